Context: an optimization exercise on an open-source flow, tuned for small area. The choices shown serve that exercise and are no tape-out recipe.
Where RTL was checked, it was by simulation tests only, not by an equivalence proof against the original.
Order is by start time. A run may have started before the one above it ended, and the first run may already hold edits.
Some runs may be left out. An edit can pass the tests and still lose a function that they never use.
Function not checked in runs 1 to 3: the RTL went through the layout flow alone.
No activity file was given, so power comes from the tool's default toggle rates.

### flow/design.v
module record_packer #(
    parameter int unsigned P_LOG = 4,
    parameter int unsigned DATW  = 64,
    parameter int unsigned KEYW  = 32
) (
    input  logic                     CLK,
    input  logic                     RST,
    input  logic [DATW-1:0]          DIN,
    input  logic                     DINEN,
    input  logic                     DINLAST,
    input  logic                     FLUSH,
    output logic                     DIN_RDY,
    output logic [(DATW<<P_LOG)-1:0] DOT,
    output logic                     DOTEN,
    output logic [P_LOG:0]           DOTCNT,
    output logic                     DOTLAST
);
    localparam int unsigned LANES = 1 << P_LOG;
    localparam int unsigned BW    = DATW * LANES;
    localparam int unsigned CW    = P_LOG + 1;
    typedef logic [CW-1:0]    cnt_t;
    typedef logic [P_LOG-1:0] lane_t;
    localparam logic [DATW-1:0] KEY_MASK =
        (KEYW >= DATW) ? {DATW{1'b1}} : ((DATW'(1) << KEYW) - DATW'(1));
    localparam logic [DATW-1:0] PAD_REC = KEY_MASK | ~KEY_MASK;
    typedef enum logic {
        RESET_HOLD = 1'b0,
        RUN        = 1'b1
    } state_e;
    state_e        state_q, state_d;
    logic          rdy_q, rdy_d;
    cnt_t          cnt_q, cnt_d;
    logic [BW-1:0] buf_q, buf_d;
    logic [BW-1:0] dot_q, dot_d;
    logic          doten_q, doten_d;
    cnt_t          dotcnt_q, dotcnt_d;
    logic          dotlast_q, dotlast_d;
    logic          accept;
    logic          close;
    cnt_t          fill_n;
    always_comb begin
        state_d   = state_q;
        rdy_d     = 1'b0;
        cnt_d     = cnt_q;
        buf_d     = buf_q;
        dot_d     = dot_q;
        doten_d   = 1'b0;
        dotcnt_d  = dotcnt_q;
        dotlast_d = dotlast_q;
        accept    = 1'b0;
        close     = 1'b0;
        fill_n    = cnt_q;
        case (state_q)
            RESET_HOLD: state_d = RUN;
            RUN:        state_d = RUN;
            default:    state_d = RESET_HOLD;
        endcase
        rdy_d = (state_d == RUN);
        accept = DINEN & rdy_q;
        if (accept) begin
            fill_n = cnt_q + cnt_t'(1);
            cnt_d  = cnt_q + cnt_t'(1);
            for (int unsigned i = 0; i < LANES; i++) begin
                if (lane_t'(i) == cnt_q[P_LOG-1:0]) begin
                    buf_d[i*DATW +: DATW] = DIN;
                end
            end
        end
        close = (accept && ((cnt_q == cnt_t'(LANES - 1)) || DINLAST || FLUSH))
              || (FLUSH && (cnt_q != '0));
        if (close) begin
            for (int unsigned i = 0; i < LANES; i++) begin
                dot_d[i*DATW +: DATW] = (cnt_t'(i) < fill_n) ? buf_d[i*DATW +: DATW] : PAD_REC;
            end
            doten_d   = 1'b1;
            dotcnt_d  = fill_n;
            dotlast_d = accept & DINLAST;
            cnt_d     = '0;
        end
    end
    always_ff @(posedge CLK) begin
        if (RST) begin
            state_q   <= RESET_HOLD;
            rdy_q     <= 1'b0;
            cnt_q     <= '0;
            dot_q     <= '0;
            doten_q   <= 1'b0;
            dotcnt_q  <= '0;
            dotlast_q <= 1'b0;
        end else begin
            state_q   <= state_d;
            rdy_q     <= rdy_d;
            cnt_q     <= cnt_d;
            dot_q     <= dot_d;
            doten_q   <= doten_d;
            dotcnt_q  <= dotcnt_d;
            dotlast_q <= dotlast_d;
        end
    end
    always_ff @(posedge CLK) begin
        buf_q <= buf_d;
    end
    assign DIN_RDY = rdy_q;
    assign DOT     = dot_q;
    assign DOTEN   = doten_q;
    assign DOTCNT  = dotcnt_q;
    assign DOTLAST = dotlast_q;
endmodule
### flow/run.sh
#!/bin/bash
# synth_recipe.tcl (not shown) runs the flow's synth.tcl, then flattens the netlist and writes it again
# the make line also repeats each setting of config.mk as NAME=value (left out here)
make -C /OpenROAD-flow-scripts/flow DESIGN_CONFIG=/design/flow/config.mk WORK_HOME=/design/flow/orfs CLKGATE_MAP_FILE= SYNTH_SCRIPT=/design/flow/synth_recipe.tcl finish
### flow/config.mk
export PLATFORM = sky130hd
export DESIGN_NAME = record_packer
export DESIGN_NICKNAME = record_packer
export VERILOG_FILES = /design/flow/design.v
export SDC_FILE = /design/flow/constraint.sdc
export NUM_CORES = 4
export LEC_CHECK = 0
export CAP_MARGIN = 20
export CORE_MARGIN = 2
export CORE_UTILIZATION = 40
export SLEW_MARGIN = 20
### flow/constraint.sdc
create_clock -name core_clock -period 4.0 [get_ports {CLK}]
set_input_delay 0.8000 -clock core_clock [delete_from_list [all_inputs] [get_ports {CLK}]]
set_output_delay 0.8000 -clock core_clock [all_outputs]
set_load 0.01 [all_outputs]
==> results_dict.tcl, run 1 <==
set metrics [dict create \
    finish.net_count 6280 \
    ys_top_cells_by_area "sky130_fd_sc_hd__dfxtp_1 (61%), sky130_fd_sc_hd__mux2_2 (15%), sky130_fd_sc_hd__a221o_1 (10%)" \
    r2r.worst_path.cells 6 \
    worstHoldPathCells 1 \
    result_of_the_run "no timing/DRC/antenna violations" \
    syn_to_final_growth_pct 30.5 \
    report.final.slew_viol_count 0 \
    whs_ps 450 \
    synth_enable_flop_cells 0 \
    placed_area_mm2 0.0811 \
    synth.yosys.warnings 1 \
    dp.final_hpwl_um 164000 \
    tritoncts.num_buffers 210 \
    skew_ps 22.2 \
    proportion_of_power_drawn_by_the_clock_network_pct 40.4 \
    pin_count 1101 \
    cts.root.buffer_cell "sky130_fd_sc_hd__clkbuf_16" \
    min-delay-start "dot_q[491]" \
    sequential_share_of_power_pct 46.6 \
    synth_simple_gate_area_share_pct 2.44 \
    total_buffers_and_inverters_traversed_by_the_critical_path 1 \
    postSynth.asyncResetShare_pct 0 \
    finalCritPeriodShare_pct 78.7 \
    path_common_cell "sky130_fd_sc_hd__nand3_4" \
    synthesis.area_mm2 0.0676 \
    timing.critical_path.slowest_stage_cell "sky130_fd_sc_hd__dfxtp_1" \
    slew_headroom_pct 24.3 \
    final_critical_path_setup_slack_ps 851 \
    cpPeakStageDelay_ps 850 \
    timing.max_cap.violations 0 \
    post_synth.cell_area_avg_um2 12.9 \
    post_route_cells_drive_above_1_share_pct 22.7 \
    die_width_um 415 \
    grt_antenna_before_repair 23 \
    floorplan.die_area_mm2 0.172 \
    timing.critical_path.cells "nand3_4 > o21ai_4 > nand3_4 > nor3b_2 > buf_4 > a221o_1" \
    rr_startpoint "cnt_q[2]" \
    post_synthesis_adder_cell_area_fraction_pct 0.0741 \
    min-delay-path-class "flop to flop" \
    synthDominantCellAreaShare_pct 61.1 \
    rsz0062_at_grt "no" \
    critPathRequiredTime_ps 4750 \
    post_synth_mux_area_share_pct 16.8 \
    grt_pass1_vias 46028 \
    internal_power_w 0.0369 \
    netlist-cell-type-count 53 \
    i_o_buffers 1100 \
    synth_compound_area_share_pct 15.5 \
    flop_and_latch_count_out_of_synthesis 2061 \
    cell_count_after_synthesis 5241 \
    comb_power_share_pct 13.0 \
    vias_post_dr 47752 \
    tritoncts "done" \
    drt_wl_total_um 254000 \
    fp-row-count 150 \
    synth_top_area_cell "sky130_fd_sc_hd__dfxtp_1" \
    combinational_family_with_the_most_area_after_synthesis "multiplexers" \
    r2r_end "dot_q[1]" \
    total_leakage_power_nw 35.9 \
    final_hold_viol_count 0 \
    yosysMostFrequentCell "sky130_fd_sc_hd__dfxtp_1" \
    ctsLongestPathBuffers 3 \
    power_switching_share_pct 25.2 \
    whs_endpoint "dot_q[491]" \
    total_track_usage_pct 28.3 \
    routedWlPerCell_um 29.6 \
    p_per_cell_area_mw_per_mm2 560 \
    grt_pass1_wl_um 354000 \
    die_h_um 415 \
    period_needed_ps 3150 \
    pre_repair_dr_iteration_count 7 \
    synth_fp_nets 5314 \
    path_type_of_the_worst_setup_path "flop to flop" \
    grt_start_max_net_pins 136 \
    setup_violations 0 \
    tritoncts_num_sinks 2061 \
    core_area_mm2 0.167 \
    clk_transition_reported_paths_ps 60 \
    final_design_area_no_fill_mm2 0.0882 \
    drt-vias-per-instance 5.56 \
    timing.fmax_ghz 0.318 \
    end_kind "flop" \
    htreeDepth 4 \
    place_congestion 0.818 \
    switchingPower_w 0.0125 \
    clk-insertion-delay-late_ps 840 \
    critical_path_peak_fanout 23 \
    timing.critical_path.from_type "flop" \
    place_ws_ps 214 \
    kind_of_cell_with_the_highest_combined_delay_on_the_critical_path "simple AND/OR/NAND/NOR gates" \
    drt_drc_violations_left 0 \
    detail_route.iter0.violations 3726 \
    fin_setup_tns_ps 0 \
    timing_worst_slew_pin_value_ps 1140 \
    ys_seq_area_share_pct 61.1 \
    initial_utilization_pct 40.4 \
    drtAntennaViolNets 0 \
    post_cts.repair.setup_buffers 0 \
    synth_xor_area_share_pct 0.0500 \
    globalRoute.totalOverflow 0 \
    post_cts_resized 0 \
    setup.reg_to_reg.worst_slack_ps 850 \
    hold_buffers 0 \
    synth.cells.most_frequent "sky130_fd_sc_hd__dfxtp_1 (2061), sky130_fd_sc_hd__mux2_2 (896), sky130_fd_sc_hd__a221o_1 (704)" \
    cp.arrival_ps 3900 \
    worst_ir_drop_vdd_uv 449 \
    ys_dominant_reg_cell "sky130_fd_sc_hd__dfxtp_1" \
]
worst register-to-register path, delay by kind of cell (launching register included):
kind / cells / cell delay [ps]
AND/OR/NAND/NOR: 3 / 1150
flip-flops: 1 / 850
buffers and inverters: 1 / 440
AO/OA/AOI/OAI: 2 / 640
through the flow:
stage / cells / total power [W] / util [%]
final: 8586 / 0.0494 / 52.7
after floorplan: 5241 / 0.0258 / -
after global placement: 8198 / 0.0298 / 48.5
after CTS: 8573 / 0.0496 / 52.6
after detailed placement: 8198 / 0.0299 / 48.5
after global routing: 8576 / 0.0508 / 52.7
power by group through the flow:
| stage | Sequential [W] | Clock, W | Combinational (W) |
|---|---|---|---|
| 6_report | 0.0230 | 0.0199 | 0.00643 |
| 5_1_grt | 0.0231 | 0.0210 | 0.00670 |
| 4_1_cts | 0.0230 | 0.0202 | 0.00646 |
| 3_5_place_dp | 0.0234 | 0 | 0.00644 |
| 3_3_place_gp | 0.0234 | 0 | 0.00637 |
| 2_1_floorplan | 0.0237 | 0 | 0.00211 |
worst max-delay path by stage:
| stage | end | from | slack [ps] | cells after the start |
|---|---|---|---|---|
| after detailed placement | dot_q[938] | DINEN | 210 | 8 |
| after global placement | dot_q[937] | DINEN | 250 | 8 |
| after floorplan | dot_q[259] | DINEN | 1310 | 8 |
| final | dot_q[1] | cnt_q[2] | 850 | 6 |
| after global routing | dot_q[53] | cnt_q[2] | 700 | 6 |
| after CTS | dot_q[1] | cnt_q[2] | 870 | 6 |
final cells by class:
class                   count  area (um2)
fillers                 14449       79200
flip-flops and latches   2061       41300
multi-input cells        2540       23700
repair buffers           1261       12900
clock buffers             305        6150
well taps                2204        2760
clock inverters            70         847
inverters                 133         507
diodes                     12        30.0
registers in the layout, indices dropped and copies added (netlist names):
name,flops
buf_q,1024
cnt_q,5
dot_q,1024
dotcnt_q,5
doten_q,1
dotlast_q,1
rdy_q,1
cell usage in the layout (no fill, tap or decap), drive strengths merged, types with 90 or more instances in the layout:
cell type / count
a221o: 704
buf: 175
nor2: 90
inv: 143
o211ai: 128
dfxtp: 2061
mux2i: 128
clkbuf: 305
nand2: 139
mux2: 896
clkdlybuf4s50: 1086
metal layers:
| layer | vias up | global-route usage [%] | wire length (um) |
|---|---|---|---|
| li1 | 21302 | - | - |
| met1 | 24193 | 33.9 | 101000 |
| met2 | 1773 | 46.5 | 120000 |
| met3 | 484 | 6.56 | 17200 |
| met4 | 0 | 16.7 | 15900 |
| met5 | - | 0 | 0 |
logic make-up (layout without fill, tap and decap cells):
group	after synthesis	after routing
multiplexers	1024	1024
other	0	12
flip-flops	2061	2061
AND/OR/NAND/NOR	329	329
XOR/XNOR	3	3
adder cells (fa/ha/maj)	4	4
AO/OA/AOI/OAI	1180	1180
buffers and inverters	640	1769
==> inputs of run 2 (changes only) <==
==> flow/design.v (replaced) <==
module record_packer #(
    parameter int unsigned P_LOG = 4,
    parameter int unsigned DATW  = 64,
    parameter int unsigned KEYW  = 32
) (
    input  logic                     CLK,
    input  logic                     RST,
    input  logic [DATW-1:0]          DIN,
    input  logic                     DINEN,
    input  logic                     DINLAST,
    input  logic                     FLUSH,
    output logic                     DIN_RDY,
    output logic [(DATW<<P_LOG)-1:0] DOT,
    output logic                     DOTEN,
    output logic [P_LOG:0]           DOTCNT,
    output logic                     DOTLAST
);
    localparam int unsigned LANES = 1 << P_LOG;
    localparam int unsigned BW    = DATW * LANES;
    localparam int unsigned CW    = P_LOG + 1;
    typedef logic [CW-1:0]    cnt_t;
    typedef logic [P_LOG-1:0] lane_t;
    logic          rdy_q;
    lane_t         cnt_q;
    logic [BW-1:0] dot_q;
    logic          doten_q;
    cnt_t          dotcnt_q;
    logic          dotlast_q;
    logic             accept;
    logic             close;
    logic [LANES-1:0] upd;    
    logic [LANES-1:0] nwr;    
    assign accept = DINEN & rdy_q;
    assign close  = (accept && ((cnt_q == lane_t'(LANES - 1)) || DINLAST || FLUSH))
                  || (FLUSH && (cnt_q != '0));
    always_comb begin
        for (int unsigned i = 0; i < LANES; i++) begin
            upd[i] = (lane_t'(i) >= cnt_q);
            nwr[i] = !(accept && (lane_t'(i) == cnt_q));
        end
    end
    always_ff @(posedge CLK) begin
        for (int unsigned i = 0; i < LANES; i++) begin
            dot_q[i*DATW +: DATW] <= (dot_q[i*DATW +: DATW] | {DATW{upd[i]}})
                                   & (DIN | {DATW{nwr[i]}});
        end
    end
    always_ff @(posedge CLK) begin
        if (RST) begin
            rdy_q   <= 1'b0;
            cnt_q   <= '0;
            doten_q <= 1'b0;
        end else begin
            rdy_q   <= 1'b1;
            cnt_q   <= close ? lane_t'(0) : cnt_q + lane_t'(accept);
            doten_q <= close;
        end
    end
    always_ff @(posedge CLK) begin
        dotcnt_q  <= cnt_t'(cnt_q) + cnt_t'(accept);
        dotlast_q <= accept & DINLAST;
    end
    assign DIN_RDY = rdy_q;
    assign DOT     = dot_q;
    assign DOTEN   = doten_q;
    assign DOTCNT  = dotcnt_q;
    assign DOTLAST = dotlast_q;
endmodule
==> results_dict.tcl, run 2 <==
set metrics [dict create \
    flop_and_latch_count_out_of_synthesis 1036 \
    yosysMostFrequentCell "sky130_fd_sc_hd__dfxtp_1" \
    die_width_um 285 \
    result_of_the_run "stopped before the end" \
    post_synth.cell_area_avg_um2 12.9 \
    cell_count_after_synthesis 2447 \
    postSynth.asyncResetShare_pct 0 \
    netlist-cell-type-count 35 \
    synthDominantCellAreaShare_pct 65.9 \
    synth.yosys.warnings 1 \
    synthesis.area_mm2 0.0315 \
    synth_enable_flop_cells 0 \
    ys_dominant_reg_cell "sky130_fd_sc_hd__dfxtp_1" \
    fp-row-count 102 \
    synth_top_area_cell "sky130_fd_sc_hd__dfxtp_1" \
    initial_utilization_pct 40.5 \
    toolErrorMsg "[ERROR PPL-0024] Number of IO pins (1101) exceeds maximum number of available positions (1026). Increase the die perimeter from 1138.38um to 1497.36um." \
    ys_seq_area_share_pct 65.9 \
    synth_fp_nets 2518 \
    ys_top_cells_by_area "sky130_fd_sc_hd__dfxtp_1 (66%), sky130_fd_sc_hd__o22a_1 (25%), sky130_fd_sc_hd__buf_2 (2.4%)" \
    failing_step "I/O pin placement (3_2_place_iop)" \
    synth.cells.most_frequent "sky130_fd_sc_hd__dfxtp_1 (1036), sky130_fd_sc_hd__o22a_1 (896), sky130_fd_sc_hd__buf_2 (151)" \
    die_h_um 285 \
]
run 2: cell families after synthesis:
logic type / Yosys count / synth area share, %
xor+xnor: 2 / 0.0556
simple gates: 106 / 2.17
buf+inv: 333 / 4.81
compound gates: 968 / 27.0
flops: 1036 / 65.9
fa+ha+maj: 2 / 0.0794
==> inputs of run 3 (changes only) <==
--- a/flow/config.mk
+++ b/flow/config.mk
@@ -6,6 +6,6 @@
 export NUM_CORES = 4
 export LEC_CHECK = 0
 export CAP_MARGIN = 20
-export CORE_MARGIN = 2
-export CORE_UTILIZATION = 40
+export CORE_AREA = 2 2 648 108
+export DIE_AREA = 0 0 650 110
 export SLEW_MARGIN = 20
==> results_dict.tcl, run 3 <==
set metrics [dict create \
    result_of_the_run "no timing/DRC/antenna violations" \
    gr-usage-met1_pct 50.9 \
    cell_count_after_synthesis 2447 \
    finish.net_count 3447 \
    grt_pass1_vias 24337 \
    ctsLongestPathBuffers 3 \
    min-delay-start "dot_q[479]" \
    slew_headroom_pct 19.7 \
    yosysMostFrequentCell "sky130_fd_sc_hd__dfxtp_1" \
    drt_wl_total_um 134000 \
    post_synth_mux_area_share_pct 0 \
    synth_fp_nets 2518 \
    post_cts_resized 0 \
    period_needed_ps 3080 \
    syn_to_final_growth_pct 43.4 \
    skew_ps 18.3 \
    post-route-util_pct 67.7 \
    fin_setup_tns_ps 0 \
    ys_seq_area_share_pct 65.9 \
    finalCritPeriodShare_pct 77.0 \
    clk-insertion-delay-late_ps 630 \
    globalRoute.busiestLayer "met2" \
    timing.critical_path.slowest_stage_cell "sky130_fd_sc_hd__dfxtp_1" \
    routedWlPerCell_um 30.8 \
    gr-usage-met2_pct 55.9 \
    drt-vias-per-instance 5.87 \
    grt_antenna_before_repair 1 \
    ys_top_cells_by_area "sky130_fd_sc_hd__dfxtp_1 (66%), sky130_fd_sc_hd__o22a_1 (25%), sky130_fd_sc_hd__buf_2 (2.4%)" \
    post_route_cells_drive_above_1_share_pct 5.08 \
    synth_enable_flop_cells 0 \
    tritoncts_num_sinks 1036 \
    timing.fmax_ghz 0.325 \
    timing.critical_path.from_type "flop" \
    initial_utilization_pct 47.2 \
    final_common_cell "sky130_fd_sc_hd__clkdlybuf4s50_1" \
    drt_drc_violations_left 0 \
    whs_endpoint "dot_q[479]" \
    place_ws_ps 858 \
    post_cts.repair.setup_buffers 0 \
    cts.root.buffer_cell "sky130_fd_sc_hd__clkbuf_16" \
    fp-row-count 38 \
    synth_simple_gate_area_share_pct 2.17 \
    end_kind "flop" \
    grt_start_max_net_pins 65 \
    synth.cells.most_frequent "sky130_fd_sc_hd__dfxtp_1 (1036), sky130_fd_sc_hd__o22a_1 (896), sky130_fd_sc_hd__buf_2 (151)" \
    whs_ps 447 \
    cp.arrival_ps 3580 \
    floorplan.die_area_mm2 0.0715 \
    grt.met3_usage_pct 9.16 \
    die_width_um 650 \
    worstHoldPathCells 2 \
    flop_and_latch_count_out_of_synthesis 1036 \
    critical_path_peak_fanout 64 \
    grt_pass1_wl_um 185000 \
    timing_worst_slew_pin_value_ps 1200 \
    final_hold_viol_count 0 \
    detail_route.iter0.violations 2480 \
    r2r_end "dot_q[790]" \
    postSynth.asyncResetShare_pct 0 \
    htreeDepth 3 \
    min-delay-path-class "flop to flop" \
    tritoncts "done" \
    synth_xor_area_share_pct 0.0556 \
    post_synth.cell_area_avg_um2 12.9 \
    critPathRequiredTime_ps 4500 \
    clk_transition_reported_paths_ps 90 \
    i_o_buffers 1100 \
    rsz0062_at_grt "no" \
    hold_buffers 0 \
    r2r.worst_path.cells 3 \
    drtAntennaViolNets 0 \
    ys_dominant_reg_cell "sky130_fd_sc_hd__dfxtp_1" \
    timing.critical_path.cells "and2_1 > nand2_4 > o22a_1" \
    cpPeakStageDelay_ps 1000 \
    dp.final_hpwl_um 94200 \
    synth.yosys.warnings 1 \
    timing.max_cap.violations 0 \
    top_register "dot_q" \
    vias_post_dr 25547 \
    worst_ir_drop_vdd_uv 268 \
    report.final.slew_viol_count 0 \
    core_area_mm2 0.0667 \
    final_cells 4350 \
    largest_reg_flops 1024 \
    total_leakage_power_nw 16.3 \
    synth_top_area_cell "sky130_fd_sc_hd__dfxtp_1" \
    netlist-cell-type-count 35 \
    top_regs "dot_q x1024, dotcnt_q x5, cnt_q x4" \
    placed_cells 4223 \
    final_cell_mix "sky130_fd_sc_hd__clkdlybuf4s50_1 (1098), sky130_fd_sc_hd__dfxtp_1 (1035), sky130_fd_sc_hd__o22a_1 (896)" \
    rr_startpoint "cnt_q[2]" \
    synth_compound_area_share_pct 27.0 \
    place_congestion 0.885 \
    setup.reg_to_reg.worst_slack_ps 920 \
    pin_count 1101 \
    tritoncts.num_buffers 68 \
    synthesis.area_mm2 0.0315 \
    fillers 4970 \
    synthDominantCellAreaShare_pct 65.9 \
    combinational_family_with_the_most_area_after_synthesis "compound AO/OA/AOI/OAI gates" \
    path_type_of_the_worst_setup_path "flop to flop" \
    p_per_cell_area_mw_per_mm2 423 \
    setup_violations 0 \
    pre_repair_dr_iteration_count 7 \
    total_track_usage_pct 35.9 \
    post_synthesis_adder_cell_area_fraction_pct 0.0795 \
    final_critical_path_setup_slack_ps 921 \
    die_h_um 110 \
    globalRoute.totalOverflow 0 \
]
-- run 3: cell counts after synthesis --
Identical to the previous run, type by type.
-- run 3: metrics by stage --
| step | instance area (um2) | total power, W |
|---|---|---|
| after floorplan | 31500 | 0.0109 |
| after global placement | 42700 | 0.0113 |
| after detailed placement | 42700 | 0.0113 |
| after CTS | 45100 | 0.0191 |
| after global routing | 45200 | 0.0196 |
| final | 45200 | 0.0191 |
-- run 3: worst max-delay path: cells and delay by family (launching register included) --
kind / cells / cell delay [ps]
simple gates: 2 / 1350
flops: 1 / 1000
compound gates: 1 / 480
-- run 3: cells by family (layout without fill, tap and decap cells) --
group                      count (synthesis)  count (layout)
and+or+nand+nor                          106             106
buffers and inverters                    333            1313
xor gates and xnor gates                   2               2
AOI/OAI and AO/OA                        968             968
DFF                                     1036            1036
other                                      0               3
adders and majority gates                  2               2
-- run 3: final cells by class --
type | count | area (um2) | area share [%]
repair buffers | 1125 | 11300 | 25.0
clock buffers | 89 | 1920 | 4.26
well taps | 920 | 1150 | 2.55
multi-input cells | 1078 | 9360 | 20.7
flip-flops and latches | 1036 | 20700 | 45.9
clock inverters | 32 | 455 | 1.01
inverters | 67 | 251 | 0.557
diodes | 3 | 7.51 | 0.0166
-- run 3: report_power, final --
group	internal (W)	switching (W)	leakage, nW
combinational	0.000270	0.000431	6.77
sequential	0.0104	0.0000365	8.40
clock	0.00415	0.00384	1.17
total	0.0148	0.00431	16.3
-- run 3: how the worst max path moves through the flow --
stage | to | from | cells past startpoint | slack, ps
4_1_cts | dot_q[787] | cnt_q[2] | 3 | 1040
3_3_place_gp | dot_q[530] | DINEN | 6 | 1010
2_1_floorplan | dot_q[1007] | DINEN | 6 | 2190
5_1_grt | dot_q[788] | cnt_q[2] | 3 | 870
3_5_place_dp | dot_q[529] | DINEN | 6 | 860
6_report | dot_q[790] | cnt_q[2] | 3 | 920
-- run 3: layer usage --
| metal | wire length, um | up-vias |
|---|---|---|
| met5 | 51 | - |
| met2 | 59700 | 1025 |
| met4 | 2610 | 2 |
| met3 | 10900 | 184 |
| li1 | - | 10984 |
| met1 | 60800 | 13352 |
==> inputs of run 4 (changes only) <==
--- a/flow/design.v
+++ b/flow/design.v
@@ -22,6 +22,7 @@
     typedef logic [P_LOG-1:0] lane_t;
     logic          rdy_q;
     lane_t         cnt_q;
+    lane_t         cnt_r;     
     logic [BW-1:0] dot_q;
     logic          doten_q;
     cnt_t          dotcnt_q;
@@ -30,6 +31,7 @@
     logic             close;
     logic [LANES-1:0] upd;    
     logic [LANES-1:0] nwr;    
+    assign cnt_q  = cnt_r ^ lane_t'(LANES / 2);
     assign accept = DINEN & rdy_q;
     assign close  = (accept && ((cnt_q == lane_t'(LANES - 1)) || DINLAST || FLUSH))
                   || (FLUSH && (cnt_q != '0));
@@ -48,11 +50,11 @@
     always_ff @(posedge CLK) begin
         if (RST) begin
             rdy_q   <= 1'b0;
-            cnt_q   <= '0;
+            cnt_r   <= lane_t'(LANES / 2);
             doten_q <= 1'b0;
         end else begin
             rdy_q   <= 1'b1;
-            cnt_q   <= close ? lane_t'(0) : cnt_q + lane_t'(accept);
+            cnt_r   <= (close ? lane_t'(0) : cnt_q + lane_t'(accept)) ^ lane_t'(LANES / 2);
             doten_q <= close;
         end
     end
==> results_dict.tcl, run 4 <==
set metrics [dict create \
    floorplan.die_area_mm2 0.0715 \
    final_common_cell "sky130_fd_sc_hd__clkdlybuf4s50_1" \
    final_hold_viol_count 0 \
    i_o_buffers 1100 \
    place_congestion 0.884 \
    clk_transition_reported_paths_ps 90 \
    r2r_end "dot_q[664]" \
    tritoncts "done" \
    synth_top_area_cell "sky130_fd_sc_hd__dfxtp_1" \
    initial_utilization_pct 47.3 \
    worst_ir_drop_vdd_uv 304 \
    cp.arrival_ps 3360 \
    routedWlPerCell_um 30.9 \
    synth_fp_nets 2453 \
    globalRoute.totalOverflow 0 \
    grt_antenna_before_repair 3 \
    result_of_the_run "no timing/DRC/antenna violations" \
    path_type_of_the_worst_setup_path "flop to flop" \
    die_h_um 110 \
    report.final.slew_viol_count 0 \
    fp-row-count 38 \
    ys_top_cells_by_area "sky130_fd_sc_hd__dfxtp_1 (66%), sky130_fd_sc_hd__o22a_1 (27%), sky130_fd_sc_hd__buf_6 (1.9%)" \
    synth.cells.most_frequent "sky130_fd_sc_hd__dfxtp_1 (1036), sky130_fd_sc_hd__o22a_1 (960), sky130_fd_sc_hd__buf_2 (105)" \
    top_register "dot_q" \
    post_synth.cell_area_avg_um2 13.3 \
    cts.root.buffer_cell "sky130_fd_sc_hd__clkbuf_16" \
    dp.final_hpwl_um 91800 \
    synth.yosys.warnings 1 \
    grt_pass1_vias 23467 \
    total_track_usage_pct 35.2 \
    top_regs "dot_q x1024, dotcnt_q x5, cnt_r x4" \
    finish.net_count 3389 \
    critPathRequiredTime_ps 4500 \
    timing.max_cap.violations 0 \
    synth_enable_flop_cells 0 \
    detail_route.iter0.violations 2565 \
    synth_xor_area_share_pct 0.0555 \
    setup_violations 0 \
    core_area_mm2 0.0667 \
    rsz0062_at_grt "no" \
    post_cts.repair.setup_buffers 0 \
    flop_and_latch_count_out_of_synthesis 1036 \
    ys_seq_area_share_pct 65.7 \
    htreeDepth 3 \
    pre_repair_dr_iteration_count 5 \
    timing.critical_path.from_type "flop" \
    yosysMostFrequentCell "sky130_fd_sc_hd__dfxtp_1" \
    ys_dominant_reg_cell "sky130_fd_sc_hd__dfxtp_1" \
    syn_to_final_growth_pct 42.4 \
    post_route_cells_drive_above_1_share_pct 5.29 \
    vias_post_dr 25383 \
    cell_count_after_synthesis 2382 \
    drtAntennaViolNets 0 \
    final_critical_path_setup_slack_ps 1140 \
    grt_pass1_wl_um 181000 \
    combinational_family_with_the_most_area_after_synthesis "compound AO/OA/AOI/OAI gates" \
    pin_count 1101 \
    drt_drc_violations_left 0 \
    skew_ps 30.0 \
    grt_start_max_net_pins 65 \
    tritoncts_num_sinks 1036 \
    synth_compound_area_share_pct 27.0 \
    placed_cells 4165 \
    largest_reg_flops 1024 \
    die_width_um 650 \
    post_synthesis_adder_cell_area_fraction_pct 0.0793 \
    p_per_cell_area_mw_per_mm2 423 \
    final_cells 4289 \
    ctsLongestPathBuffers 3 \
    slew_headroom_pct 17.4 \
    critical_path_peak_fanout 44 \
    timing.fmax_ghz 0.350 \
    final_cell_mix "sky130_fd_sc_hd__clkdlybuf4s50_1 (1099), sky130_fd_sc_hd__dfxtp_1 (1035), sky130_fd_sc_hd__o22a_1 (960)" \
    period_needed_ps 2860 \
    finalCritPeriodShare_pct 71.5 \
    synthDominantCellAreaShare_pct 65.7 \
    drt_wl_total_um 132000 \
    post_cts_resized 0 \
    post_synth_mux_area_share_pct 0 \
    synth_simple_gate_area_share_pct 2.25 \
    clk-insertion-delay-late_ps 640 \
    setup.reg_to_reg.worst_slack_ps 1140 \
    rr_startpoint "cnt_r[2]" \
    timing_worst_slew_pin_value_ps 1240 \
    end_kind "flop" \
    r2r.worst_path.cells 5 \
    postSynth.asyncResetShare_pct 0 \
    min-delay-path-class "flop to flop" \
    synthesis.area_mm2 0.0316 \
    hold_buffers 0 \
    fin_setup_tns_ps 0 \
    setup.worst_path.start "cnt_r[2]" \
    place_ws_ps 890 \
    worst_setup_path_endpoint "dot_q[664]" \
    drt-vias-per-instance 5.92 \
    tritoncts.num_buffers 68 \
    netlist-cell-type-count 36 \
    total_leakage_power_nw 15.5 \
]
[run 4: changes by cell type after synthesis, moves of 12 or more]
cell	previous run	this run
sky130_fd_sc_hd__o22a_1	896	960
sky130_fd_sc_hd__buf_6	8	52
sky130_fd_sc_hd__a2bb2oi_1	64	0
sky130_fd_sc_hd__clkbuf_1	102	90
sky130_fd_sc_hd__inv_1	67	1
sky130_fd_sc_hd__buf_2	151	105
[run 4: logic make-up (layout without fill, tap and decap cells)]
logic type               Yosys count  after routing
buffers and inverters            267           1253
adder cells (fa/ha/maj)            2              2
AND/OR/NAND/NOR                  106            106
other                              0              1
flip-flops                      1036           1036
XOR/XNOR                           2              2
AO/OA/AOI/OAI                    969            969
[run 4: metal layers]
layer  global-route usage, %  vias to the layer above  wire length, um
met5                       0                        -                0
met4                    6.78                        0             2230
met3                    7.38                      171             9590
met2                    55.5                      988            59900
met1                    50.4                    13338            60700
li1                        -                    10886                -
[run 4: worst min path at each step]
stage	depth (start not counted)	from	end
finish	1	dot_q[451]	dot_q[451]
global route	1	dot_q[497]	dot_q[497]
CTS	1	dot_q[454]	dot_q[454]
detailed placement	1	dot_q[454]	dot_q[454]
global placement	1	dot_q[450]	dot_q[450]
floorplan	1	cnt_r[0]	dotcnt_q[0]
[run 4: power by group]
part	switching [W]	internal, W	total, W
Sequential	0.0000368	0.0104	0.0104
Combinational	0.000439	0.000257	0.000696
Clock	0.00387	0.00406	0.00793
Total	0.00434	0.0147	0.0190
[run 4: metrics by stage]
| step | total power [W] | util [%] | hold slack [ps] | instance area, um2 |
|---|---|---|---|---|
| 2_1_floorplan | 0.0109 | - | 492 | 31600 |
| 3_3_place_gp | 0.0113 | 63.8 | 456 | 42600 |
| 3_5_place_dp | 0.0113 | 63.8 | 460 | 42600 |
| 4_1_cts | 0.0190 | 67.3 | 478 | 44900 |
| 5_1_grt | 0.0195 | 67.4 | 488 | 45000 |
| 6_report | 0.0190 | 67.4 | 476 | 45000 |
[run 4: layout make-up]
type                    instances  area, um2
diodes                          1       2.50
clock buffers                  89       1940
clock inverters                31        409
fillers                      4946      21700
inverters                       2       7.51
multi-input cells            1079       9370
flip-flops and latches       1036      20700
well taps                     920       1150
repair buffers               1131      11300
[run 4: critical path, cell delays in order, from the launching register on]
cell and delay (ps):
sky130_fd_sc_hd__dfxtp_1 480, sky130_fd_sc_hd__buf_4 310, sky130_fd_sc_hd__nor2_1 550, sky130_fd_sc_hd__nand2_2 540, sky130_fd_sc_hd__buf_4 470, sky130_fd_sc_hd__o22a_1 290
==> inputs of run 5 (changes only) <==
==> flow/flow/run.sh (new file) <==
#!/bin/bash
# Standard ORFS layout with two changes: the port buffers are buf_1 instead of the
# resizer's default choice, and CTS inserts no dummy loads.
set -euo pipefail
export BUFFER_PORTS_ARGS="-buffer_cell sky130_fd_sc_hd__buf_1"
export CTS_ARGS="-sink_clustering_enable -repair_clock_nets -dont_use_dummy_load"
bash standard.sh finish > standard_flow.log 2>&1
==> flow/standard.sh (new file) <==
#!/bin/bash
# synth_recipe.tcl (not shown) runs the flow's synth.tcl, then flattens the netlist and writes it again
# the make line also repeats each setting of config.mk as NAME=value (left out here)
make -C /OpenROAD-flow-scripts/flow DESIGN_CONFIG=/design/flow/config.mk WORK_HOME=/design/flow/orfs CLKGATE_MAP_FILE= SYNTH_SCRIPT=/design/flow/synth_recipe.tcl "${@:-finish}"
removed: flow/run.sh
==> results_dict.tcl, run 5 <==
set metrics [dict create \
    result_of_the_run "no timing/DRC/antenna violations" \
    timing.critical_path.slowest_stage_cell "sky130_fd_sc_hd__nand3_4" \
    final_common_cell "sky130_fd_sc_hd__buf_1" \
    grt_pass1_vias 23632 \
    tritoncts.num_buffers 69 \
    fp-row-count 38 \
    switchingPower_w 0.00396 \
    pin_count 1101 \
    finalCritPeriodShare_pct 72.1 \
    synthDominantCellAreaShare_pct 65.7 \
    cell_count_after_synthesis 2382 \
    fillers 5886 \
    hold_buffers 0 \
    path_type_of_the_worst_setup_path "flop to flop" \
    finish.net_count 3408 \
    sequential_share_of_power_pct 59.2 \
    worst_ir_drop_vdd_uv 234 \
    detail_route.iter0.violations 2246 \
    comb_power_share_pct 3.3 \
    cts.root.buffer_cell "sky130_fd_sc_hd__clkbuf_16" \
    final_hold_viol_count 0 \
    yosysMostFrequentCell "sky130_fd_sc_hd__dfxtp_1" \
    drt_drc_violations_left 0 \
    top_regs "dot_q x1024, dotcnt_q x5, cnt_r x4" \
    total_track_usage_pct 31.0 \
    power_switching_share_pct 22.6 \
    tritoncts "done" \
    synth_fp_nets 2453 \
    internal_power_w 0.0136 \
    ys_top_cells_by_area "sky130_fd_sc_hd__dfxtp_1 (66%), sky130_fd_sc_hd__o22a_1 (27%), sky130_fd_sc_hd__buf_6 (1.9%)" \
    clk-insertion-delay-late_ps 610 \
    rsz0062_at_grt "no" \
    core_area_mm2 0.0667 \
    timing.critical_path.from_type "flop" \
    timing.fmax_ghz 0.347 \
    i_o_buffers 1100 \
    skew_ps 31.9 \
    htreeDepth 3 \
    post-route-util_pct 56.3 \
    post_cts.repair.setup_buffers 0 \
    tritoncts_num_sinks 1036 \
    flop_and_latch_count_out_of_synthesis 1036 \
    vias_post_dr 24814 \
    setup_violations 0 \
    dp.final_hpwl_um 80300 \
    ctsLongestPathBuffers 3 \
    worstHoldPathCells 2 \
    cp.arrival_ps 3360 \
    pre_repair_dr_iteration_count 5 \
    floorplan.die_area_mm2 0.0715 \
    grt_start_max_net_pins 65 \
    critPathRequiredTime_ps 4480 \
    proportion_of_power_drawn_by_the_clock_network_pct 37.5 \
    globalRoute.totalOverflow 0 \
    p_per_cell_area_mw_per_mm2 467 \
    min-delay-path-class "input pin to flop" \
    place_congestion 0.880 \
    die_h_um 110 \
    ys_seq_area_share_pct 65.7 \
    diodes 0 \
    synth_top_area_cell "sky130_fd_sc_hd__dfxtp_1" \
    synth.cells.most_frequent "sky130_fd_sc_hd__dfxtp_1 (1036), sky130_fd_sc_hd__o22a_1 (960), sky130_fd_sc_hd__buf_2 (105)" \
    post_synth.cell_area_avg_um2 13.3 \
    drt_wl_total_um 118000 \
    largest_reg_flops 1024 \
    die_width_um 650 \
    post_cts_resized 0 \
    post_route_cells_drive_above_1_share_pct 4.89 \
    cpPeakStageDelay_ps 930 \
    period_needed_ps 2880 \
    timing_worst_slew_pin_value_ps 1260 \
    syn_to_final_growth_pct 19.0 \
    report.final.slew_viol_count 0 \
    grt_antenna_before_repair 2 \
    clk_transition_reported_paths_ps 80 \
    routedWlPerCell_um 27.6 \
    synthesis.area_mm2 0.0316 \
    timing.critical_path.cells "buf_4 > nand3_4 > o22a_1" \
    final_cell_mix "sky130_fd_sc_hd__buf_1 (1089), sky130_fd_sc_hd__dfxtp_1 (1035), sky130_fd_sc_hd__o22a_1 (960)" \
    r2r.worst_path.cells 3 \
    synth.yosys.warnings 1 \
    initial_utilization_pct 47.3 \
    slew_headroom_pct 16.3 \
    ys_dominant_reg_cell "sky130_fd_sc_hd__dfxtp_1" \
    fin_setup_tns_ps 0 \
    total_leakage_power_nw 11.8 \
    critical_path_peak_fanout 64 \
    grt_pass1_wl_um 163000 \
    synth_enable_flop_cells 0 \
    end_kind "flop" \
    top_register "dot_q" \
    postSynth.asyncResetShare_pct 0 \
    drtAntennaViolNets 0 \
    timing.max_cap.violations 0 \
    netlist-cell-type-count 36 \
    drt-vias-per-instance 5.83 \
]
==> run 5: changes by cell type in the layout (fill, tap and decap cells not counted), sizes merged <==
cell and delta:
clkdlybuf4s50 -1099, clkbuf -11, inv -2, clkinvlp -4, diode -1, bufinv -9, buf +1108, clkinv -16
==> run 5: final timing paths <==
check | startpoint | end | slack, ps
worst max-delay path | cnt_r[3] | dot_q[286] | 1120
worst min-delay path | RST | rdy_q | 380
worst max register to register | cnt_r[3] | dot_q[286] | 1120
worst min register to register | dot_q[448] | dot_q[448] | 480
==> run 5: metrics by stage <==
stage,std cells,instance area (um2),hold slack [ps],worst slack (ps),power (W)
5_1_grt,4255,37600,381,1030,0.0180
2_1_floorplan,2382,31600,492,2170,0.0109
3_3_place_gp,4182,35800,457,1200,0.0112
6_report,4255,37600,382,1120,0.0176
4_1_cts,4254,37600,358,1200,0.0176
3_5_place_dp,4185,35800,459,1150,0.0112
==> run 5: kinds of logic (layout without fill, tap and decap cells) <==
kind of cell | count (synthesis) | count (layout) | synth area share [%]
buf+inv | 267 | 1220 | 4.95
simple gates | 106 | 106 | 2.25
flops | 1036 | 1036 | 65.7
compound gates | 969 | 969 | 27.0
xor+xnor | 2 | 2 | 0.0555
fa+ha+maj | 2 | 2 | 0.0792
==> run 5: critical path, delay by kind of cell, from the launching register on <==
family / cells / cell delay [ps]
compound gates: 1 / 460
buf+inv: 1 / 660
flops: 1 / 560
simple gates: 1 / 930
==> run 5: layer usage <==
| layer | GRT usage [%] | share of wire, % | up-vias |
|---|---|---|---|
| met5 | 0 | 0 | - |
| met3 | 5.34 | 5.8 | 165 |
| met1 | 41.4 | 44 | 12948 |
| li1 | - | - | 10876 |
| met4 | 7.43 | 1.9 | 0 |
| met2 | 53.3 | 49 | 825 |
==> run 5: cell type report <==
| type | instances | area [um2] | area share, % |
|---|---|---|---|
| tap | 920 | 1150 | 3.06 |
| timing repair buffer | 1149 | 4580 | 12.2 |
| multi-input combinational | 1079 | 9380 | 24.9 |
| clock buffer | 69 | 1730 | 4.59 |
| sequential | 1036 | 20700 | 55.2 |
| inverter | 2 | 7.51 | 0.0200 |
==> run 5: power groups by stage <==
stage          Combinational, W  Clock [W]  Sequential, W
2_1_floorplan          0.000238          0         0.0107
3_3_place_gp           0.000552          0         0.0106
3_5_place_dp           0.000562          0         0.0106
4_1_cts                0.000563    0.00663         0.0104
5_1_grt                0.000590    0.00705         0.0104
6_report               0.000578    0.00658         0.0104
==> inputs of run 6 (changes only) <==
==> flow/flow/run.sh (replaced) <==
#!/bin/bash
# Standard ORFS layout with these changes: the port buffers are buf_1 instead of the
# resizer's default choice, and CTS inserts no dummy loads and clusters more sinks per
# leaf buffer.
set -euo pipefail
export BUFFER_PORTS_ARGS="-buffer_cell sky130_fd_sc_hd__buf_1"
export CTS_ARGS="-sink_clustering_enable -repair_clock_nets -dont_use_dummy_load -sink_clustering_size 28 -sink_clustering_max_diameter 60"
bash standard.sh finish > standard_flow.log 2>&1
==> results_dict.tcl, run 6 <==
set metrics [dict create \
    tritoncts.num_buffers 42 \
    routedWlPerCell_um 27.5 \
    yosysMostFrequentCell "sky130_fd_sc_hd__dfxtp_1" \
    total_track_usage_pct 30.7 \
    detail_route.iter0.violations 2291 \
    worst_ir_drop_vdd_uv 278 \
    htreeDepth 2 \
    setup_violations 0 \
    finish.net_count 3382 \
    post_synth.cell_area_avg_um2 13.3 \
    grt_start_max_net_pins 65 \
    grt_pass1_vias 23197 \
    fillers 5956 \
    netlist-cell-type-count 36 \
    kind_of_cell_with_the_highest_combined_delay_on_the_critical_path "simple AND/OR/NAND/NOR gates" \
    placed_area_mm2 0.0358 \
    drt-vias-per-instance 5.84 \
    critPathRequiredTime_ps 4510 \
    flop_and_latch_count_out_of_synthesis 1036 \
    critical_path_peak_fanout 64 \
    end_kind "flop" \
    postSynth.asyncResetShare_pct 0 \
    skew_ps 25.1 \
    ctsLongestPathBuffers 3 \
    synth.yosys.warnings 1 \
    final_critical_path_setup_slack_ps 1170 \
    fin_setup_tns_ps 0 \
    vias_post_dr 24691 \
    timing.critical_path.slowest_stage_cell "sky130_fd_sc_hd__nand3_4" \
    report.final.slew_viol_count 0 \
    tritoncts "done" \
    core_area_mm2 0.0667 \
    total_leakage_power_nw 11.5 \
    cpPeakStageDelay_ps 940 \
    timing.max_cap.violations 0 \
    place_ws_ps 1150 \
    fp-row-count 38 \
    path_type_of_the_worst_setup_path "flop to flop" \
    top_register "dot_q" \
    clk-insertion-delay-late_ps 630 \
    finalCritPeriodShare_pct 70.7 \
    min-delay-start "RST" \
    die_width_um 650 \
    post_cts.repair.setup_buffers 0 \
    grt_pass1_wl_um 162000 \
    timing.critical_path.from_type "flop" \
    place_congestion 0.880 \
    initial_utilization_pct 47.3 \
    worstHoldPathCells 2 \
    pre_repair_dr_iteration_count 9 \
    synthDominantCellAreaShare_pct 65.7 \
    result_of_the_run "no timing/DRC/antenna violations" \
    whs_endpoint "rdy_q" \
    min-delay-path-class "input pin to flop" \
    pin_count 1101 \
    ys_top_cells_by_area "sky130_fd_sc_hd__dfxtp_1 (66%), sky130_fd_sc_hd__o22a_1 (27%), sky130_fd_sc_hd__buf_6 (1.9%)" \
    dp.final_hpwl_um 80300 \
    i_o_buffers 1100 \
    synth_fp_nets 2453 \
    drt_wl_total_um 116000 \
    clk_transition_reported_paths_ps 110 \
    post_cts_resized 0 \
    r2r_end "dot_q[412]" \
    slew_headroom_pct 18.6 \
    setup.reg_to_reg.worst_slack_ps 1170 \
    synthesis.area_mm2 0.0316 \
    cell_count_after_synthesis 2382 \
    ys_seq_area_share_pct 65.7 \
    final_common_cell "sky130_fd_sc_hd__buf_1" \
    synth_enable_flop_cells 0 \
    timing_worst_slew_pin_value_ps 1220 \
    period_needed_ps 2830 \
    synth_top_area_cell "sky130_fd_sc_hd__dfxtp_1" \
    final_hold_viol_count 0 \
    p_per_cell_area_mw_per_mm2 437 \
    ys_dominant_reg_cell "sky130_fd_sc_hd__dfxtp_1" \
    synth.cells.most_frequent "sky130_fd_sc_hd__dfxtp_1 (1036), sky130_fd_sc_hd__o22a_1 (960), sky130_fd_sc_hd__buf_2 (105)" \
    floorplan.die_area_mm2 0.0715 \
    timing.fmax_ghz 0.353 \
    globalRoute.totalOverflow 0 \
    r2r.worst_path.cells 3 \
    cts.root.buffer_cell "sky130_fd_sc_hd__clkbuf_16" \
    final_design_area_no_fill_mm2 0.0369 \
    die_h_um 110 \
    hold_buffers 0 \
    tritoncts_num_sinks 1036 \
    cp.arrival_ps 3340 \
    drt_drc_violations_left 0 \
    grt_antenna_before_repair 2 \
    total_buffers_and_inverters_traversed_by_the_critical_path 1 \
    largest_reg_flops 1024 \
    drtAntennaViolNets 0 \
    top_regs "dot_q x1024, dotcnt_q x5, cnt_r x4" \
    rr_startpoint "cnt_r[3]" \
    rsz0062_at_grt "no" \
    final_cell_mix "sky130_fd_sc_hd__buf_1 (1087), sky130_fd_sc_hd__dfxtp_1 (1035), sky130_fd_sc_hd__o22a_1 (960)" \
    syn_to_final_growth_pct 17.0 \
    timing.critical_path.cells "buf_4 > nand3_4 > o22a_1" \
    post_route_cells_drive_above_1_share_pct 4.20 \
]
run 6: where the power goes:
part / switching, W / internal, W / leakage [nW] / total, W
Sequential: 0.0000353 / 0.0104 / 8.40 / 0.0104
Combinational: 0.000418 / 0.000158 / 2.53 / 0.000577
Clock: 0.00325 / 0.00191 / 0.518 / 0.00516
run 6: per-layer routing:
layer,up-vias,track usage (%),wire length (um)
li1,10820,-,-
met1,12984,41.2,51100
met3,161,4.98,6130
met4,0,6.89,2120
met2,726,53.2,57000
met5,-,0,0
run 6: cell families after synthesis:
group                    after synthesis  share of synthesized area [%]
AND/OR/NAND/NOR                      106                           2.25
XOR/XNOR                               2                         0.0555
flip-flops                          1036                           65.7
adder cells (fa/ha/maj)                2                         0.0792
AO/OA/AOI/OAI                        969                           27.0
buffers and inverters                267                           4.95
run 6: worst max path at each step:
stage / start / to / slack [ps] / cells after the start
2_1_floorplan: DINEN / dot_q[1011] / 2170 / 6
3_3_place_gp: DINEN / dot_q[286] / 1200 / 5
3_5_place_dp: DINEN / dot_q[284] / 1150 / 5
4_1_cts: cnt_r[3] / dot_q[419] / 1200 / 3
5_1_grt: cnt_r[3] / dot_q[283] / 1030 / 3
6_report: cnt_r[3] / dot_q[412] / 1170 / 3
run 6: cell type report:
class | count | area [um2] | area share [%]
timing repair buffer | 1150 | 4590 | 12.4
sequential | 1036 | 20700 | 56.2
tap | 920 | 1150 | 3.12
multi-input combinational | 1079 | 9380 | 25.4
clock buffer | 42 | 1050 | 2.85
antenna | 1 | 2.50 | 0.00678
inverter | 2 | 7.51 | 0.0203
run 6: through the flow:
| stage | total power (W) | hold slack, ps | std cells | utilization, % |
|---|---|---|---|---|
| floorplan | 0.0109 | 492 | 2382 | - |
| global placement | 0.0112 | 457 | 4182 | 53.7 |
| detailed placement | 0.0112 | 459 | 4185 | 53.7 |
| CTS | 0.0162 | 306 | 4227 | 55.3 |
| global route | 0.0166 | 326 | 4229 | 55.4 |
| finish | 0.0161 | 340 | 4230 | 55.4 |
==> inputs of run 7 (changes only) <==
--- a/flow/config.mk
+++ b/flow/config.mk
@@ -8,4 +8,5 @@
 export CAP_MARGIN = 20
 export CORE_AREA = 2 2 648 108
 export DIE_AREA = 0 0 650 110
+export PLACE_DENSITY = 0.8
 export SLEW_MARGIN = 20
==> results_dict.tcl, run 7 <==
set metrics [dict create \
    hold_buffers 0 \
    netlist-cell-type-count 36 \
    globalRoute.totalOverflow 0 \
    ys_dominant_reg_cell "sky130_fd_sc_hd__dfxtp_1" \
    total_track_usage_pct 30.4 \
    place_congestion 0.871 \
    post_synth.cell_area_avg_um2 13.3 \
    synthDominantCellAreaShare_pct 65.7 \
    critical_path_peak_fanout 44 \
    synth_top_area_cell "sky130_fd_sc_hd__dfxtp_1" \
    timing.max_cap.violations 0 \
    total_leakage_power_nw 11.5 \
    drt_drc_violations_left 0 \
    grt_start_max_net_pins 65 \
    grt_pass1_wl_um 159000 \
    path_type_of_the_worst_setup_path "flop to flop" \
    yosysMostFrequentCell "sky130_fd_sc_hd__dfxtp_1" \
    cts.root.buffer_cell "sky130_fd_sc_hd__clkbuf_16" \
    slew_headroom_pct 19.7 \
    core_area_mm2 0.0667 \
    cell_count_after_synthesis 2382 \
    drtAntennaViolNets 0 \
    timing_worst_slew_pin_value_ps 1200 \
    clk_transition_reported_paths_ps 110 \
    highest-signal-layer "met5" \
    postSynth.asyncResetShare_pct 0 \
    pin_count 1101 \
    place_ws_ps 1080 \
    fin_setup_tns_ps 0 \
    clk-insertion-delay-late_ps 610 \
    dp.final_hpwl_um 80200 \
    grt_antenna_before_repair 5 \
    ys_top_cells_by_area "sky130_fd_sc_hd__dfxtp_1 (66%), sky130_fd_sc_hd__o22a_1 (27%), sky130_fd_sc_hd__buf_6 (1.9%)" \
    worst_ir_drop_vdd_uv 282 \
    synth.cells.most_frequent "sky130_fd_sc_hd__dfxtp_1 (1036), sky130_fd_sc_hd__o22a_1 (960), sky130_fd_sc_hd__buf_2 (105)" \
    flop_and_latch_count_out_of_synthesis 1036 \
    rsz0062_at_grt "no" \
    synth_fp_nets 2453 \
    drt_wl_total_um 117000 \
    skew_ps 26.7 \
    post_cts.repair.setup_buffers 0 \
    detail_route.iter0.violations 3243 \
    vias_post_dr 25350 \
    post_cts_resized 0 \
    tritoncts.num_buffers 42 \
    die_width_um 650 \
    die_h_um 110 \
    top_regs "dot_q x1024, dotcnt_q x5, cnt_r x4" \
    routedWlPerCell_um 27.5 \
    met2_wirelength_um 56700 \
    post_route_cells_drive_above_1_share_pct 5.00 \
    pre_repair_dr_iteration_count 6 \
    top_register "dot_q" \
    initial_utilization_pct 47.3 \
    tritoncts "done" \
    result_of_the_run "no timing/DRC/antenna violations" \
    timing.fmax_ghz 0.329 \
    timing.critical_path.from_type "flop" \
    htreeDepth 2 \
    final_critical_path_setup_slack_ps 959 \
    ys_seq_area_share_pct 65.7 \
    fillers 5735 \
    i_o_buffers 1100 \
    ctsLongestPathBuffers 3 \
    finalCritPeriodShare_pct 76.0 \
    critPathRequiredTime_ps 4490 \
    end_kind "flop" \
    final_design_area_no_fill_mm2 0.0371 \
    drt-vias-per-instance 5.94 \
    finish.net_count 3416 \
    synth.yosys.warnings 1 \
    min-delay-path-class "input pin to flop" \
    placed_area_mm2 0.0361 \
    final_common_cell "sky130_fd_sc_hd__buf_1" \
    report.final.slew_viol_count 0 \
    tritoncts_num_sinks 1036 \
    synth_enable_flop_cells 0 \
    setup_violations 0 \
    p_per_cell_area_mw_per_mm2 435 \
    period_needed_ps 3040 \
    cp.arrival_ps 3540 \
    final_cell_mix "sky130_fd_sc_hd__buf_1 (1093), sky130_fd_sc_hd__dfxtp_1 (1035), sky130_fd_sc_hd__o22a_1 (960)" \
    syn_to_final_growth_pct 17.7 \
    grt_pass1_vias 23210 \
    floorplan.die_area_mm2 0.0715 \
    largest_reg_flops 1024 \
    synthesis.area_mm2 0.0316 \
    wirelength_met1_um 45400 \
    fp-row-count 38 \
    routed-wl-met3_um 11200 \
    final_hold_viol_count 0 \
]
## run 7: worst max-delay path: stages, from the launching register on
cell and delay (ps):
sky130_fd_sc_hd__dfxtp_4 530, sky130_fd_sc_hd__nor2b_1 760, sky130_fd_sc_hd__nand2_2 850, sky130_fd_sc_hd__buf_4 520, sky130_fd_sc_hd__o22a_1 240
## run 7: area by class of cell
class | count | area [um2] | area share, %
Antenna cell | 4 | 10.0 | 0.0269
Clock buffer | 42 | 1050 | 2.83
Inverter | 2 | 7.51 | 0.0202
Multi-Input combinational cell | 1079 | 9340 | 25.1
Sequential cell | 1036 | 20700 | 55.8
Tap cell | 920 | 1150 | 3.10
Timing Repair Buffer | 1184 | 4840 | 13.0
## run 7: layer usage
layer	up-vias	global-route usage (%)
li1	10879	-
met1	12804	38.0
met2	1344	52.1
met3	319	7.21
met4	4	11.5
met5	-	2.08
## run 7: kinds of logic (layout without fill, tap and decap cells)
group                      count (synthesis)  count (layout)  share of synthesized area (%)
xor gates and xnor gates                   2               2                         0.0555
and+or+nand+nor                          106             106                           2.25
buffers and inverters                    267            1228                           4.95
other                                      0               4                              0
DFF                                     1036            1036                           65.7
adders and majority gates                  2               2                         0.0792
AOI/OAI and AO/OA                        969             969                           27.0
## run 7: where the power goes
part / switching, W / internal, W
combinational: 0.000491 / 0.000170
clock: 0.00318 / 0.00191
sequential: 0.0000342 / 0.0104
total: 0.00371 / 0.0124
## run 7: worst paths after layout
path	start	end	slack, ps	cells after the start
max	cnt_r[3]	dot_q[953]	960	4
min	RST	rdy_q	420	2
max reg2reg	cnt_r[3]	dot_q[953]	960	4
min reg2reg	dot_q[508]	dot_q[508]	480	1
## run 7: per-stage QoR
| step | cells | power (W) | hold WS [ps] | utilization (%) |
|---|---|---|---|---|
| 2_1_floorplan | 2382 | 0.0109 | 492 | - |
| 3_3_place_gp | 4221 | 0.0113 | 453 | 54.1 |
| 3_5_place_dp | 4221 | 0.0113 | 459 | 54.1 |
| 4_1_cts | 4263 | 0.0161 | 403 | 55.7 |
| 5_1_grt | 4264 | 0.0165 | 404 | 55.7 |
| 6_report | 4267 | 0.0161 | 422 | 55.7 |
==> inputs of run 8 (changes only) <==
--- a/flow/config.mk
+++ b/flow/config.mk
@@ -6,7 +6,6 @@
 export NUM_CORES = 4
 export LEC_CHECK = 0
 export CAP_MARGIN = 20
-export CORE_AREA = 2 2 648 108
-export DIE_AREA = 0 0 650 110
-export PLACE_DENSITY = 0.8
+export CORE_AREA = 2 2 378 378
+export DIE_AREA = 0 0 380 380
 export SLEW_MARGIN = 20
==> results_dict.tcl, run 8 <==
set metrics [dict create \
    post_synthesis_adder_cell_area_fraction_pct 0.0793 \
    post_synth.cell_area_avg_um2 13.3 \
    timing.fmax_ghz 0.347 \
    setup_violations 0 \
    synth_fp_nets 2453 \
    end_kind "flop" \
    floorplan.die_area_mm2 0.144 \
    finalCritPeriodShare_pct 72.0 \
    vias_post_dr 25194 \
    synth_compound_area_share_pct 27.0 \
    timing.critical_path.slowest_stage_cell "sky130_fd_sc_hd__dfxtp_4" \
    place_congestion 0.772 \
    wirelength_met1_um 51500 \
    htreeDepth 3 \
    grt_pass1_wl_um 187000 \
    met2_wirelength_um 69700 \
    critPathRequiredTime_ps 4500 \
    post_synth_mux_area_share_pct 0 \
    fp-row-count 137 \
    initial_utilization_pct 22.6 \
    synthesis.area_mm2 0.0316 \
    r2r_end "dot_q[91]" \
    postSynth.asyncResetShare_pct 0 \
    timing.critical_path.cells "nor2b_4 > buf_4 > nand2_4 > buf_4 > o22a_1" \
    combinational_family_with_the_most_area_after_synthesis "compound AO/OA/AOI/OAI gates" \
    proportion_of_power_drawn_by_the_clock_network_pct 38.6 \
    synth.cells.most_frequent "sky130_fd_sc_hd__dfxtp_1 (1036), sky130_fd_sc_hd__o22a_1 (960), sky130_fd_sc_hd__buf_2 (105)" \
    min-delay-path-class "input pin to flop" \
    fin_setup_tns_ps 0 \
    pin_count 1101 \
    drt-vias-per-instance 4.78 \
    timing.critical_path.from_type "flop" \
    detail_route.iter0.violations 1763 \
    final_cells 5271 \
    top_register "dot_q" \
    report.final.slew_viol_count 0 \
    worstHoldPathCells 2 \
    i_o_buffers 1100 \
    p_per_cell_area_mw_per_mm2 457 \
    syn_to_final_growth_pct 24.9 \
    cts.root.buffer_cell "sky130_fd_sc_hd__clkbuf_16" \
    final_critical_path_setup_slack_ps 1120 \
    internal_power_w 0.0140 \
    whs_endpoint "rdy_q" \
    clk_transition_reported_paths_ps 60 \
    timing_worst_slew_pin_value_ps 1210 \
    rr_startpoint "cnt_r[3]" \
    routed-wl-met3_um 10100 \
    netlist-cell-type-count 36 \
    grt_pass1_vias 24250 \
    ys_seq_area_share_pct 65.7 \
    synthDominantCellAreaShare_pct 65.7 \
    die_width_um 380 \
    grt_antenna_before_repair 9 \
    die_h_um 380 \
    timing.max_cap.violations 0 \
    tritoncts_num_sinks 1036 \
    dp.final_hpwl_um 94200 \
    tritoncts.num_buffers 78 \
    final_common_cell "sky130_fd_sc_hd__buf_1" \
    critical_path_peak_fanout 64 \
    report.power.total_w 0.0180 \
    hold_buffers 0 \
    flop_and_latch_count_out_of_synthesis 1036 \
    cp.arrival_ps 3380 \
    synth_top_area_cell "sky130_fd_sc_hd__dfxtp_1" \
    grt_start_max_net_pins 65 \
    ys_top_cells_by_area "sky130_fd_sc_hd__dfxtp_1 (66%), sky130_fd_sc_hd__o22a_1 (27%), sky130_fd_sc_hd__buf_6 (1.9%)" \
    drtAntennaViolNets 0 \
    path_common_cell "sky130_fd_sc_hd__buf_4" \
    routedWlPerCell_um 26.1 \
    post_cts_resized 0 \
    top_regs "dot_q x1024, dotcnt_q x5, cnt_r x4" \
    skew_ps 98.3 \
    placed_cells 5189 \
    drt_wl_total_um 137000 \
    rsz0062_at_grt "no" \
    place_ws_ps 767 \
    power_switching_share_pct 22.4 \
    ctsLongestPathBuffers 3 \
    drt_drc_violations_left 0 \
    pre_repair_dr_iteration_count 5 \
    final_hold_viol_count 0 \
    setup.reg_to_reg.worst_slack_ps 1120 \
    worst_ir_drop_vdd_uv 377 \
    finish.net_count 3465 \
    total_leakage_power_nw 12.2 \
    synth.yosys.warnings 1 \
    synth_simple_gate_area_share_pct 2.25 \
    slew_headroom_pct 19.2 \
    highest-signal-layer "met5" \
    cpPeakStageDelay_ps 830 \
    globalRoute.totalOverflow 0 \
    sequential_share_of_power_pct 57.7 \
    cell_count_after_synthesis 2382 \
    result_of_the_run "no timing/DRC/antenna violations" \
    largest_reg_flops 1024 \
    core_area_mm2 0.140 \
    period_needed_ps 2880 \
    path_type_of_the_worst_setup_path "flop to flop" \
    total_track_usage_pct 18.0 \
    ys_dominant_reg_cell "sky130_fd_sc_hd__dfxtp_1" \
    synth_enable_flop_cells 0 \
    post_route_cells_drive_above_1_share_pct 6.52 \
    yosysMostFrequentCell "sky130_fd_sc_hd__dfxtp_1" \
    post_cts.repair.setup_buffers 0 \
    final_cell_mix "sky130_fd_sc_hd__buf_1 (1089), sky130_fd_sc_hd__dfxtp_1 (1035), sky130_fd_sc_hd__o22a_1 (960)" \
    r2r.worst_path.cells 5 \
    clk-insertion-delay-late_ps 700 \
    synth_xor_area_share_pct 0.0555 \
    min-delay-start "RST" \
    tritoncts "done" \
    comb_power_share_pct 3.6 \
    switchingPower_w 0.00404 \
    fillers 14809 \
]
run 8: changes by cell type in the layout (fill, tap and decap cells not counted), sizes merged:
cell    change
buf         +9
clkbuf     +40
diode       -1
run 8: how the worst max path moves through the flow:
stage                     startpoint     endpoint  slack (ps)  depth (start not counted)
final                       cnt_r[3]    dot_q[91]        1120                          5
after global routing        cnt_r[3]    dot_q[90]        1010                          5
after global placement         DINEN   dot_q[488]         780                          5
after detailed placement       DINEN   dot_q[493]         770                          5
after floorplan                DINEN  dot_q[1011]        2170                          6
after CTS                   cnt_r[3]    dot_q[91]        1150                          5
run 8: power groups by stage:
stage	sequential [W]	combinational [W]	clock [W]
finish	0.0104	0.000656	0.00696
global route	0.0104	0.000673	0.00743
CTS	0.0104	0.000649	0.00710
detailed placement	0.0106	0.000648	0
global placement	0.0106	0.000641	0
floorplan	0.0107	0.000238	0
run 8: metrics by stage:
| stage | instance area [um2] | hold slack [ps] | utilization (%) |
|---|---|---|---|
| 2_1_floorplan | 31600 | 492 | - |
| 3_3_place_gp | 37400 | 453 | 26.8 |
| 3_5_place_dp | 37500 | 460 | 26.8 |
| 4_1_cts | 39400 | 291 | 28.2 |
| 5_1_grt | 39400 | 328 | 28.2 |
| 6_report | 39400 | 382 | 28.2 |
run 8: area by class of cell:
type                    count  area (um2)  share of cell area, %
diodes                      3        7.51                 0.0190
well taps                1876        2350                   5.95
multi-input cells        1079        9410                   23.9
repair buffers           1197        4970                   12.6
clock buffers              78        1950                   4.95
inverters                   2        7.51                 0.0190
flip-flops and latches   1036       20700                   52.6
run 8: layer usage:
metal	up-vias	track usage (%)
met2	1187	32.4
met5	-	0
met4	2	8.01
met3	294	4.18
li1	10995	-
met1	12716	20.1
run 8: critical path: cells and delay by family (launching register included):
| kind | cells | cell delay [ps] |
|---|---|---|
| buffers and inverters | 2 | 960 |
| and+or+nand+nor | 2 | 490 |
| AOI/OAI and AO/OA | 1 | 330 |
| DFF | 1 | 830 |
run 8: cell families after synthesis:
| logic type | Yosys count |
|---|---|
| DFF | 1036 |
| AOI/OAI and AO/OA | 969 |
| buffers and inverters | 267 |
| and+or+nand+nor | 106 |
| xor gates and xnor gates | 2 |
| adders and majority gates | 2 |
==> inputs of run 9 (changes only) <==
--- a/flow/config.mk
+++ b/flow/config.mk
@@ -6,6 +6,6 @@
 export NUM_CORES = 4
 export LEC_CHECK = 0
 export CAP_MARGIN = 20
-export CORE_AREA = 2 2 378 378
-export DIE_AREA = 0 0 380 380
+export CORE_AREA = 2 2 678 78
+export DIE_AREA = 0 0 680 80
 export SLEW_MARGIN = 20
==> results_dict.tcl, run 9 <==
set metrics [dict create \
    ys_seq_area_share_pct 65.7 \
    ff_latch_area_mm2 0.0207 \
    worst_ir_drop_vdd_uv 322 \
    cell_count_after_synthesis 2382 \
    post_cts.repair.setup_buffers 0 \
    synthDominantCellAreaShare_pct 65.7 \
    pre_repair_dr_iteration_count 6 \
    skew_ps 16.7 \
    post_cts_resized 0 \
    power_switching_share_pct 22.8 \
    min-delay-path-class "input pin to flop" \
    routedWlPerCell_um 25.6 \
    vias_post_dr 24329 \
    yosysMostFrequentCell "sky130_fd_sc_hd__dfxtp_1" \
    period_needed_ps 2790 \
    drt_wl_total_um 102000 \
    postSynth.asyncResetShare_pct 0 \
    whs_ps 347 \
    synth_enable_flop_cells 0 \
    critPathRequiredTime_ps 4530 \
    setup_violations 0 \
    p_per_cell_area_mw_per_mm2 440 \
    synth_top_area_cell "sky130_fd_sc_hd__dfxtp_1" \
    critical_path_peak_fanout 64 \
    synthesis.area_mm2 0.0316 \
    ctsLongestPathBuffers 3 \
    slew_headroom_pct 11.8 \
    timing.fmax_ghz 0.359 \
    timing.max_cap.violations 0 \
    finish.net_count 3364 \
    grt_pass1_vias 22537 \
    netlist-cell-type-count 36 \
    post_synthesis_adder_cell_area_fraction_pct 0.0793 \
    drt_drc_violations_left 0 \
    top_register "dot_q" \
    pin_count 1101 \
    final_common_cell "sky130_fd_sc_hd__buf_1" \
    synth_compound_area_share_pct 27.0 \
    switchingPower_w 0.00366 \
    post_synth.cell_area_avg_um2 13.3 \
    fin_setup_tns_ps 0 \
    cp.arrival_ps 3310 \
    timing.critical_path.from_type "flop" \
    finalCritPeriodShare_pct 69.6 \
    clk-insertion-delay-late_ps 640 \
    detail_route.iter0.violations 2226 \
    htreeDepth 2 \
    synth_simple_gate_area_share_pct 2.25 \
    report.final.slew_viol_count 0 \
    dp.final_hpwl_um 69200 \
    comb_power_share_pct 3.3 \
    proportion_of_power_drawn_by_the_clock_network_pct 32.0 \
    grt_antenna_before_repair 0 \
    syn_to_final_growth_pct 15.8 \
    multi_input_comb_area_mm2 0.00937 \
    hold_buffers 0 \
    final_hold_viol_count 0 \
    combinational_family_with_the_most_area_after_synthesis "compound AO/OA/AOI/OAI gates" \
    die_h_um 80 \
    sequential_share_of_power_pct 64.7 \
    place_ws_ps 1220 \
    grt_start_max_net_pins 65 \
    tritoncts.num_buffers 42 \
    tritoncts_num_sinks 1036 \
    fillers 3675 \
    die_width_um 680 \
    end_kind "flop" \
    final_cell_mix "sky130_fd_sc_hd__buf_1 (1096), sky130_fd_sc_hd__dfxtp_1 (1035), sky130_fd_sc_hd__o22a_1 (960)" \
    synth.cells.most_frequent "sky130_fd_sc_hd__dfxtp_1 (1036), sky130_fd_sc_hd__o22a_1 (960), sky130_fd_sc_hd__buf_2 (105)" \
    clk_transition_reported_paths_ps 110 \
    synth.yosys.warnings 1 \
    ys_dominant_reg_cell "sky130_fd_sc_hd__dfxtp_1" \
    fp-row-count 27 \
    internal_power_w 0.0124 \
    cts.root.buffer_cell "sky130_fd_sc_hd__clkbuf_16" \
    floorplan.die_area_mm2 0.0544 \
    grt_pass1_wl_um 144000 \
    result_of_the_run "no timing/DRC/antenna violations" \
    initial_utilization_pct 63.7 \
    timing_worst_slew_pin_value_ps 1320 \
    path_type_of_the_worst_setup_path "flop to flop" \
    tritoncts "done" \
    core_area_mm2 0.0496 \
    synth_xor_area_share_pct 0.0555 \
    largest_reg_flops 1024 \
    drtAntennaViolNets 0 \
    flop_and_latch_count_out_of_synthesis 1036 \
    place_congestion 0.850 \
    total_leakage_power_nw 11.4 \
    final_critical_path_setup_slack_ps 1210 \
    globalRoute.totalOverflow 0 \
    i_o_buffers 1100 \
    ys_top_cells_by_area "sky130_fd_sc_hd__dfxtp_1 (66%), sky130_fd_sc_hd__o22a_1 (27%), sky130_fd_sc_hd__buf_6 (1.9%)" \
    rsz0062_at_grt "no" \
    synth_fp_nets 2453 \
    post_route_cells_drive_above_1_share_pct 3.40 \
    top_regs "dot_q x1024, dotcnt_q x5, cnt_r x4" \
    post_synth_mux_area_share_pct 0 \
    drt-vias-per-instance 6.09 \
    total_track_usage_pct 36.1 \
]
run 9: power groups by stage:
stage          clock (W)  combinational, W  sequential (W)
2_1_floorplan          0          0.000238          0.0107
3_3_place_gp           0          0.000507          0.0106
3_5_place_dp           0          0.000513          0.0106
4_1_cts          0.00514          0.000514          0.0104
5_1_grt          0.00553          0.000550          0.0104
6_report         0.00514          0.000538          0.0104
run 9: through the flow:
stage	area (um2)	util [%]	cells	total power [W]
3_3_place_gp	35400	71.4	3941	0.0111
2_1_floorplan	31600	-	2382	0.0109
5_1_grt	36600	73.7	3987	0.0165
3_5_place_dp	35400	71.4	3941	0.0112
6_report	36600	73.7	3992	0.0161
4_1_cts	36500	73.6	3983	0.0161
run 9: cells by family (layout without fill, tap and decap cells):
kind of cell	Yosys count	after routing
fa+ha+maj	2	2
buf+inv	267	1176
other cells	0	5
compound gates	969	969
flops	1036	1036
simple gates	106	106
xor+xnor	2	2
run 9: area by class of cell:
class	instances	share of cell area, %
Sequential cell	1036	56.7
Multi-Input combinational cell	1079	25.6
Timing Repair Buffer	1132	12.3
Clock buffer	42	2.87
Tap cell	696	2.38
Antenna cell	5	0.0342
Inverter	2	0.0205
run 9: path summary, 6_finish.rpt:
check | start | to | slack (ps) | cells past startpoint
worst min register to register | dot_q[503] | dot_q[503] | 480 | 1
worst min-delay path | RST | rdy_q | 350 | 2
worst max register to register | cnt_r[1] | dot_q[412] | 1210 | 3
worst max-delay path | cnt_r[1] | dot_q[412] | 1210 | 3
run 9: layer usage:
metal | routed length (um) | global-route usage [%]
met3 | 9170 | 7.85
met1 | 43500 | 48.4
met5 | 0 | 0
met2 | 47700 | 60.6
met4 | 1970 | 8.49
run 9: critical path, stage by stage (launching register included):
cell and delay, ps:
sky130_fd_sc_hd__dfxtp_1 870, sky130_fd_sc_hd__and4b_1 540, sky130_fd_sc_hd__nand3_4 750, sky130_fd_sc_hd__o22a_1 460
==> inputs of run 10 (changes only) <==
==> flow/config.mk (replaced) <==
export PLATFORM = sky130hd
export DESIGN_NAME = record_packer
export DESIGN_NICKNAME = record_packer
export VERILOG_FILES = /design/flow/design.v
export SDC_FILE = /design/flow/constraint.sdc
export NUM_CORES = 4
export LEC_CHECK = 0
export CAP_MARGIN = 0
export CORE_AREA = 2 2 648 108
export DIE_AREA = 0 0 650 110
export SLEW_MARGIN = 0
==> results_dict.tcl, run 10 <==
set metrics [dict create \
    flop_and_latch_count_out_of_synthesis 1036 \
    tritoncts_num_sinks 1036 \
    fin_setup_tns_ps 0 \
    setup.reg_to_reg.worst_slack_ps 1170 \
    drt_drc_violations_left 0 \
    place_congestion 0.880 \
    r2r.worst_path.cells 3 \
    hold_buffers 0 \
    worst_setup_path_endpoint "dot_q[511]" \
    synth.cells.most_frequent "sky130_fd_sc_hd__dfxtp_1 (1036), sky130_fd_sc_hd__o22a_1 (960), sky130_fd_sc_hd__buf_2 (105)" \
    timing.critical_path.from_type "flop" \
    grt_antenna_before_repair 0 \
    drtAntennaViolNets 0 \
    report.power.total_w 0.0161 \
    synth.yosys.warnings 1 \
    p_per_cell_area_mw_per_mm2 438 \
    final_common_cell "sky130_fd_sc_hd__buf_1" \
    setup.worst_path.start "cnt_r[1]" \
    vias_post_dr 24696 \
    fp-row-count 38 \
    post_cts_resized 0 \
    timing_worst_slew_pin_value_ps 1320 \
    end_kind "flop" \
    die_h_um 110 \
    combinational_family_with_the_most_area_after_synthesis "compound AO/OA/AOI/OAI gates" \
    setup_violations 0 \
    finish.net_count 3377 \
    cpPeakStageDelay_ps 890 \
    top_regs "dot_q x1024, dotcnt_q x5, cnt_r x4" \
    synth_compound_area_share_pct 27.0 \
    timing.critical_path.slowest_stage_cell "sky130_fd_sc_hd__dfxtp_1" \
    slew_headroom_pct 12.0 \
    floorplan.die_area_mm2 0.0715 \
    path_type_of_the_worst_setup_path "flop to flop" \
    synthesis.area_mm2 0.0316 \
    cp.arrival_ps 3340 \
    top_register "dot_q" \
    routedWlPerCell_um 27.6 \
    final_hold_viol_count 0 \
    rsz0062_at_grt "no" \
    min-delay-path-class "input pin to flop" \
    clk-insertion-delay-late_ps 630 \
    drt_wl_total_um 117000 \
    post-route-util_pct 55.2 \
    tritoncts "done" \
    final_cell_mix "sky130_fd_sc_hd__buf_1 (1100), sky130_fd_sc_hd__dfxtp_1 (1035), sky130_fd_sc_hd__o22a_1 (960)" \
    kind_of_cell_with_the_highest_combined_delay_on_the_critical_path "simple AND/OR/NAND/NOR gates" \
    ctsLongestPathBuffers 3 \
    total_track_usage_pct 30.5 \
    total_buffers_and_inverters_traversed_by_the_critical_path 0 \
    ys_seq_area_share_pct 65.7 \
    skew_ps 20.7 \
    report.final.slew_viol_count 0 \
    fillers 5937 \
    initial_utilization_pct 47.3 \
    timing.critical_path.cells "and4_1 > nand3_4 > o22a_1" \
    yosysMostFrequentCell "sky130_fd_sc_hd__dfxtp_1" \
    post_synth_mux_area_share_pct 0 \
    detail_route.iter0.violations 2039 \
    ys_dominant_reg_cell "sky130_fd_sc_hd__dfxtp_1" \
    post_cts.repair.setup_buffers 0 \
    final_design_area_no_fill_mm2 0.0368 \
    cts.root.buffer_cell "sky130_fd_sc_hd__clkbuf_16" \
    postSynth.asyncResetShare_pct 0 \
    grt_start_max_net_pins 65 \
    pin_count 1101 \
    synth_top_area_cell "sky130_fd_sc_hd__dfxtp_1" \
    synth_fp_nets 2453 \
    tritoncts.num_buffers 42 \
    result_of_the_run "no timing/DRC/antenna violations" \
    critical_path_peak_fanout 64 \
    core_area_mm2 0.0667 \
    timing.fmax_ghz 0.354 \
    netlist-cell-type-count 36 \
    critPathRequiredTime_ps 4510 \
    total_leakage_power_nw 11.4 \
    synth_simple_gate_area_share_pct 2.25 \
    synth_enable_flop_cells 0 \
    cell_count_after_synthesis 2382 \
    post_synthesis_adder_cell_area_fraction_pct 0.0793 \
    htreeDepth 2 \
    ys_top_cells_by_area "sky130_fd_sc_hd__dfxtp_1 (66%), sky130_fd_sc_hd__o22a_1 (27%), sky130_fd_sc_hd__buf_6 (1.9%)" \
    r2r_end "dot_q[511]" \
    largest_reg_flops 1024 \
    syn_to_final_growth_pct 16.7 \
    synth_xor_area_share_pct 0.0555 \
    grt_pass1_vias 23273 \
    dp.final_hpwl_um 80200 \
    post_route_cells_drive_above_1_share_pct 3.66 \
    rr_startpoint "cnt_r[1]" \
    post_synth.cell_area_avg_um2 13.3 \
    clk_transition_reported_paths_ps 110 \
    grt_pass1_wl_um 160000 \
    placed_area_mm2 0.0358 \
    die_width_um 650 \
    globalRoute.totalOverflow 0 \
    timing.max_cap.violations 0 \
    worst_ir_drop_vdd_uv 266 \
    drt-vias-per-instance 5.85 \
    period_needed_ps 2830 \
    pre_repair_dr_iteration_count 5 \
    timing.critical_path.depth 3 \
    synthDominantCellAreaShare_pct 65.7 \
    finalCritPeriodShare_pct 70.7 \
    i_o_buffers 1100 \
    diodes 0 \
]
run 10: cell types whose count changed in the layout (fill, tap and decap cells not counted):
cell / delta
sky130_fd_sc_hd__buf_12: -4
sky130_fd_sc_hd__buf_16: -1
sky130_fd_sc_hd__diode_2: -5
sky130_fd_sc_hd__clkbuf_2: -4
sky130_fd_sc_hd__buf_8: -2
sky130_fd_sc_hd__nand2_2: -1
sky130_fd_sc_hd__buf_4: +21
sky130_fd_sc_hd__buf_1: +4
sky130_fd_sc_hd__nand2_4: +1
sky130_fd_sc_hd__buf_6: -1
run 10: where the power goes:
group          switching [W]  leakage, nW  internal (W)
Clock                0.00324        0.518       0.00191
Combinational       0.000419         2.46      0.000152
Sequential         0.0000348         8.40        0.0104
run 10: per-layer routing:
layer	global-route usage, %	wire length [um]	vias to the layer above
li1	-	-	10809
met1	40.1	50300	12894
met2	52.6	56500	793
met3	5.64	6940	200
met4	8.54	2900	0
met5	0	0	-
run 10: final cells by class:
type | instances | area, um2 | area share (%)
clock buffer | 42 | 1050 | 2.85
inverter | 2 | 7.51 | 0.0204
multi-input combinational | 1079 | 9380 | 25.4
sequential | 1036 | 20700 | 56.3
tap | 920 | 1150 | 3.12
timing repair buffer | 1145 | 4520 | 12.3
run 10: cell families after synthesis:
family | Yosys count
flops | 1036
compound gates | 969
buf+inv | 267
simple gates | 106
xor+xnor | 2
fa+ha+maj | 2
run 10: worst register-to-register path, delay by kind of cell (launching register included):
family	cells	cell delay (ps)
AO/OA/AOI/OAI	1	560
flip-flops	1	890
AND/OR/NAND/NOR	2	1280
run 10: how the worst min path moves through the flow:
stage                from     endpoint  cells past startpoint
2_1_floorplan    cnt_r[0]  dotcnt_q[0]                      1
3_3_place_gp   dot_q[458]   dot_q[458]                      1
3_5_place_dp   dot_q[478]   dot_q[478]                      1
6_report              RST        rdy_q                      2
5_1_grt               RST        rdy_q                      2
4_1_cts               RST        rdy_q                      2
run 10: per-stage QoR:
stage	instances	worst slack (ps)	hold slack, ps
global placement	4182	1200	457
CTS	4224	1220	345
global route	4224	1030	348
detailed placement	4182	1130	459
floorplan	2382	2170	492
finish	4224	1170	377
==> inputs of run 11 (changes only) <==
--- a/flow/config.mk
+++ b/flow/config.mk
@@ -6,6 +6,6 @@
 export NUM_CORES = 4
 export LEC_CHECK = 0
 export CAP_MARGIN = 0
-export CORE_AREA = 2 2 648 108
-export DIE_AREA = 0 0 650 110
+export CORE_AREA = 2 2 678 78
+export DIE_AREA = 0 0 680 80
 export SLEW_MARGIN = 0
==> results_dict.tcl, run 11 <==
set metrics [dict create \
    result_of_the_run "no timing/DRC/antenna violations" \
    pin_count 1101 \
    dp.final_hpwl_um 69200 \
    synthDominantCellAreaShare_pct 65.7 \
    whs_endpoint "rdy_q" \
    clk_transition_reported_paths_ps 110 \
    drt_drc_violations_left 0 \
    critPathRequiredTime_ps 4520 \
    hold_buffers 0 \
    r2r_end "dot_q[504]" \
    top_regs "dot_q x1024, dotcnt_q x5, cnt_r x4" \
    drt_wl_total_um 102000 \
    syn_to_final_growth_pct 15.6 \
    initial_utilization_pct 63.7 \
    ff_latch_area_mm2 0.0207 \
    synth.cells.most_frequent "sky130_fd_sc_hd__dfxtp_1 (1036), sky130_fd_sc_hd__o22a_1 (960), sky130_fd_sc_hd__buf_2 (105)" \
    synth_top_area_cell "sky130_fd_sc_hd__dfxtp_1" \
    grt_start_max_net_pins 65 \
    final_cells 3986 \
    synth.yosys.warnings 1 \
    pre_repair_dr_iteration_count 5 \
    end_kind "flop" \
    ctsLongestPathBuffers 3 \
    finish.net_count 3360 \
    routedWlPerCell_um 25.6 \
    largest_reg_flops 1024 \
    drt-vias-per-instance 6.14 \
    total_leakage_power_nw 11.3 \
    top_register "dot_q" \
    timing.max_cap.violations 0 \
    critical_path_peak_fanout 64 \
    post_cts_resized 0 \
    ys_seq_area_share_pct 65.7 \
    setup.reg_to_reg.worst_slack_ps 1210 \
    worst_ir_drop_vdd_uv 331 \
    report.power.total_w 0.0161 \
    fillers 3698 \
    post_cts.repair.setup_buffers 0 \
    timing.critical_path.cells "and4_1 > nand3_4 > o22a_1" \
    final_cell_mix "sky130_fd_sc_hd__buf_1 (1100), sky130_fd_sc_hd__dfxtp_1 (1035), sky130_fd_sc_hd__o22a_1 (960)" \
    slew_headroom_pct 6.61 \
    tritoncts_num_sinks 1036 \
    worstHoldPathCells 2 \
    cell_count_after_synthesis 2382 \
    rr_startpoint "cnt_r[1]" \
    synth_fp_nets 2453 \
    cp.arrival_ps 3310 \
    ys_top_cells_by_area "sky130_fd_sc_hd__dfxtp_1 (66%), sky130_fd_sc_hd__o22a_1 (27%), sky130_fd_sc_hd__buf_6 (1.9%)" \
    fin_setup_tns_ps 0 \
    final_common_cell "sky130_fd_sc_hd__buf_1" \
    die_width_um 680 \
    total_track_usage_pct 36.1 \
    htreeDepth 2 \
    tritoncts "done" \
    timing.fmax_ghz 0.358 \
    grt_pass1_vias 22537 \
    cts.root.buffer_cell "sky130_fd_sc_hd__clkbuf_16" \
    min-delay-path-class "input pin to flop" \
    finalCritPeriodShare_pct 69.8 \
    grt_pass1_wl_um 144000 \
    final_critical_path_setup_slack_ps 1210 \
    setup_violations 0 \
    skew_ps 21.3 \
    tritoncts.num_buffers 42 \
    multi_input_comb_area_mm2 0.00937 \
    place_ws_ps 1220 \
    floorplan.die_area_mm2 0.0544 \
    post-route-util_pct 73.6 \
    final_hold_viol_count 0 \
    path_type_of_the_worst_setup_path "flop to flop" \
    flop_and_latch_count_out_of_synthesis 1036 \
    cpPeakStageDelay_ps 870 \
    post_synth.cell_area_avg_um2 13.3 \
    detail_route.iter0.violations 2226 \
    globalRoute.totalOverflow 0 \
    rsz0062_at_grt "no" \
    post_route_cells_drive_above_1_share_pct 3.16 \
    synthesis.area_mm2 0.0316 \
    fp-row-count 27 \
    timing.critical_path.slowest_stage_cell "sky130_fd_sc_hd__dfxtp_1" \
    period_needed_ps 2790 \
    ys_dominant_reg_cell "sky130_fd_sc_hd__dfxtp_1" \
    placed_cells 3941 \
    i_o_buffers 1100 \
    core_area_mm2 0.0496 \
    drtAntennaViolNets 0 \
    postSynth.asyncResetShare_pct 0 \
    netlist-cell-type-count 36 \
    timing.critical_path.from_type "flop" \
    report.final.slew_viol_count 0 \
    p_per_cell_area_mw_per_mm2 441 \
    place_congestion 0.850 \
    min-delay-start "RST" \
    vias_post_dr 24478 \
    synth_enable_flop_cells 0 \
    yosysMostFrequentCell "sky130_fd_sc_hd__dfxtp_1" \
    die_h_um 80 \
    grt_antenna_before_repair 0 \
    timing_worst_slew_pin_value_ps 1400 \
    r2r.worst_path.cells 3 \
    clk-insertion-delay-late_ps 650 \
]
run 11: critical path: cells and delay by family (launching register included):
family | cells | cell delay, ps
AND/OR/NAND/NOR | 2 | 1290
AO/OA/AOI/OAI | 1 | 450
flip-flops | 1 | 870
run 11: power by group:
| group | total [W] | internal (W) | switching, W |
|---|---|---|---|
| Sequential | 0.0104 | 0.0104 | 0.0000339 |
| Combinational | 0.000531 | 0.000142 | 0.000389 |
| Clock | 0.00514 | 0.00191 | 0.00324 |
run 11: per-stage QoR:
step,cell area [um2],hold WS [ps]
4_1_cts,36500,313
3_3_place_gp,35400,454
3_5_place_dp,35400,459
5_1_grt,36500,306
6_report,36500,346
2_1_floorplan,31600,492
run 11: per-layer routing:
layer / vias to the layer above / wire length [um] / track usage, %
met3: 185 / 9050 / 7.85
met2: 1036 / 47500 / 60.6
li1: 10762 / - / -
met4: 0 / 2040 / 8.49
met1: 12495 / 43400 / 48.4
met5: - / 0 / 0
run 11: cells by family (layout without fill, tap and decap cells):
kind of cell | after synthesis | after routing | synth area share, %
flops | 1036 | 1036 | 65.7
compound gates | 969 | 969 | 27.0
buf+inv | 267 | 1172 | 4.95
simple gates | 106 | 106 | 2.25
fa+ha+maj | 2 | 2 | 0.0792
xor+xnor | 2 | 2 | 0.0555
other cells | 0 | 3 | 0
run 11: worst max-delay path by stage:
| stage | startpoint | endpoint | slack, ps | depth (start not counted) |
|---|---|---|---|---|
| after CTS | cnt_r[1] | dot_q[412] | 1300 | 3 |
| after global routing | cnt_r[1] | dot_q[494] | 1120 | 3 |
| after floorplan | DINEN | dot_q[1011] | 2170 | 6 |
| final | cnt_r[1] | dot_q[504] | 1210 | 3 |
| after global placement | DINEN | dot_q[297] | 1280 | 5 |
| after detailed placement | DINEN | dot_q[298] | 1220 | 5 |
run 11: final cells by class:
| cell class | instances | area share [%] |
|---|---|---|
| Clock buffer | 42 | 2.88 |
| Sequential cell | 1036 | 56.8 |
| Inverter | 2 | 0.0206 |
| Timing Repair Buffer | 1128 | 12.2 |
| Antenna cell | 3 | 0.0206 |
| Tap cell | 696 | 2.39 |
| Multi-Input combinational cell | 1079 | 25.7 |

static timing again, ports no longer ideal:
How much do the figures lean on ideal ports? The routed layouts below were timed once more, with nothing changed but the port constraints.
Step 1, drivers: a clkbuf_16 drives CLK and a buf_2 each remaining input, both assumed.
Step 2 times the ports against the registers' clock, not the clock port: input delays grow and output delays shrink by t, the midpoint of the rising clock arrivals with the driver on.
Slacks: no drivers / after step 1 / after step 2; pairs: no drivers / after step 1.
run	t, ns	setup WS [ns]	worst setup path at the end	slew at the worst register clock pin (ns)	worst data-port slew with drivers (ns)
run 1	0.915	0.851 / 0.851 / 0.069	input to register	0.07 / 0.07	0.15
run 3	0.697	0.921 / 0.921 / 0.752	input to register	0.09 / 0.09	0.06
run 4	0.712	1.142 / 1.142 / 0.673	input to register	0.09 / 0.09	0.14
run 5	0.670	1.116 / 1.116 / 0.975	input to register	0.09 / 0.09	0.08
run 6	0.695	1.170 / 1.170 / 1.018	input to register	0.12 / 0.12	0.08
run 7	0.637	0.959 / 0.959 / 0.939	input to register	0.11 / 0.11	0.20
run 8	0.709	1.120 / 1.120 / 0.754	input to register	0.10 / 0.10	0.09
run 9	0.726	1.214 / 1.214 / 1.156	input to register	0.11 / 0.11	0.04
run 10	0.684	1.172 / 1.172 / 0.995	input to register	0.12 / 0.12	0.09
run 11	0.729	1.209 / 1.209 / 1.154	input to register	0.11 / 0.11	0.04
After both steps every run listed still meets setup and hold. The setup slack of run 1, which loses most, moves by 0.000 ns with the drivers and by -0.782 ns with both steps.
